Source: an optimization exercise on an open RTL-to-GDS flow (aim: small area). Production flows keep margins and buffers that such runs may drop.
Function was checked by simulation only, so behaviour that the tests miss may differ from the original.
Order is by start time. A run may have started before the one above it ended, and the first run may already hold edits.
Some runs may be left out. An edit can pass the tests and still lose a function that they never use. No driver is modelled on the clock port, so clocking that relies on it looks cheaper here than on a real chip.

<file path="design/flow/design.v">
`default_nettype none
package radar_pkg;
	localparam int unsigned frame_bits = 408;
	typedef struct packed {
		logic [63:0] sys_time;    
		logic [47:0] freq;
		logic [47:0] freq_step;
		logic [31:0] freq_rate;   
		logic [63:0] time_start;  
		logic [15:0] n_pulse;
		logic [7:0]  pulse_type;
		logic [31:0] ti;          
		logic [31:0] tp;          
		logic [31:0] tblank1;     
		logic [31:0] tblank2;     
	} frame_t;
	typedef struct packed {
		logic [63:0] time_start;
		logic [15:0] n_pulse;
		logic [31:0] ti;
		logic [31:0] tp;
		logic [31:0] tblank1;
		logic [31:0] tblank2;
	} timing_cmd_t;
	typedef struct packed {
		logic [47:0] freq;
		logic [47:0] freq_step;
		logic [31:0] freq_rate;
		logic [7:0]  pulse_type;
	} freq_cmd_t;
	localparam logic [7:0] type_fixed = 8'd0;  
	localparam logic [7:0] type_chirp = 8'd1;  
	localparam logic [7:0] type_hop   = 8'd2;  
endpackage
`default_nettype wire
`timescale 1ns/1ps
`default_nettype none
module spi_frame_rx #(
	parameter int unsigned sync_stages = 2
) (
	input  logic              clk,
	input  logic              rst,
	input  logic              sclk,
	input  logic              cs,
	input  logic              mosi,
	output radar_pkg::frame_t frame,
	output logic              frame_valid,
	output logic              frame_error
);
	localparam int unsigned cnt_w = $clog2(radar_pkg::frame_bits + 2);
	localparam logic [cnt_w-1:0] cnt_full = cnt_w'(radar_pkg::frame_bits);
	localparam logic [cnt_w-1:0] cnt_sat = cnt_w'(radar_pkg::frame_bits + 1);
	logic [sync_stages-1:0] sclk_sync;
	logic [sync_stages-1:0] cs_sync;
	logic [sync_stages-1:0] mosi_sync;
	logic sclk_d;
	logic cs_d;
	logic sclk_s;
	logic cs_s;
	logic mosi_s;
	logic sclk_rise;
	logic cs_rise;
	logic cs_fall;
	logic [radar_pkg::frame_bits-1:0] shreg;
	logic [cnt_w-1:0] bit_cnt;
	assign sclk_s = sclk_sync[sync_stages-1];
	assign cs_s = cs_sync[sync_stages-1];
	assign mosi_s = mosi_sync[sync_stages-1];  
	assign sclk_rise = sclk_s & ~sclk_d;
	assign cs_rise = cs_s & ~cs_d;
	assign cs_fall = ~cs_s & cs_d;
	assign frame = radar_pkg::frame_t'(shreg);
	always_ff @(posedge clk)
	begin
		if (rst)
		begin
			sclk_sync <= '0;
			cs_sync <= '1;  
			mosi_sync <= '0;
			sclk_d <= 1'b0;
			cs_d <= 1'b1;
			bit_cnt <= '0;
			frame_valid <= 1'b0;
			frame_error <= 1'b0;
		end
		else
		begin
			sclk_sync <= {sclk_sync[sync_stages-2:0], sclk};
			cs_sync <= {cs_sync[sync_stages-2:0], cs};
			mosi_sync <= {mosi_sync[sync_stages-2:0], mosi};
			sclk_d <= sclk_s;
			cs_d <= cs_s;
			if (cs_fall)
				bit_cnt <= '0;  
			else if (sclk_rise && !cs_s && bit_cnt != cnt_sat)
				bit_cnt <= bit_cnt + 1'b1;
			frame_valid <= cs_rise && (bit_cnt == cnt_full);
			frame_error <= cs_rise && (bit_cnt != cnt_full);
		end
	end
	always_ff @(posedge clk)
	begin
		if (sclk_rise && !cs_s)
			shreg <= {shreg[radar_pkg::frame_bits-2:0], mosi_s};  
	end
endmodule
`default_nettype wire
`timescale 1ns/1ps
`default_nettype none
module cmd_decode (
	input  logic                   clk,
	input  logic                   rst,
	input  logic                   frame_valid,
	input  radar_pkg::frame_t      frame,
	output radar_pkg::timing_cmd_t timing,
	output radar_pkg::freq_cmd_t   fcmd,
	output logic [63:0]            time_preset,
	output logic                   cmd_valid,
	output logic                   cmd_reject
);
	logic [33:0] span;  
	logic type_ok;
	logic bad;
	always_comb
	begin
		span = {2'b00, frame.tblank1} + {2'b00, frame.ti} + {2'b00, frame.tblank2};
		type_ok = (frame.pulse_type == radar_pkg::type_fixed) ||
			(frame.pulse_type == radar_pkg::type_chirp) ||
			(frame.pulse_type == radar_pkg::type_hop);
		bad = (frame.n_pulse == '0) || (frame.ti == '0) || (frame.ti >= frame.tp) ||
			(span > {2'b00, frame.tp}) || !type_ok;
	end
	always_ff @(posedge clk)
	begin
		if (rst)
		begin
			cmd_valid <= 1'b0;
			cmd_reject <= 1'b0;
		end
		else
		begin
			cmd_valid <= frame_valid && !bad;
			cmd_reject <= frame_valid && bad;
		end
	end
	always_ff @(posedge clk)
	begin
		if (frame_valid)
		begin
			time_preset <= frame.sys_time;
			timing.time_start <= frame.time_start;
			timing.n_pulse <= frame.n_pulse;
			timing.ti <= frame.ti;
			timing.tp <= frame.tp;
			timing.tblank1 <= frame.tblank1;
			timing.tblank2 <= frame.tblank2;
			fcmd.freq <= frame.freq;
			fcmd.freq_step <= frame.freq_step;
			fcmd.freq_rate <= frame.freq_rate;
			fcmd.pulse_type <= frame.pulse_type;
		end
	end
endmodule
`default_nettype wire
`timescale 1ns/1ps
`default_nettype none
module cmd_shadow #(
	parameter int unsigned width = 1
) (
	input  logic     clk,
	input  logic     rst,
	input  logic     load,
	input  logic [width-1:0] din,
	input  logic     busy,
	output logic [width-1:0] dout,
	output logic     applied
);
	logic [width-1:0] pend;
	logic pending;
	always_ff @(posedge clk)
	begin
		if (rst)
		begin
			dout <= '0;
			pending <= 1'b0;
			applied <= 1'b0;
		end
		else
		begin
			applied <= 1'b0;
			if (load && !busy)
			begin
				dout <= din;  
				pending <= 1'b0;
				applied <= 1'b1;
			end
			else if (load)
				pending <= 1'b1;  
			else if (pending && !busy)
			begin
				dout <= pend;
				pending <= 1'b0;
				applied <= 1'b1;
			end
		end
	end
	always_ff @(posedge clk)
	begin
		if (load)
			pend <= din;
	end
endmodule
`default_nettype wire
`timescale 1ns/1ps
`default_nettype none
module pulse_sequencer #(
	parameter int unsigned time_width = 64
) (
	input  logic                   clk,
	input  logic                   rst,
	input  logic                   time_load,
	input  logic [time_width-1:0]  time_preset,
	input  logic                   arm,
	input  radar_pkg::timing_cmd_t timing,
	output logic [time_width-1:0]  sys_time,
	output logic                   time_update,
	output logic                   busy,
	output logic                   pulse,
	output logic                   blank,
	output logic                   pulse_start
);
	logic [time_width-1:0] time_n;
	logic armed;
	logic armed_n;
	logic running;
	logic run_n;
	logic [31:0] phase;
	logic [31:0] phase_n;
	logic [15:0] pcount;
	logic [15:0] pcount_n;
	logic start_hit;
	logic last_slot;
	logic [32:0] blank_head;  
	logic [31:0] blank_tail;  
	assign blank_head = {1'b0, timing.ti} + {1'b0, timing.tblank2};
	assign blank_tail = timing.tp - timing.tblank1;
	always_comb
	begin
		time_n = time_load ? time_preset : sys_time + 1'b1;
		start_hit = (armed || arm) && !running &&
			(time_n == timing.time_start[time_width-1:0]);
		last_slot = (phase == timing.tp - 32'd1);
		armed_n = armed;
		run_n = running;
		phase_n = phase;
		pcount_n = pcount;
		if (start_hit)
		begin
			armed_n = 1'b0;
			run_n = 1'b1;
			phase_n = '0;
			pcount_n = '0;
		end
		else if (running)
		begin
			if (last_slot)
			begin
				phase_n = '0;
				pcount_n = pcount + 16'd1;
				if (pcount == timing.n_pulse - 16'd1)
					run_n = 1'b0;  
			end
			else
				phase_n = phase + 32'd1;
		end
		else if (arm)
			armed_n = 1'b1;
		else if (time_load)
			armed_n = 1'b0;  
	end
	always_ff @(posedge clk)
	begin
		if (rst)
		begin
			sys_time <= '0;
			time_update <= 1'b0;
			armed <= 1'b0;
			running <= 1'b0;
			phase <= '0;
			pcount <= '0;
			busy <= 1'b0;
			pulse <= 1'b0;
			blank <= 1'b0;
			pulse_start <= 1'b0;
		end
		else
		begin
			sys_time <= time_n;
			time_update <= time_load;
			armed <= armed_n;
			running <= run_n;
			phase <= phase_n;
			pcount <= pcount_n;
			busy <= armed_n || run_n;
			pulse <= run_n && (phase_n < timing.ti);
			blank <= run_n && (({1'b0, phase_n} < blank_head) || (phase_n >= blank_tail));
			pulse_start <= run_n && (phase_n == '0);
		end
	end
endmodule
`default_nettype wire
`timescale 1ns/1ps
`default_nettype none
module freq_sweep (
	input  logic                 clk,
	input  logic                 rst,
	input  logic                 pulse_start,
	input  logic                 pulse,
	input  radar_pkg::freq_cmd_t fcmd,
	output logic [47:0]          freq_word
);
	logic started;  
	logic [31:0] rate_cnt;  
	always_ff @(posedge clk)
	begin
		if (rst)
		begin
			freq_word <= '0;
			started <= 1'b0;
			rate_cnt <= '0;
		end
		else if (pulse_start)
		begin
			started <= 1'b1;
			rate_cnt <= 32'd1;
			if (started && fcmd.pulse_type == radar_pkg::type_hop)
				freq_word <= freq_word + fcmd.freq_step;
			else
				freq_word <= fcmd.freq;  
		end
		else if (!started)
			freq_word <= fcmd.freq;
		else
		begin
			case (fcmd.pulse_type)
				radar_pkg::type_chirp:
				begin
					if (pulse)
					begin
						if (rate_cnt >= fcmd.freq_rate)
						begin
							freq_word <= freq_word + fcmd.freq_step;
							rate_cnt <= 32'd1;
						end
						else
							rate_cnt <= rate_cnt + 32'd1;
					end
				end
				radar_pkg::type_hop:
					freq_word <= freq_word;  
				default:
					freq_word <= fcmd.freq;
			endcase
		end
	end
endmodule
`default_nettype wire
`timescale 1ns/1ps
`default_nettype none
module radar_ctrl_top #(
	parameter int unsigned sync_stages = 2,
	parameter int unsigned time_width = 64
) (
	input  logic                  clk,
	input  logic                  rst,
	input  logic                  sclk,
	input  logic                  cs,
	input  logic                  mosi,
	output logic [time_width-1:0] sys_time,
	output logic                  time_update,
	output logic                  busy,
	output logic                  pulse,
	output logic                  blank,
	output logic [47:0]           freq_word,
	output logic                  frame_error,
	output logic                  cmd_reject
);
	radar_pkg::frame_t frame;
	radar_pkg::timing_cmd_t timing_cmd;
	radar_pkg::timing_cmd_t timing_act;
	radar_pkg::freq_cmd_t freq_cmd;
	radar_pkg::freq_cmd_t freq_act;
	logic frame_valid;
	logic [63:0] time_preset;
	logic cmd_valid;
	logic arm;
	logic freq_applied;
	logic sweep_rst;
	logic [time_width-1:0] seq_time;
	logic seq_update;
	logic seq_busy;
	logic seq_pulse;
	logic seq_blank;
	logic seq_start;
	assign sweep_rst = rst | freq_applied;  
	spi_frame_rx #(.sync_stages(sync_stages)) spi_frame_rx_i (
		.clk(clk), .rst(rst), .sclk(sclk), .cs(cs), .mosi(mosi),
		.frame(frame), .frame_valid(frame_valid), .frame_error(frame_error)
	);
	cmd_decode cmd_decode_i (
		.clk(clk), .rst(rst), .frame_valid(frame_valid), .frame(frame),
		.timing(timing_cmd), .fcmd(freq_cmd), .time_preset(time_preset),
		.cmd_valid(cmd_valid), .cmd_reject(cmd_reject)
	);
	cmd_shadow #(.width(208)) timing_shadow_i (
		.clk(clk), .rst(rst), .load(cmd_valid), .din(timing_cmd),
		.busy(seq_busy), .dout(timing_act), .applied(arm)
	);
	cmd_shadow #(.width(136)) freq_shadow_i (
		.clk(clk), .rst(rst), .load(cmd_valid), .din(freq_cmd),
		.busy(seq_busy), .dout(freq_act), .applied(freq_applied)
	);
	pulse_sequencer #(.time_width(time_width)) pulse_sequencer_i (
		.clk(clk), .rst(rst), .time_load(cmd_valid),
		.time_preset(time_preset[time_width-1:0]), .arm(arm), .timing(timing_act),
		.sys_time(seq_time), .time_update(seq_update), .busy(seq_busy),
		.pulse(seq_pulse), .blank(seq_blank), .pulse_start(seq_start)
	);
	freq_sweep freq_sweep_i (
		.clk(clk), .rst(sweep_rst), .pulse_start(seq_start), .pulse(seq_pulse),
		.fcmd(freq_act), .freq_word(freq_word)
	);
	always_ff @(posedge clk)
	begin
		if (rst)
		begin
			sys_time <= '0;
			time_update <= 1'b0;
			busy <= 1'b0;
			pulse <= 1'b0;
			blank <= 1'b0;
		end
		else
		begin
			sys_time <= seq_time;
			time_update <= seq_update;
			busy <= seq_busy;
			pulse <= seq_pulse;
			blank <= seq_blank;
		end
	end
endmodule
`default_nettype wire
</file>
<file path="design/flow/run.sh">
#!/bin/bash
# synth_recipe.tcl (not shown) runs the flow's synth.tcl, then flattens the netlist and writes it again
# the make line also repeats each setting of config.mk as NAME=value (left out here)
make -C /OpenROAD-flow-scripts/flow DESIGN_CONFIG=/design/flow/config.mk WORK_HOME=/design/flow/orfs CLKGATE_MAP_FILE= SYNTH_SCRIPT=/design/flow/synth_recipe.tcl finish
</file>
<file path="design/flow/config.mk">
export PLATFORM = sky130hd
export DESIGN_NAME = radar_ctrl_top
export DESIGN_NICKNAME = radar_ctrl_top
export VERILOG_FILES = /design/flow/design.v
export SDC_FILE = /design/flow/constraint.sdc
export NUM_CORES = 4
export LEC_CHECK = 0
export CAP_MARGIN = 20
export CORE_MARGIN = 2
export CORE_UTILIZATION = 40
export SLEW_MARGIN = 20
</file>
<file path="design/flow/constraint.sdc">
create_clock -name core_clock -period 10.0 [get_ports {clk}]
set_input_delay 2.0000 -clock core_clock [delete_from_list [all_inputs] [get_ports {clk}]]
set_output_delay 2.0000 -clock core_clock [all_outputs]
set_load 0.01 [all_outputs]
</file>
==> results.cfg, run 1 <==
[status]
outcome = finished clean

[logic_synthesis]
ys_seq_area_share_pct = 59.8
ys_ff_latch = 1797
synth-simple-area-share_pct = 9.73
yosys.area.top_type = edfxtp_1
synth_warnings = 7
synth.area.top_cells = edfxtp_1 (44%), dfxtp_1 (16%), ha_1 (5.9%)
syn_nets = 7083
synth_comb_area_leader = compound AO/OA/AOI/OAI gates
synth_xor_xnor_area_share_pct = 4.63
synth_area_um2 = 79600
ys.flop_type = edfxtp_1
synth-compound-area-share_pct = 16.3
async_flop_share_pct = 0
netlist_instances = 6698
synth_fa_ha_area_share_pct = 6.02
synth_area_per_cell_um2 = 11.9
synthTopCellsByCount = edfxtp_1 (1,160), dfxtp_1 (637), a21oi_1 (592)
muxShareOfSynthArea_pct = 0.450
synth_top_area_share_pct = 43.8
synth.most_common_cell = edfxtp_1
yosysUniqueCellTypes = 99
synth_edf_count = 1160

[drt]
firstDrtPassIters = 5
drc = 0
wl_per_cell_um = 22.8
drtIter0Drc = 4321
wirelength_um = 217000
vias = 54852
vias_per_cell = 5.78
ant_nets = 0

[timing]
max_slew_margin_pct = 23.3
clock.fmax_ghz = 0.129
tightest_slew_ns = 1.15
finalCritPeriodShare_pct = 77.4
final_max_slew_viol_count = 0
hold_ws_ns = 0.403
final-hold-violation-count = 0
finalCriticalPeriod_ns = 7.74
setup_viol_count_final = 0
fin_skew_ns = 0.0326
grt_setup_unrepaired = no

[placement]
place_area_um2 = 83200
io_buffers = 122
gp_congestion = 0.945
place_hpwl_um = 143000

[global_routing]
grt_pass1_wl_um = 332000
gr-total-overflow = 0
antenna_found_initial = 8
track_usage_pct = 20.9
grt_max_degree = 171
grt_pass1_vias = 53345

[clocking]
cts_tree = done
clock_sinks = 1797
postCtsSetupBuffers = 0
cts_made_buffers = 186
insertion_delay_ns = 0.85
root_buffer = clkbuf_16
ctsHoldBuffers = 0
clkTransAtPathRegs_ns = 0.06
htreeDepth = 4
cts_resized = 0
clockBufferDepth = 3

[floorplan]
start_util_pct = 40.3
core_area_um2 = 198000
placementRows = 163
die_y_um = 450
dieWidth_um = 450
io_pins = 123
die_area_um2 = 203000

[setup_path]
cp.required_ns = 10.76
r2r-end = pulse_sequencer_i.blank$_SDFF_PP0_
regToRegSetupSlack_ns = 2.26
startpoint_type = flip-flop
rr_startpoint = pulse_sequencer_i.sys_time[0]$_SDFF_PP0_
worstSetupPathType = reg2reg
startpoint = pulse_sequencer_i.sys_time[0]$_SDFF_PP0_
cp_data_arrival_time_ns = 8.51
cp-end-kind = flip-flop
worstPathMaxFanout = 32
r2r_cells = 24

[worst_hold_path]
min_path_type = reg2reg
min_from = spi_frame_rx_i.mosi_sync[1]$_SDFF_PP0_
hold_path_end = spi_frame_rx_i.shreg[0]$_DFFE_PP_
min_path_cells = 0

[final_layout]
area_growth_pct = 12.7
drive_gt1_share_pct = 6.50
nNetsFinal = 7068
fin_area_um2 = 89700
post-route-util_pct = 45.4

[job]
drv_cap = 0
-- critical path, cell delays in order, from the launching register on --
cell	delay, ns
dfxtp_1	0.42
ha_1	0.24
nand3_1	0.41
nor4_4	0.72
nand4_1	0.50
a221oi_1	0.37
o21ai_0	0.36
a211oi_1	0.39
o2111ai_2	0.19
a2111oi_4	0.72
or2_2	0.65
nor2_1	0.23
ha_1	0.36
a21o_1	0.19
a21o_1	0.17
a21o_1	0.17
a21o_1	0.16
a21o_1	0.16
a21oi_1	0.17
nor2b_1	0.06
o21ai_0	0.24
a32o_1	0.25
a21boi_0	0.23
o31ai_1	0.11
a31oi_1	0.18
-- per-stage QoR --
| step | worst slack (ns) | setup TNS [ns] | instances |
|---|---|---|---|
| 3_3_place_gp | 2.31 | 0 | 9133 |
| 5_1_grt | 1.91 | 0 | 9488 |
| 2_1_floorplan | -2.54 | -481.25 | 6698 |
| 3_5_place_dp | 2.37 | 0 | 9133 |
| 4_1_cts | 2.31 | 0 | 9486 |
| 6_report | 2.26 | 0 | 9490 |
-- sequential cells by signal, indices dropped and copies added (netlist names), 64 cells and up --
register / cells
sys_time: 64
timing_shadow_i.pend: 208
spi_frame_rx_i.shreg: 408
freq_shadow_i.dout: 136
pulse_sequencer_i.sys_time: 64
cmd_decode_i.timing: 208
cmd_decode_i.fcmd: 136
freq_shadow_i.pend: 136
timing_shadow_i.dout: 208
cmd_decode_i.time_preset: 64
-- layout make-up --
| cell class | instances | area (µm²) |
|---|---|---|
| fillers | 17842 | 108000 |
| multi-input cells | 4263 | 29600 |
| diodes | 2 | 5.00 |
| clock inverters | 117 | 1230 |
| inverters | 258 | 991 |
| repair buffers | 177 | 1760 |
| flip-flops and latches | 1797 | 47600 |
| clock buffers | 236 | 5180 |
| well taps | 2640 | 3300 |
-- cell families (layout without fill, tap and decap cells) --
family          Yosys count  in the layout
mux                      35             35
compound gates         1939           1939
xor+xnor                421            421
buf+inv                 638            788
fa+ha+maj               380            380
simple gates           1488           1488
other cells               0              2
flops                  1797           1797
-- cell usage in the layout, fill, tap and decap left out, types with 31 or more instances in the layout --
| master | count |
|---|---|
| ha_1 | 375 |
| edfxtp_1 | 1160 |
| clkinv_2 | 35 |
| o21ai_0 | 146 |
| clkdlybuf4s50_1 | 121 |
| nor3_1 | 123 |
| nand2_1 | 231 |
| xnor2_1 | 237 |
| clkbuf_16 | 196 |
| a31oi_1 | 34 |
| o22ai_1 | 357 |
| nor2_1 | 430 |
| nand3_1 | 110 |
| inv_1 | 254 |
| a211oi_1 | 76 |
| nor2b_1 | 116 |
| nand4_1 | 118 |
| a21oi_1 | 592 |
| nor4_1 | 55 |
| buf_4 | 45 |
| xor2_1 | 184 |
| dfxtp_1 | 633 |
| or3_1 | 47 |
| o21a_1 | 31 |
| and3_1 | 50 |
| a21o_1 | 135 |
| nand2b_1 | 55 |
| o221ai_1 | 349 |
-- how the worst max path moves through the flow --
stage / to / slack [ns] / depth (start not counted)
2_1_floorplan: spi_frame_rx_i.bit_cnt[5]$_SDFFE_PP0P_ / -2.54 / 4
5_1_grt: pulse_sequencer_i.blank$_SDFF_PP0_ / 1.91 / 25
3_5_place_dp: pulse_sequencer_i.blank$_SDFF_PP0_ / 2.37 / 24
6_report: pulse_sequencer_i.blank$_SDFF_PP0_ / 2.26 / 24
4_1_cts: pulse_sequencer_i.blank$_SDFF_PP0_ / 2.31 / 24
3_3_place_gp: pulse_sequencer_i.blank$_SDFF_PP0_ / 2.31 / 24
-- layer usage --
metal	vias up	wire length, µm	global-route usage, %
li1	25724	-	-
met1	27361	103000	30.6
met2	1492	97800	32.4
met3	273	10900	2.74
met4	2	5480	5.87
met5	-	15	0
Power of run 1 is not shown: the default activity estimate is doubtful for this run.
==> run 2: changes to the inputs <==
==> design/flow/design.v (replaced) <==
`default_nettype none
package radar_pkg;
	localparam int unsigned frame_bits = 408;
	localparam logic [7:0] type_fixed = 8'd0;  
	localparam logic [7:0] type_chirp = 8'd1;  
	localparam logic [7:0] type_hop   = 8'd2;  
endpackage
`default_nettype wire
`timescale 1ns/1ps
`default_nettype none
module radar_ctrl_top #(
	parameter int unsigned sync_stages = 2,
	parameter int unsigned time_width = 64
) (
	input  logic                  clk,
	input  logic                  rst,
	input  logic                  sclk,
	input  logic                  cs,
	input  logic                  mosi,
	output logic [time_width-1:0] sys_time,
	output logic                  time_update,
	output logic                  busy,
	output logic                  pulse,
	output logic                  blank,
	output logic [47:0]           freq_word,
	output logic                  frame_error,
	output logic                  cmd_reject
);
	logic [1:0] sclk_sync;
	logic [1:0] cs_sync;
	logic [1:0] mosi_sync;
	logic sclk_d;
	logic cs_d;
	logic [8:0] bit_cnt;
	logic frame_valid;
	logic [408:0] sh;  
	logic shifted;  
	wire sclk_s = sclk_sync[1];
	wire cs_s = cs_sync[1];
	wire mosi_s = mosi_sync[1];
	wire sclk_rise = sclk_s & ~sclk_d;
	wire cs_rise = cs_s & ~cs_d;
	wire cs_fall = ~cs_s & cs_d;
	wire shift = sclk_rise & ~cs_s;
	always_ff @(posedge clk)
	begin
		if (rst)
		begin
			sclk_sync <= '0;
			cs_sync <= '1;
			mosi_sync <= '0;
			sclk_d <= 1'b0;
			cs_d <= 1'b1;
			bit_cnt <= '0;
			frame_valid <= 1'b0;
			frame_error <= 1'b0;
		end
		else
		begin
			sclk_sync <= {sclk_sync[0], sclk};
			cs_sync <= {cs_sync[0], cs};
			mosi_sync <= {mosi_sync[0], mosi};
			sclk_d <= sclk_s;
			cs_d <= cs_s;
			if (cs_fall)
				bit_cnt <= '0;
			else if (sclk_rise && !cs_s && bit_cnt != 9'd409)
				bit_cnt <= bit_cnt + 1'b1;
			frame_valid <= cs_rise && (bit_cnt == 9'd408);
			frame_error <= cs_rise && (bit_cnt != 9'd408);
		end
	end
	always_ff @(posedge clk)
	begin
		shifted <= shift;
		if (shift)
			sh <= {sh[407:0], mosi_s};
	end
	wire [63:0] f_ts = sh[215:152];
	wire [15:0] f_np = sh[151:136];
	wire [7:0]  f_pt = sh[135:128];
	wire [31:0] f_ti = sh[127:96];
	wire [31:0] f_tp = sh[95:64];
	wire [31:0] f_tb1 = sh[63:32];
	wire [31:0] f_tb2 = sh[31:0];
	logic [32:0] f_head;  
	logic [32:0] f_tail;  
	logic bad;
	always_comb
	begin
		f_head = {1'b0, f_ti} + {1'b0, f_tb2};
		f_tail = {1'b0, f_tp} - {1'b0, f_tb1};
		bad = (f_np == '0) || (f_ti == '0) || (f_ti == f_tp) ||
			f_tail[32] || (f_head > {1'b0, f_tail[31:0]}) ||
			(f_pt[7:2] != '0) || (f_pt[1:0] == 2'b11);
	end
	logic cmd_valid;
	always_ff @(posedge clk)
	begin
		if (rst)
		begin
			cmd_valid <= 1'b0;
			cmd_reject <= 1'b0;
		end
		else
		begin
			cmd_valid <= frame_valid && !bad;
			cmd_reject <= frame_valid && bad;
		end
	end
	logic [63:0] p_ts;
	logic [15:0] p_np;
	logic [31:0] p_ti;
	logic [31:0] p_tp;
	logic [31:0] p_head;
	logic [31:0] p_tail;
	logic [47:0] p_freq;
	logic [47:0] p_step;
	logic [31:0] p_rate;
	logic p_chirp;
	logic p_hop;
	always_ff @(posedge clk)
	begin
		if (frame_valid && !bad)
		begin
			p_ts <= f_ts;
			p_np <= f_np;
			p_ti <= f_ti;
			p_tp <= f_tp;
			p_head <= f_head[31:0];
			p_tail <= f_tail[31:0];
			p_freq <= sh[343:296];
			p_step <= sh[295:248];
			p_rate <= sh[247:216];
			p_chirp <= f_pt[0];
			p_hop <= f_pt[1];
		end
	end
	wire [63:0] preset = shifted ? sh[408:345] : sh[407:344];
	logic pending;
	logic applied;
	logic have_cmd;
	logic seq_busy;
	wire apply = !seq_busy && (cmd_valid || pending);
	always_ff @(posedge clk)
	begin
		if (rst)
		begin
			pending <= 1'b0;
			applied <= 1'b0;
			have_cmd <= 1'b0;
		end
		else
		begin
			applied <= apply;
			if (apply)
				have_cmd <= 1'b1;
			if (cmd_valid)
				pending <= seq_busy;
			else if (!seq_busy)
				pending <= 1'b0;
		end
	end
	logic [63:0] a_ts;  
	logic [15:0] a_np;  
	logic [31:0] a_ti;
	logic [31:0] a_tp;
	logic [31:0] a_head;
	logic [31:0] a_tail;
	logic [47:0] a_freq;
	logic [47:0] a_step;
	logic [31:0] a_rate;
	logic a_chirp;
	logic a_hop;
	logic [63:0] seq_time;
	logic seq_update;
	logic armed;
	logic running;
	logic seq_pulse;
	logic seq_bh;  
	logic seq_bt;  
	logic seq_start;
	logic [63:0] time_n;
	logic start_hit;
	logic last_slot;
	logic last_pulse;
	logic [31:0] phase_inc;
	always_comb
	begin
		time_n = cmd_valid ? preset : seq_time + 1'b1;
		start_hit = (armed || applied) && !running && (time_n == a_ts);
		phase_inc = a_ts[31:0] + 32'd1;
		last_slot = (phase_inc == a_tp);
		last_pulse = (a_np == 16'd1);
	end
	always_ff @(posedge clk)
	begin
		if (rst)
		begin
			seq_time <= '0;
			seq_update <= 1'b0;
			armed <= 1'b0;
			running <= 1'b0;
			seq_busy <= 1'b0;
			seq_pulse <= 1'b0;
			seq_bh <= 1'b0;
			seq_bt <= 1'b0;
			seq_start <= 1'b0;
		end
		else
		begin
			seq_time <= time_n;
			seq_update <= cmd_valid;
			if (start_hit)
			begin
				armed <= 1'b0;
				running <= 1'b1;
				seq_busy <= 1'b1;
				seq_pulse <= 1'b1;
				seq_bh <= 1'b1;
				seq_bt <= 1'b0;
				seq_start <= 1'b1;
			end
			else if (running)
			begin
				if (last_slot)
				begin
					running <= !last_pulse;
					seq_busy <= !last_pulse;
					seq_pulse <= !last_pulse;
					seq_bh <= !last_pulse;
					seq_bt <= 1'b0;
					seq_start <= !last_pulse;
				end
				else
				begin
					seq_pulse <= seq_pulse && (phase_inc != a_ti);
					seq_bh <= seq_bh && (phase_inc != a_head);
					seq_bt <= seq_bt || (phase_inc == a_tail);
					seq_start <= 1'b0;
				end
			end
			else
			begin
				if (applied)
					armed <= 1'b1;
				else if (cmd_valid)
					armed <= 1'b0;
				seq_busy <= applied || (armed && !cmd_valid);
				seq_pulse <= 1'b0;
				seq_bh <= 1'b0;
				seq_bt <= 1'b0;
				seq_start <= 1'b0;
			end
		end
	end
	logic started;
	wire [31:0] rate_cnt = a_ts[63:32];
	wire rate_hit = (rate_cnt == a_rate) || (a_rate == '0);
	wire [47:0] freq_sum = freq_word + a_step;
	always_ff @(posedge clk)
	begin
		if (rst || applied)
		begin
			freq_word <= '0;
			started <= 1'b0;
		end
		else if (seq_start)
		begin
			started <= 1'b1;
			freq_word <= (started && a_hop) ? freq_sum : a_freq;
		end
		else if (!started)
		begin
			if (have_cmd)
				freq_word <= a_freq;
		end
		else if (a_chirp)
		begin
			if (seq_pulse && rate_hit)
				freq_word <= freq_sum;
		end
		else if (!a_hop)
			freq_word <= a_freq;
	end
	always_ff @(posedge clk)
	begin
		if (apply)
		begin
			a_ti <= p_ti;
			a_tp <= p_tp;
			a_head <= p_head;
			a_tail <= p_tail;
			a_freq <= p_freq;
			a_step <= p_step;
			a_rate <= p_rate;
			a_chirp <= p_chirp;
			a_hop <= p_hop;
		end
		if (apply)
			a_np <= p_np;
		else if (running && last_slot)
			a_np <= a_np - 16'd1;
		if (start_hit)
			a_ts[31:0] <= '0;
		else if (running)
			a_ts[31:0] <= last_slot ? 32'd0 : phase_inc;
		else if (apply)
			a_ts[31:0] <= p_ts[31:0];
		if (apply)
			a_ts[63:32] <= p_ts[63:32];
		else if (!rst && !applied)
		begin
			if (seq_start)
				a_ts[63:32] <= 32'd1;
			else if (started && a_chirp && seq_pulse)
				a_ts[63:32] <= rate_hit ? 32'd1 : rate_cnt + 32'd1;
		end
	end
	always_ff @(posedge clk)
	begin
		if (rst)
		begin
			sys_time <= '0;
			time_update <= 1'b0;
			busy <= 1'b0;
			pulse <= 1'b0;
			blank <= 1'b0;
		end
		else
		begin
			sys_time <= seq_time;
			time_update <= seq_update;
			busy <= seq_busy;
			pulse <= seq_pulse;
			blank <= seq_bh || seq_bt;
		end
	end
endmodule
`default_nettype wire
==> run 2 against run 1 <==
Largest cell class unchanged. Register-to-register slack got worse by 0.08 ns. Critical endpoint is now p_ts[43]$_DFFE_PP_. Highest routed layer is now met4. Hold slack got worse by 0.0043 ns. Critical path depth fell by 1. Routed wire length fell by 26%. Count of clock-buffer cells in the layout fell by 41. Still clean on timing, DRC and antenna. Sequential cell count fell by 498.
==> results.cfg, run 2 <==
[setup_path]
cp_data_arrival_time_ns = 8.22
cp-end-kind = flip-flop
worstPathMaxFanout = 87
startpoint_type = flip-flop
worstSetupPathType = reg2reg
rr_startpoint = sh[97]$_DFFE_PP_
cp.required_ns = 10.40
startpoint = sh[97]$_DFFE_PP_

[logic_synthesis]
async_flop_share_pct = 0
synth_area_um2 = 57400
yosys.area.top_type = edfxtp_1
synth_warnings = 1
yosysUniqueCellTypes = 89
syn_nets = 4723
synth.most_common_cell = edfxtp_1
ys_ff_latch = 1299
synthTopCellsByCount = edfxtp_1 (1,053), xnor2_1 (317), nor2_1 (306)
ys.flop_type = edfxtp_1
synth_top_area_share_pct = 55.1
netlist_instances = 4564
synth.area.top_cells = edfxtp_1 (55%), dfxtp_1 (8.6%), xnor2_1 (4.8%)
synth_edf_count = 1053
synth_area_per_cell_um2 = 12.6
ys_seq_area_share_pct = 63.6

[drt]
vias = 37035
wirelength_um = 161000
vias_per_cell = 5.54
wl_per_cell_um = 24.2
firstDrtPassIters = 6
drc = 0
ant_nets = 0
drtIter0Drc = 3490

[worst_hold_path]
min_path_type = reg2reg
min_from = p_freq[9]$_DFFE_PP_

[timing]
grt_setup_unrepaired = no
setup_viol_count_final = 0
clock.fmax_ghz = 0.128
tightest_slew_ns = 1.31
final-hold-violation-count = 0
max_slew_margin_pct = 12.5
finalCritPeriodShare_pct = 78.2
hold_ws_ns = 0.399
finalCriticalPeriod_ns = 7.82
fin_skew_ns = 0.0422
final_max_slew_viol_count = 0
tns_ns = 0

[clocking]
cts_tree = done
postCtsSetupBuffers = 0
clkTransAtPathRegs_ns = 0.06
ctsHoldBuffers = 0
insertion_delay_ns = 0.78
cts_made_buffers = 141
clock_sinks = 1299
root_buffer = clkbuf_16
htreeDepth = 4
clockBufferDepth = 3
cts_resized = 0

[final_layout]
post-route-util_pct = 45.7
final_cell_mix = edfxtp_1 (1,053), xnor2_1 (317), nor2_1 (305), nand2_1 (291), dfxtp_1 (244)
nNetsFinal = 4819
multi_input_area_um2 = 19500
top_register = sh
n_fill_cell = 12870
largest_reg_flops = 409
area_growth_pct = 13.9
final_common_cell = edfxtp_1
drive_gt1_share_pct = 6.55
register_area_um2 = 36600

[floorplan]
placementRows = 139
dieWidth_um = 383
die_area_um2 = 147000
die_y_um = 383
io_pins = 123
start_util_pct = 40.1
core_area_um2 = 143000

[job]
drv_cap = 0

[status]
outcome = finished clean

[placement]
place_hpwl_um = 116000
io_buffers = 122
gp_congestion = 0.964

[global_routing]
antenna_found_initial = 4
grt_pass1_vias = 35903
gr-total-overflow = 0
track_usage_pct = 21.8
grt_max_degree = 166
grt_pass1_wl_um = 239000
[run 2: per-stage QoR]
stage | std cells | setup WS (ns) | area, µm²
final | 6681 | 2.18 | 65400
after global placement | 6420 | 2.46 | 60700
after CTS | 6680 | 2.19 | 65400
after detailed placement | 6420 | 2.24 | 60700
after global routing | 6680 | 1.62 | 65400
after floorplan | 4564 | -2.56 | 57400
[run 2: final cells by class]
class                           count  share of cell area [%]
Sequential cell                  1299                    55.9
Multi-Input combinational cell   2904                    29.9
Clock buffer                      195                    6.05
Tap cell                         1903                    3.64
Timing Repair Buffer              177                    2.60
Clock inverter                     65                    1.17
Inverter                          137                   0.798
Antenna cell                        1                 0.00383
[run 2: critical path: stages, from the launching register on]
cell	delay (ns)
edfxtp_1	0.49
ha_1	0.35
a211oi_1	0.30
nor4_1	0.14
o41ai_1	0.74
a211oi_1	0.24
a311o_1	0.46
a211o_1	0.39
nand4_1	0.14
nand3_1	0.08
a31oi_1	0.27
o21ai_0	0.16
xor2_1	0.18
ha_1	0.22
a2111oi_0	0.43
nand2_1	0.16
a211o_1	0.26
a221oi_1	0.24
o21ai_0	0.17
o2111ai_1	0.12
o211ai_1	0.12
a211oi_1	0.54
and2_4	0.60
buf_12	0.39
[run 2: final timing paths]
path | endpoint | slack, ns | cells past startpoint
max | p_ts[43]$_DFFE_PP_ | 2.18 | 23
min | a_freq[9]$_DFFE_PP_ | 0.40 | 0
max reg2reg | p_ts[43]$_DFFE_PP_ | 2.18 | 23
min reg2reg | a_freq[9]$_DFFE_PP_ | 0.40 | 0
[run 2: cell families (layout without fill, tap and decap cells)]
group	Yosys count	in the layout	synth area share, %
AND/OR/NAND/NOR	1327	1327	11.8
flip-flops	1299	1299	63.6
AO/OA/AOI/OAI	844	844	9.54
XOR/XNOR	489	489	7.56
buffers and inverters	361	574	2.46
adder cells (fa/ha/maj)	154	154	3.39
multiplexers	90	90	1.58
other	0	1	0
[run 2: layer usage]
layer / share of wire [%] / global-route usage, % / wire length, µm
met5: 0 / 0 / 0
met3: 5.1 / 3.04 / 8170
met2: 45 / 33.8 / 73400
met1: 46 / 31.4 / 74900
met4: 3.1 / 7.29 / 5000
Power of run 2 is not shown: the default activity estimate is doubtful for this run.
==> run 3: changes to the inputs <==
--- a/design/flow/config.mk
+++ b/design/flow/config.mk
@@ -8,4 +8,5 @@
 export CAP_MARGIN = 20
 export CORE_MARGIN = 2
 export CORE_UTILIZATION = 40
+export CTS_BUF_LIST = sky130_fd_sc_hd__clkbuf_4
 export SLEW_MARGIN = 20
==> run 3 against run 2 <==
Non-clock buffer count is the same. Global-route usage grew 0.37 points. Register-to-register slack gained 0.02 ns. Maximum frequency grew 0.30%. Clock skew grew 0.083 ns. Cell count grew 5.4%. Design area shrank 0.41%. Still clean on timing, DRC and antenna. Area after synthesis is the same. Sequential cell count is the same. Sequential share of layout area grew 0.23 points. Setup slack gained 0.023 ns.
==> results.cfg, run 3 <==
[logic_synthesis]
synth.area.top_cells = edfxtp_1 (55%), dfxtp_1 (8.6%), xnor2_1 (4.8%)
synth.most_common_cell = edfxtp_1
yosysUniqueCellTypes = 89
async_flop_share_pct = 0
synthTopCellsByCount = edfxtp_1 (1,053), xnor2_1 (317), nor2_1 (306)
yosys.area.top_type = edfxtp_1
synth_warnings = 1
netlist_instances = 4564
syn_nets = 4723
synth_top_area_share_pct = 55.1
ys.flop_type = edfxtp_1
synth_area_um2 = 57400
ys_seq_area_share_pct = 63.6
synth_area_per_cell_um2 = 12.6
ys_ff_latch = 1299
synth_edf_count = 1053

[status]
outcome = finished clean

[final_layout]
largest_reg_flops = 409
final_common_cell = edfxtp_1
nNetsFinal = 5029
fin_area_um2 = 65100
area_growth_pct = 13.4
top_register = sh
drive_gt1_share_pct = 12.8
final_cell_mix = edfxtp_1 (1,053), clkbuf_4 (520), xnor2_1 (317), nor2_1 (305), nand2_1 (291)

[clocking]
cts_made_buffers = 351
insertion_delay_ns = 1.29
clkTransAtPathRegs_ns = 0.06
postCtsSetupBuffers = 0
cts_resized = 0
cts_tree = done
ctsHoldBuffers = 0
clock_sinks = 1299
root_buffer = clkbuf_4
clockBufferDepth = 4
htreeDepth = 5

[global_routing]
antenna_found_initial = 6
grt_max_degree = 166
track_usage_pct = 22.2
grt_pass1_wl_um = 243000
grt_pass1_vias = 37785
gr-total-overflow = 0

[floorplan]
core_area_um2 = 143000
die_y_um = 383
die_area_um2 = 147000
dieWidth_um = 383
io_pins = 123
start_util_pct = 40.1
placementRows = 139

[setup_path]
worstPathMaxFanout = 107
cp.required_ns = 10.78
cp_data_arrival_time_ns = 8.58
startpoint_type = flip-flop
cp-end-kind = flip-flop
worstSetupPathType = reg2reg

[timing]
finalCritPeriodShare_pct = 78.0
clock.fmax_ghz = 0.128
finalCriticalPeriod_ns = 7.80
fin_skew_ns = 0.125
grt_setup_unrepaired = no
tightest_slew_ns = 1.08
setup_viol_count_final = 0
final-hold-violation-count = 0
final_max_slew_viol_count = 0
max_slew_margin_pct = 27.7

[drt]
wl_per_cell_um = 23.3
drc = 0
ant_nets = 0
wirelength_um = 164000
drtIter0Drc = 3455
vias = 38440
firstDrtPassIters = 5
vias_per_cell = 5.46

[job]
drv_cap = 0

[placement]
place_area_um2 = 60700
io_buffers = 122
gp_congestion = 0.964
place_hpwl_um = 116000

[worst_hold_path]
min_path_type = reg2reg
[run 3: cell counts after synthesis]
No cell type changed its count.
[run 3: worst paths after layout]
path | start | to | slack (ns) | cells after the start
max | sh[97]$_DFFE_PP_ | p_tail[1]$_DFFE_PP_ | 2.20 | 23
min | p_freq[46]$_DFFE_PP_ | a_freq[46]$_DFFE_PP_ | 0.35 | 0
max reg2reg | sh[97]$_DFFE_PP_ | p_tail[1]$_DFFE_PP_ | 2.20 | 23
min reg2reg | p_freq[46]$_DFFE_PP_ | a_freq[46]$_DFFE_PP_ | 0.35 | 0
[run 3: cell type report]
cell class	count	area, µm²
multi-input cells	2904	19500
well taps	1903	2380
flip-flops and latches	1299	36600
repair buffers	177	1700
inverters	137	522
clock buffers	520	3900
fillers	13202	78000
diodes	7	17.5
clock inverters	93	531
[run 3: kinds of logic (layout without fill, tap and decap cells)]
family          after synthesis  in the layout  synth area share (%)
compound gates              844            844                  9.54
fa+ha+maj                   154            154                  3.39
other cells                   0              7                     0
flops                      1299           1299                  63.6
buf+inv                     361            927                  2.46
simple gates               1327           1327                  11.8
mux                          90             90                  1.58
xor+xnor                    489            489                  7.56
[run 3: layer usage]
layer	vias up	wire length (µm)	global-route usage (%)
li1	17871	-	-
met1	18886	75200	31.3
met2	1412	73900	33.8
met3	271	9420	4.03
met4	0	5520	8.66
met5	-	0	0
[run 3: worst max-delay path, stage by stage, from the launching register on]
cell,delay [ns]
edfxtp_1,0.50
ha_1,0.35
a211oi_1,0.31
nor4_1,0.14
o41ai_1,0.72
a211oi_1,0.24
a311o_1,0.47
a211o_1,0.39
nand4_1,0.14
nand3_1,0.08
a31oi_1,0.27
o21ai_0,0.15
xor2_1,0.17
ha_1,0.22
a2111oi_0,0.43
nand2_1,0.16
a211o_1,0.26
a221oi_1,0.24
o21ai_0,0.17
o2111ai_1,0.12
o211ai_1,0.12
a211oi_1,0.51
and2_4,0.61
buf_12,0.50
[run 3: stage by stage]
stage / hold slack, ns / setup slack, ns / TNS, ns / std cells / util (%)
3_3_place_gp: 0.396 / 2.46 / 0 / 6420 / 42.4
2_1_floorplan: 0.386 / -2.56 / -491.33 / 4564 / -
3_5_place_dp: 0.399 / 2.24 / 0 / 6420 / 42.4
6_report: 0.353 / 2.20 / 0 / 7040 / 45.5
5_1_grt: 0.331 / 1.56 / 0 / 7038 / 45.5
4_1_cts: 0.332 / 2.16 / 0 / 7033 / 45.5
Power of run 3 is not shown: the default activity estimate is doubtful for this run.
==> run 4: changes to the inputs <==
--- a/design/flow/design.v
+++ b/design/flow/design.v
@@ -8,6 +8,89 @@
 `default_nettype wire
 `timescale 1ns/1ps
 `default_nettype none
+module rc_cla #(
+	parameter int unsigned W = 32,
+	parameter int unsigned K = 8
+) (
+	input  logic [W-1:0] a,
+	input  logic [W-1:0] b,
+	input  logic         cin,
+	output logic [W-1:0] s,
+	output logic         cout
+);
+	localparam int unsigned NB = (W + K - 1) / K;
+	logic [W-1:0] p;
+	logic [W-1:0] g;
+	logic [W-1:0] gi;  
+	logic [W-1:0] pi;  
+	logic [NB:0] bc;  
+	always_comb
+	begin
+		p = a ^ b;
+		g = a & b;
+		for (int i = 0; i < W; i++)
+		begin
+			if (i % K == 0)
+			begin
+				gi[i] = g[i];
+				pi[i] = p[i];
+			end
+			else
+			begin
+				gi[i] = g[i] | (p[i] & gi[i-1]);
+				pi[i] = p[i] & pi[i-1];
+			end
+		end
+		bc[0] = cin;
+		for (int j = 0; j < NB; j++)
+		begin
+			if (j * K + K - 1 < W)
+				bc[j+1] = gi[j*K+K-1] | (pi[j*K+K-1] & bc[j]);
+			else
+				bc[j+1] = gi[W-1] | (pi[W-1] & bc[j]);
+		end
+		for (int i = 0; i < W; i++)
+		begin
+			if (i % K == 0)
+				s[i] = p[i] ^ bc[i/K];
+			else
+				s[i] = p[i] ^ (gi[i-1] | (pi[i-1] & bc[i/K]));
+		end
+		cout = bc[NB];
+	end
+endmodule
+module rc_inc #(
+	parameter int unsigned W = 32,
+	parameter int unsigned K = 8,
+	parameter bit down = 1'b0
+) (
+	input  logic [W-1:0] a,
+	output logic [W-1:0] s
+);
+	localparam int unsigned NG = (W + K - 1) / K;
+	logic [W-1:0] t;  
+	logic [W-1:0] c;
+	logic [NG:0] gc;
+	always_comb
+	begin
+		t = down ? ~a : a;
+		gc[0] = 1'b1;
+		for (int j = 0; j < NG; j++)
+		begin
+			gc[j+1] = gc[j];
+			for (int i = j * K; i < j * K + K && i < W; i++)
+				gc[j+1] = gc[j+1] & t[i];
+		end
+		for (int i = 0; i < W; i++)
+		begin
+			if (i % K == 0)
+				c[i] = gc[i/K];
+			else
+				c[i] = c[i-1] & t[i-1];
+		end
+		s = a ^ c;
+	end
+endmodule
 module radar_ctrl_top #(
 	parameter int unsigned sync_stages = 2,
 	parameter int unsigned time_width = 64
@@ -33,8 +116,9 @@
 	logic cs_d;
 	logic [8:0] bit_cnt;
 	logic frame_valid;
-	logic [408:0] sh;  
-	logic shifted;  
+	logic [407:0] sh;
+	logic late;  
+	logic late_bit;
 	wire sclk_s = sclk_sync[1];
 	wire cs_s = cs_sync[1];
 	wire mosi_s = mosi_sync[1];
@@ -64,7 +148,7 @@
 			cs_d <= cs_s;
 			if (cs_fall)
 				bit_cnt <= '0;
-			else if (sclk_rise && !cs_s && bit_cnt != 9'd409)
+			else if (shift && bit_cnt != 9'd409)
 				bit_cnt <= bit_cnt + 1'b1;
 			frame_valid <= cs_rise && (bit_cnt == 9'd408);
 			frame_error <= cs_rise && (bit_cnt != 9'd408);
@@ -72,9 +156,38 @@
 	end
 	always_ff @(posedge clk)
 	begin
-		shifted <= shift;
-		if (shift)
-			sh <= {sh[407:0], mosi_s};
+		late <= shift && frame_valid;
+		late_bit <= mosi_s;
+		if ((shift && !frame_valid) || late)
+			sh <= {sh[406:0], late ? late_bit : mosi_s};
+	end
+	logic ti_eq_tp;  
+	logic [2:0] span_st;  
+	localparam logic [2:0] span_pos = 3'd3;  
+	localparam logic [2:0] span_neg = 3'd4;  
+	wire in_tp = (bit_cnt >= 9'd312) && (bit_cnt <= 9'd343);
+	wire in_tb2 = (bit_cnt >= 9'd376) && (bit_cnt <= 9'd407);
+	logic [3:0] span_v;
+	always_comb
+	begin
+		span_v = {1'b0, (bit_cnt == 9'd376) ? 2'd0 : span_st[1:0], 1'b0} + {3'b000, sh[63]} -
+			{3'b000, sh[95]} - {3'b000, sh[31]} - {3'b000, mosi_s};
+	end
+	always_ff @(posedge clk)
+	begin
+		if (shift && in_tp)
+			ti_eq_tp <= (bit_cnt == 9'd312 || ti_eq_tp) && (mosi_s == sh[31]);
+		if (shift && in_tb2)
+		begin
+			if (bit_cnt != 9'd376 && (span_st == span_pos || span_st == span_neg))
+				span_st <= span_st;
+			else if (span_v[3])
+				span_st <= span_neg;
+			else if (span_v[2:0] >= 3'd3)
+				span_st <= span_pos;
+			else
+				span_st <= {1'b0, span_v[1:0]};
+		end
 	end
 	wire [63:0] f_ts = sh[215:152];
 	wire [15:0] f_np = sh[151:136];
@@ -83,17 +196,18 @@
 	wire [31:0] f_tp = sh[95:64];
 	wire [31:0] f_tb1 = sh[63:32];
 	wire [31:0] f_tb2 = sh[31:0];
-	logic [32:0] f_head;  
-	logic [32:0] f_tail;  
-	logic bad;
-	always_comb
-	begin
-		f_head = {1'b0, f_ti} + {1'b0, f_tb2};
-		f_tail = {1'b0, f_tp} - {1'b0, f_tb1};
-		bad = (f_np == '0) || (f_ti == '0) || (f_ti == f_tp) ||
-			f_tail[32] || (f_head > {1'b0, f_tail[31:0]}) ||
-			(f_pt[7:2] != '0) || (f_pt[1:0] == 2'b11);
-	end
+	logic [31:0] f_head;  
+	logic [31:0] f_tail;  
+	logic unused_c0;
+	logic unused_c1;
+	rc_cla #(.W(32), .K(8)) head_add (
+		.a(f_ti), .b(f_tb2), .cin(1'b0), .s(f_head), .cout(unused_c0)
+	);
+	rc_cla #(.W(32), .K(8)) tail_sub (
+		.a(f_tp), .b(~f_tb1), .cin(1'b1), .s(f_tail), .cout(unused_c1)
+	);
+	wire bad = (f_np == '0) || (f_ti == '0) || ti_eq_tp || (span_st == span_neg) ||
+		(f_pt[7:2] != '0) || (f_pt[1:0] == 2'b11);
 	logic cmd_valid;
 	always_ff @(posedge clk)
 	begin
@@ -127,8 +241,8 @@
 			p_np <= f_np;
 			p_ti <= f_ti;
 			p_tp <= f_tp;
-			p_head <= f_head[31:0];
-			p_tail <= f_tail[31:0];
+			p_head <= f_head;
+			p_tail <= f_tail;
 			p_freq <= sh[343:296];
 			p_step <= sh[295:248];
 			p_rate <= sh[247:216];
@@ -136,7 +250,7 @@
 			p_hop <= f_pt[1];
 		end
 	end
-	wire [63:0] preset = shifted ? sh[408:345] : sh[407:344];
+	wire [63:0] preset = sh[407:344];
 	logic pending;
 	logic applied;
 	logic have_cmd;
@@ -180,16 +294,20 @@
 	logic seq_bh;  
 	logic seq_bt;  
 	logic seq_start;
+	logic [63:0] time_inc;
 	logic [63:0] time_n;
 	logic start_hit;
 	logic last_slot;
 	logic last_pulse;
 	logic [31:0] phase_inc;
+	logic [15:0] np_dec;
+	rc_inc #(.W(64), .K(8)) time_inc_i (.a(seq_time), .s(time_inc));
+	rc_inc #(.W(32), .K(8)) phase_inc_i (.a(a_ts[31:0]), .s(phase_inc));
+	rc_inc #(.W(16), .K(8), .down(1'b1)) np_dec_i (.a(a_np), .s(np_dec));
 	always_comb
 	begin
-		time_n = cmd_valid ? preset : seq_time + 1'b1;
+		time_n = cmd_valid ? preset : time_inc;
 		start_hit = (armed || applied) && !running && (time_n == a_ts);
-		phase_inc = a_ts[31:0] + 32'd1;
 		last_slot = (phase_inc == a_tp);
 		last_pulse = (a_np == 16'd1);
 	end
@@ -255,9 +373,15 @@
 		end
 	end
 	logic started;
-	wire [31:0] rate_cnt = a_ts[63:32];
-	wire rate_hit = (rate_cnt == a_rate) || (a_rate == '0);
-	wire [47:0] freq_sum = freq_word + a_step;
+	wire [31:0] rate_left = a_ts[63:32];
+	wire rate_hit = (rate_left[31:1] == '0);
+	logic [31:0] rate_dec;
+	logic [47:0] freq_sum;
+	logic unused_c2;
+	rc_inc #(.W(32), .K(8), .down(1'b1)) rate_dec_i (.a(rate_left), .s(rate_dec));
+	rc_cla #(.W(48), .K(12)) freq_add (
+		.a(freq_word), .b(a_step), .cin(1'b0), .s(freq_sum), .cout(unused_c2)
+	);
 	always_ff @(posedge clk)
 	begin
 		if (rst || applied)
@@ -300,7 +424,7 @@
 		if (apply)
 			a_np <= p_np;
 		else if (running && last_slot)
-			a_np <= a_np - 16'd1;
+			a_np <= np_dec;
 		if (start_hit)
 			a_ts[31:0] <= '0;
 		else if (running)
@@ -311,10 +435,10 @@
 			a_ts[63:32] <= p_ts[63:32];
 		else if (!rst && !applied)
 		begin
-			if (seq_start)
-				a_ts[63:32] <= 32'd1;
+			if (seq_start || (started && a_chirp && seq_pulse && rate_hit))
+				a_ts[63:32] <= a_rate;
 			else if (started && a_chirp && seq_pulse)
-				a_ts[63:32] <= rate_hit ? 32'd1 : rate_cnt + 32'd1;
+				a_ts[63:32] <= rate_dec;
 		end
 	end
 	always_ff @(posedge clk)
--- a/design/flow/config.mk
+++ b/design/flow/config.mk
@@ -8,5 +8,4 @@
 export CAP_MARGIN = 20
 export CORE_MARGIN = 2
 export CORE_UTILIZATION = 40
-export CTS_BUF_LIST = sky130_fd_sc_hd__clkbuf_4
 export SLEW_MARGIN = 20
==> run 4 against run 3 <==
The layout now fails its checks (setup timing). First-iteration DRC count fell by 38%. Critical path depth rose by 47. Maximum frequency is 33% lower. Clock skew is 0.095 ns lower. Via count is 33% lower. Area after synthesis fell by 12%. Global-route usage down 6.1 points. Critical path type unchanged. Critical endpoint is now a_ts[14]$_SDFFE_PP0P_.
==> results.cfg, run 4 <==
[setup_path]
startpoint_type = flip-flop
worstPathMaxFanout = 19
cp.required_ns = 10.63
rr_startpoint = seq_time[1]$_SDFF_PP0_
worstSetupPathType = reg2reg
cpMostUsedCell = ha_4
regToRegSetupSlack_ns = -1.66
r2r-end = a_ts[14]$_SDFFE_PP0P_
cpPeakStageDelay_ns = 0.52
cp-end-kind = flip-flop
slowest_stage = or4_4
r2r_cells = 70
cp_data_arrival_time_ns = 12.28

[floorplan]
io_pins = 123
start_util_pct = 40.2
core_area_um2 = 125000
placementRows = 130
die_y_um = 359
die_area_um2 = 129000
dieWidth_um = 359

[timing]
grt_setup_unrepaired = yes
final-hold-violation-count = 0
setup_viol_count_final = 43
finalCritPeriodShare_pct = 117
max_slew_margin_pct = 26.2
fin_skew_ns = 0.0299
clock.fmax_ghz = 0.0858
setup_ws_ns = -1.66
final_max_slew_viol_count = 0
tightest_slew_ns = 1.11
finalCriticalPeriod_ns = 11.66

[final_layout]
top_register = sh
nNetsFinal = 3717
fin_area_um2 = 58900
antenna_cells = 0
area_growth_pct = 17.1
fin_cells = 5211
final_common_cell = edfxtp_1
final_cell_mix = edfxtp_1 (1,056), dfxtp_1 (243), nor2_1 (220), xnor2_1 (182), ha_1 (173)
drive_gt1_share_pct = 10.3
largest_reg_flops = 408

[placement]
place_hpwl_um = 67100
gp_congestion = 0.844
io_buffers = 122
dp_cells = 4955
place_area_um2 = 54300

[logic_synthesis]
synthTopCellsByCount = edfxtp_1 (1,056), dfxtp_1 (247), ha_1 (235)
ys_seq_area_share_pct = 72.9
async_flop_share_pct = 0
yosysUniqueCellTypes = 79
synth_edf_count = 1056
synth_area_per_cell_um2 = 15.4
netlist_instances = 3261
synth_area_um2 = 50300
synth.area.top_cells = edfxtp_1 (63%), dfxtp_1 (9.8%), ha_1 (5.8%)
synth_top_area_share_pct = 63.0
ys_ff_latch = 1303
syn_nets = 3530
ys.flop_type = edfxtp_1
synth.most_common_cell = edfxtp_1
synth_warnings = 7
yosys.area.top_type = edfxtp_1

[worst_hold_path]
min_path_type = reg2reg
hold_path_end = a_tail[31]$_DFFE_PP_
min_path_cells = 0
min_from = p_tail[31]$_DFFE_PP_

[global_routing]
gr-total-overflow = 0
track_usage_pct = 16.1
antenna_found_initial = 1
grt_max_degree = 161
grt_pass1_wl_um = 156000
grt_pass1_vias = 25761

[drt]
vias_per_cell = 4.94
wirelength_um = 103000
vias = 25747
ant_nets = 0
drtIter0Drc = 2128
firstDrtPassIters = 5
wl_per_cell_um = 19.8
drc = 0

[clocking]
cts_made_buffers = 137
root_buffer = clkbuf_16
htreeDepth = 4
insertion_delay_ns = 0.76
clkTransAtPathRegs_ns = 0.06
clockBufferDepth = 3
cts_tree = done
clock_sinks = 1303

[status]
outcome = complete, but fails checks
violatedChecks = setup timing

[job]
drv_cap = 0
[run 4: changes by cell type after synthesis, moves of 59 or more]
| cell | before | now |
|---|---|---|
| nand3_1 | 111 | 52 |
| nand4_1 | 118 | 37 |
| clkbuf_1 | 188 | 97 |
| nand2_1 | 292 | 131 |
| nor2_1 | 306 | 221 |
| xnor2_1 | 317 | 183 |
| ha_1 | 151 | 235 |
| a211oi_1 | 83 | 19 |
| xor2_1 | 168 | 73 |
| o21ai_0 | 220 | 114 |
[run 4: layout make-up]
class                      count  area, µm²
fill                       10678      66300
sequential                  1303      36700
multi-input combinational   1720      13600
clock buffer                 187       3890
tap                         1650       2060
timing repair buffer         169       1660
clock inverter                65        653
inverter                     117        447
[run 4: through the flow]
step           util [%]  TNS, ns  hold slack (ns)  worst slack (ns)
6_report           47.0   -65.06            0.403             -1.66
2_1_floorplan         -   -52.99            0.389             -1.40
4_1_cts            47.0   -66.49            0.403             -1.70
3_5_place_dp       43.3   -71.00            0.405             -1.84
5_1_grt            47.0   -76.13            0.416             -1.92
3_3_place_gp       43.3   -70.31            0.400             -1.82
[run 4: logic make-up after synthesis]
logic type	after synthesis	synth area share, %
AO/OA/AOI/OAI	417	5.05
multiplexers	98	2.03
AND/OR/NAND/NOR	685	6.66
adder cells (fa/ha/maj)	264	7.00
buffers and inverters	238	1.94
flip-flops	1303	72.9
XOR/XNOR	256	4.46
[run 4: routing by layer]
metal  wire (µm)  global-route usage (%)
met1       47900                    22.5
met2       47200                    25.0
met3        5140                    3.31
met4        2910                    5.59
met5           0                       0
[run 4: what timing repair did]
action                     in CTS  in global routing
cloned                          1                  0
resized for setup               6                  8
setup buffers                   2                  1
setup endpoints to repair      43                 44
hold buffers                    0                  0
pin swaps                       3                  0
[run 4: worst max-delay path: cells and delay by family (launching register included)]
family                     cells  cell delay (ns)
xor gates and xnor gates       1             0.14
muxes                          1             0.16
adders and majority gates     62             9.53
DFF                            1             0.33
and+or+nand+nor                5             1.06
buffers and inverters          1             0.20
[run 4: worst max-delay path by stage]
stage / from / endpoint / slack (ns) / cells after the start
after floorplan: seq_time[0]$_SDFF_PP0_ / a_ts[10]$_SDFFE_PP0P_ / -1.40 / 71
after CTS: seq_time[1]$_SDFF_PP0_ / seq_bt$_SDFF_PP0_ / -1.70 / 71
after global routing: seq_time[1]$_SDFF_PP0_ / seq_bt$_SDFF_PP0_ / -1.92 / 71
after detailed placement: seq_time[1]$_SDFF_PP0_ / seq_bt$_SDFF_PP0_ / -1.84 / 71
final: seq_time[1]$_SDFF_PP0_ / a_ts[14]$_SDFFE_PP0P_ / -1.66 / 70
after global placement: seq_time[1]$_SDFF_PP0_ / seq_bt$_SDFF_PP0_ / -1.82 / 71
Power of run 4 is not shown: the default activity estimate is doubtful for this run.
==> run 5: changes to the inputs <==
--- a/design/flow/design.v
+++ b/design/flow/design.v
@@ -70,17 +70,20 @@
 	localparam int unsigned NG = (W + K - 1) / K;
 	logic [W-1:0] t;  
 	logic [W-1:0] c;
+	logic [NG-1:0] ga;  
 	logic [NG:0] gc;
 	always_comb
 	begin
 		t = down ? ~a : a;
-		gc[0] = 1'b1;
 		for (int j = 0; j < NG; j++)
 		begin
-			gc[j+1] = gc[j];
+			ga[j] = 1'b1;
 			for (int i = j * K; i < j * K + K && i < W; i++)
-				gc[j+1] = gc[j+1] & t[i];
+				ga[j] = ga[j] & t[i];
 		end
+		gc[0] = 1'b1;
+		for (int j = 0; j < NG; j++)
+			gc[j+1] = gc[j] & ga[j];
 		for (int i = 0; i < W; i++)
 		begin
 			if (i % K == 0)
==> run 5 against run 4 <==
The run now finishes clean. Register-to-register slack improved by 4.1 ns. Critical endpoint is now freq_word[37]$_SDFFE_PN0P_. Largest cell class unchanged. Design area fell by 1.6%. Critical path depth decreased by 47. Die area up 0.15%. Routed wire length up 0.63%. Area after synthesis grew 0.15%. Non-clock buffer count decreased by 19.
==> results.cfg, run 5 <==
[logic_synthesis]
synth.most_common_cell = edfxtp_1
ys_ff_latch = 1303
ys_seq_area_share_pct = 72.7
synth_area_um2 = 50400
syn_nets = 3558
ys.flop_type = edfxtp_1
synth.area.top_cells = edfxtp_1 (63%), dfxtp_1 (9.8%), ha_1 (5.6%)
synthTopCellsByCount = edfxtp_1 (1,056), nor2_1 (279), dfxtp_1 (247)
synth_top_area_share_pct = 62.9
synth_edf_count = 1056
netlist_instances = 3299
synth_area_per_cell_um2 = 15.3
yosysUniqueCellTypes = 71
synth_warnings = 7
yosys.area.top_type = edfxtp_1
async_flop_share_pct = 0

[drt]
wirelength_um = 104000
drc = 0
vias_per_cell = 5.00
wl_per_cell_um = 19.8
firstDrtPassIters = 5
ant_nets = 0
vias = 26151
drtIter0Drc = 1998

[timing]
grt_setup_unrepaired = no
hold_ws_ns = 0.405
final-hold-violation-count = 0
fin_skew_ns = 0.0275
setup_ws_ns = 2.40
finalCriticalPeriod_ns = 7.60
setup_viol_count_final = 0
clock.fmax_ghz = 0.132
tightest_slew_ns = 1.04
max_slew_margin_pct = 30.5
finalCritPeriodShare_pct = 76.0
tns_ns = 0
final_max_slew_viol_count = 0

[final_layout]
largest_reg_flops = 408
final_common_cell = edfxtp_1
fin_cells = 5233
area_growth_pct = 15.0
nNetsFinal = 3730
top_register = sh
final_cell_mix = edfxtp_1 (1,056), nor2_1 (277), dfxtp_1 (245), ha_1 (225), nand2_1 (162)
drive_gt1_share_pct = 7.23
n_fill_cell = 10809

[floorplan]
die_area_um2 = 129000
start_util_pct = 40.2
placementRows = 130
die_y_um = 359
dieWidth_um = 359
core_area_um2 = 125000
io_pins = 123

[setup_path]
startpoint = a_step[0]$_DFFE_PP_
cpPeakStageDelay_ns = 0.44
worstSetupPathType = reg2reg
slowest_stage = fa_1
startpoint_type = flip-flop
r2r_cells = 23
cp-end-kind = flip-flop
rr_startpoint = a_step[0]$_DFFE_PP_
cp_data_arrival_time_ns = 8.20
worstPathMaxFanout = 5
cp.required_ns = 10.60
cpMostUsedCell = fa_1
regToRegSetupSlack_ns = 2.40
crit_chain = ha_1, fa_1, fa_1, fa_1, fa_1, fa_1, fa_1, fa_1, fa_1, fa_1, fa_1, fa_1, a211oi_1, o21a_1, o211a_1, o21ai_0, a21boi_0, inv_1, fa_1, xnor2_1, o21ai_0, mux2i_1, nor2_1
r2r-end = freq_word[37]$_SDFFE_PN0P_

[worst_hold_path]
min_from = p_rate[14]$_DFFE_PP_
min_path_type = reg2reg
hold_path_end = a_rate[14]$_DFFE_PP_
min_path_cells = 0

[placement]
dp_cells = 4981
gp_congestion = 0.873
io_buffers = 122
pre_cts_slack_ns = 2.38
place_hpwl_um = 68900

[clocking]
cts_made_buffers = 138
clock_sinks = 1303
ctsHoldBuffers = 0
root_buffer = clkbuf_16
clockBufferDepth = 3
cts_tree = done
cts_resized = 0
clkTransAtPathRegs_ns = 0.06
postCtsSetupBuffers = 0
insertion_delay_ns = 0.75
htreeDepth = 4

[global_routing]
track_usage_pct = 16.0
grtUsageMet3_pct = 2.91
grt_max_degree = 157
antenna_found_initial = 1
grt_pass1_vias = 25981
gr-total-overflow = 0
grt_pass1_wl_um = 158000
busiest_layer = met2
grt_use_met2_pct = 25.1
use_met1_pct = 22.8

[status]
outcome = finished clean

[job]
drv_cap = 0
## run 5: cell families (layout without fill, tap and decap cells)
kind of cell             Yosys count  count (layout)  share of synthesized area [%]
AO/OA/AOI/OAI                    390             390                           5.00
XOR/XNOR                         286             286                           4.97
other                              0               1                              0
adder cells (fa/ha/maj)          254             254                           6.74
AND/OR/NAND/NOR                  736             736                           6.93
flip-flops                      1303            1303                           72.7
buffers and inverters            241             524                           1.85
multiplexers                      89              89                           1.77
## run 5: per-stage QoR
step                      util, %  instance area [µm²]
final                        46.3                58000
after global routing         46.3                58000
after CTS                    46.3                58000
after detailed placement     42.7                53500
after global placement       42.7                53500
after floorplan                 -                50400
## run 5: routing by layer
metal	wire length, µm	part of all wire, %	vias up
li1	-	-	12483
met1	49000	47	12907
met2	47600	46	593
met3	4660	4.5	168
met4	2460	2.4	0
met5	0	0	-
## run 5: critical path: cells and delay by family, from the launching register on
kind | cells | cell delay (ns)
adder cells (fa/ha/maj) | 13 | 5.03
flip-flops | 1 | 0.36
XOR/XNOR | 1 | 0.15
AO/OA/AOI/OAI | 6 | 1.55
multiplexers | 1 | 0.17
buffers and inverters | 1 | 0.13
AND/OR/NAND/NOR | 1 | 0.05
## run 5: worst max path at each step
stage	to	slack [ns]
floorplan	sh[0]$_DFFE_PP_	0.43
global placement	freq_word[37]$_SDFFE_PN0P_	2.50
detailed placement	freq_word[37]$_SDFFE_PN0P_	2.38
CTS	freq_word[37]$_SDFFE_PN0P_	2.34
global route	freq_word[37]$_SDFFE_PN0P_	2.01
finish	freq_word[37]$_SDFFE_PN0P_	2.40
## run 5: area by class of cell
cell class | count | area [µm²] | area share [%]
timing repair buffer | 150 | 1450 | 2.50
multi-input combinational | 1755 | 12800 | 22.2
inverter | 123 | 469 | 0.810
clock inverter | 79 | 772 | 1.33
clock buffer | 172 | 3690 | 6.37
tap | 1650 | 2060 | 3.56
sequential | 1303 | 36700 | 63.3
antenna | 1 | 2.50 | 0.00432
Power of run 5 is not shown: the default activity estimate is doubtful for this run.
==> run 6: changes to the inputs <==
--- a/design/flow/config.mk
+++ b/design/flow/config.mk
@@ -8,4 +8,6 @@
 export CAP_MARGIN = 20
 export CORE_MARGIN = 2
 export CORE_UTILIZATION = 40
+export CTS_CLUSTER_DIAMETER = 100
+export CTS_CLUSTER_SIZE = 28
 export SLEW_MARGIN = 20
==> run 6 against run 5 <==
Sequential share of layout area increased by 3.2 points. Still clean. Largest cell class unchanged. Die area unchanged. Critical path type unchanged. Count of clock-buffer cells in the layout decreased by 79.
==> results.cfg, run 6 <==
[timing]
setup_viol_count_final = 0
final-hold-violation-count = 0
setup_ws_ns = 2.39
tightest_slew_ns = 1.06
fin_skew_ns = 0.0474
hold_ws_ns = 0.393
grt_setup_unrepaired = no
finalCritPeriodShare_pct = 76.1
tns_ns = 0
finalCriticalPeriod_ns = 7.61
clock.fmax_ghz = 0.131
final_max_slew_viol_count = 0
max_slew_margin_pct = 29.6

[setup_path]
cp.depth = 23
cp_data_arrival_time_ns = 8.18
r2r-end = freq_word[37]$_SDFFE_PN0P_
cp-end-kind = flip-flop
worstSetupPathType = reg2reg
startpoint = a_step[0]$_DFFE_PP_
crit_end = freq_word[37]$_SDFFE_PN0P_
cpPeakStageDelay_ns = 0.45
rr_startpoint = a_step[0]$_DFFE_PP_
r2r_cells = 23
cpMostUsedCell = fa_1
worstPathMaxFanout = 5
cp.required_ns = 10.57
crit_buf_inv = 1
startpoint_type = flip-flop
crit_chain = ha_1, fa_1, fa_1, fa_1, fa_1, fa_1, fa_1, fa_1, fa_1, fa_1, fa_1, fa_1, a211oi_1, o21a_1, o211a_1, o21ai_0, a21boi_0, inv_1, fa_1, xnor2_1, o21ai_0, mux2i_1, nor2_1
critical-path-top-delay-family = adder cells
slowest_stage = fa_1
regToRegSetupSlack_ns = 2.39

[final_layout]
fin_area_um2 = 55200
area_growth_pct = 9.51
largest_reg_flops = 408
final_cell_mix = edfxtp_1 (1,056), nor2_1 (277), dfxtp_1 (245), ha_1 (225), nand2_1 (162)
nNetsFinal = 3647
drive_gt1_share_pct = 3.50
top_register = sh
n_fill_cell = 11026
final_common_cell = edfxtp_1

[placement]
io_buffers = 122
place_area_um2 = 53500
pre_cts_slack_ns = 2.38
gp_congestion = 0.873
place_hpwl_um = 68900

[clocking]
postCtsSetupBuffers = 0
cts_resized = 0
clockBufferDepth = 3
root_buffer = clkbuf_16
cts_made_buffers = 55
insertion_delay_ns = 0.71
htreeDepth = 2
ctsHoldBuffers = 0
clkTransAtPathRegs_ns = 0.12
cts_tree = done
clock_sinks = 1303

[floorplan]
dieWidth_um = 359
core_area_um2 = 125000
placementRows = 130
io_pins = 123
die_y_um = 359
die_area_um2 = 129000
start_util_pct = 40.2

[drt]
drtIter0Drc = 1979
drc = 0
vias = 25403
wl_per_cell_um = 20.0
wirelength_um = 102000
firstDrtPassIters = 5
ant_nets = 0
vias_per_cell = 4.99

[logic_synthesis]
synth_warnings = 7
ys.flop_type = edfxtp_1
yosys.area.top_type = edfxtp_1
synthTopCellsByCount = edfxtp_1 (1,056), nor2_1 (279), dfxtp_1 (247)
synth.most_common_cell = edfxtp_1
async_flop_share_pct = 0
synth_edf_count = 1056
syn_nets = 3558
synth_top_area_share_pct = 62.9
synth_area_per_cell_um2 = 15.3
synth.area.top_cells = edfxtp_1 (63%), dfxtp_1 (9.8%), ha_1 (5.6%)
ys_seq_area_share_pct = 72.7
synth_area_um2 = 50400
netlist_instances = 3299
yosysUniqueCellTypes = 71
ys_ff_latch = 1303

[worst_hold_path]
min_path_type = reg2reg

[global_routing]
grt_pass1_wl_um = 155000
gr-total-overflow = 0
grt_pass1_vias = 24935
track_usage_pct = 15.5
antenna_found_initial = 1
grt_max_degree = 157

[status]
outcome = finished clean

[job]
drv_cap = 0
==> run 6: cell types whose count changed in the layout (fill, tap and decap cells not counted), moves of 5 or more <==
cell | previous run | this run
bufinv_16 | 9 | 0
clkbuf_1 | 26 | 38
clkbuf_16 | 141 | 55
clkbuf_8 | 5 | 0
clkinv_1 | 22 | 0
clkinv_2 | 21 | 0
clkinvlp_4 | 6 | 0
==> run 6: logic make-up (layout without fill, tap and decap cells) <==
logic type                 Yosys count  count (layout)  synth area share, %
muxes                               89              89                 1.77
buffers and inverters              241             375                 1.85
DFF                               1303            1303                 72.7
xor gates and xnor gates           286             286                 4.97
AOI/OAI and AO/OA                  390             390                 5.00
and+or+nand+nor                    736             736                 6.93
other                                0               3                    0
adders and majority gates          254             254                 6.74
==> run 6: area by class of cell <==
type,instances,area [µm²],area share [%]
sequential,1303,36700,66.4
clock buffer,93,1520,2.75
tap,1650,2060,3.74
multi-input combinational,1755,12800,23.3
timing repair buffer,150,1450,2.63
inverter,123,469,0.850
antenna,3,7.51,0.0136
clock inverter,9,164,0.297
==> run 6: routing by layer <==
metal  track usage (%)  part of all wire, %  up-vias
li1                  -                    -    12214
met1              22.8                   48    12625
met2              24.7                   46      469
met3              1.96                  4.0       95
met4              3.38                  2.0        0
met5                 0                    0        -
==> run 6: how the worst min path moves through the flow <==
| stage | startpoint | to | slack [ns] | cells past startpoint |
|---|---|---|---|---|
| global route | p_freq[9]$_DFFE_PP_ | a_freq[9]$_DFFE_PP_ | 0.41 | 0 |
| finish | p_ti[31]$_DFFE_PP_ | a_ti[31]$_DFFE_PP_ | 0.39 | 0 |
| detailed placement | cs_sync[0]$_SDFF_PP1_ | cs_sync[1]$_SDFF_PP1_ | 0.40 | 1 |
| floorplan | cs_sync[0]$_SDFF_PP1_ | cs_sync[1]$_SDFF_PP1_ | 0.39 | 1 |
| global placement | cs_sync[0]$_SDFF_PP1_ | cs_sync[1]$_SDFF_PP1_ | 0.40 | 1 |
| CTS | p_ti[5]$_DFFE_PP_ | a_ti[5]$_DFFE_PP_ | 0.40 | 0 |
==> run 6: metrics by stage <==
stage | instances | util, %
after floorplan | 3299 | -
after global placement | 4981 | 42.7
after detailed placement | 4981 | 42.7
after CTS | 5083 | 44.1
after global routing | 5083 | 44.1
final | 5086 | 44.1
Power of run 6 is not shown: the default activity estimate is doubtful for this run.
==> run 7: changes to the inputs <==
--- a/design/flow/config.mk
+++ b/design/flow/config.mk
@@ -7,7 +7,8 @@
 export LEC_CHECK = 0
 export CAP_MARGIN = 20
 export CORE_MARGIN = 2
-export CORE_UTILIZATION = 40
+export CORE_UTILIZATION = 60
 export CTS_CLUSTER_DIAMETER = 100
 export CTS_CLUSTER_SIZE = 28
+export PLACE_DENSITY = 0.7
 export SLEW_MARGIN = 20
==> run 7 against run 6 <==
Hold slack improved by 0.020 ns. Routed wire length shrank 4.0%. Still clean on timing, DRC and antenna. Design area fell by 1.6%. Highest routed layer unchanged. Largest cell class unchanged. Setup slack got worse by 0.00058 ns.
==> results.cfg, run 7 <==
[logic_synthesis]
async_flop_share_pct = 0
synthTopCellsByCount = edfxtp_1 (1,056), nor2_1 (279), dfxtp_1 (247)
yosysUniqueCellTypes = 71
synth_area_per_cell_um2 = 15.3
syn_nets = 3558
synth_area_um2 = 50400
synth.most_common_cell = edfxtp_1
ys_seq_area_share_pct = 72.7
netlist_instances = 3299
synth_warnings = 7
ys_ff_latch = 1303
synth.area.top_cells = edfxtp_1 (63%), dfxtp_1 (9.8%), ha_1 (5.6%)
synth_top_area_share_pct = 62.9
yosys.area.top_type = edfxtp_1
synth_edf_count = 1056
ys.flop_type = edfxtp_1

[drt]
wirelength_um = 97700
drc = 0
drtIter0Drc = 1958
wl_per_cell_um = 21.7
firstDrtPassIters = 5
vias_per_cell = 5.71
vias = 25686
ant_nets = 0

[clocking]
htreeDepth = 2
root_buffer = clkbuf_16
clkTransAtPathRegs_ns = 0.11
ctsHoldBuffers = 0
cts_resized = 0
insertion_delay_ns = 0.66
cts_tree = done
cts_made_buffers = 52
clock_sinks = 1303
clockBufferDepth = 3
postCtsSetupBuffers = 0

[final_layout]
largest_reg_flops = 408
drive_gt1_share_pct = 3.04
antenna_cells = 0
area_growth_pct = 7.71
nNetsFinal = 3637
top_register = sh
final_cell_mix = edfxtp_1 (1,056), nor2_1 (278), dfxtp_1 (245), ha_1 (225), nand2_1 (162)
final_common_cell = edfxtp_1

[setup_path]
cpMostUsedCell = fa_1
slowest_stage = fa_1
cp_data_arrival_time_ns = 8.12
worstSetupPathType = reg2reg
crit_chain = ha_1, fa_1, fa_1, fa_1, fa_1, fa_1, fa_1, fa_1, fa_1, fa_1, fa_1, fa_1, a211oi_1, o21a_1, o211a_1, o21ai_0, a21boi_0, inv_1, fa_1, xnor2_1, o21ai_0, mux2i_1, nor2_1
cp.required_ns = 10.52
startpoint_type = flip-flop
cpPeakStageDelay_ns = 0.46
cp-end-kind = flip-flop
worstPathMaxFanout = 5

[floorplan]
core_area_um2 = 83400
dieWidth_um = 294
placementRows = 106
io_pins = 123
die_y_um = 294
start_util_pct = 60.4
die_area_um2 = 86300

[placement]
place_hpwl_um = 67400
gp_congestion = 0.908
io_buffers = 122

[timing]
fin_skew_ns = 0.0417
final-hold-violation-count = 0
setup_viol_count_final = 0
clock.fmax_ghz = 0.131
finalCritPeriodShare_pct = 76.1
tns_ns = 0
tightest_slew_ns = 1.10
max_slew_margin_pct = 26.8
finalCriticalPeriod_ns = 7.61
final_max_slew_viol_count = 0
grt_setup_unrepaired = no

[global_routing]
track_usage_pct = 22.8
antenna_found_initial = 0
grt_pass1_wl_um = 150000
grt_pass1_vias = 25779
grt_max_degree = 199
gr-total-overflow = 0

[job]
drv_cap = 0

[worst_hold_path]
min_path_type = reg2reg

[status]
outcome = finished clean
==> run 7: changes by cell type in the layout (fill, tap and decap cells not counted), moves of 2 or more <==
cell,change
diode_2,-3
inv_8,-2
inv_16,-2
clkinv_16,-2
clkbuf_1,+3
buf_12,+2
buf_4,-8
==> run 7: logic make-up (layout without fill, tap and decap cells) <==
kind of cell             after synthesis  in the layout  synth area share, %
AO/OA/AOI/OAI                        390            390                 5.00
XOR/XNOR                             286            286                 4.97
adder cells (fa/ha/maj)              254            254                 6.74
buffers and inverters                241            363                 1.85
flip-flops                          1303           1303                 72.7
multiplexers                          89             89                 1.77
AND/OR/NAND/NOR                      736            736                 6.93
==> run 7: stage by stage <==
stage	std cells	hold WS [ns]	instance area (µm²)	util, %	setup WS, ns
floorplan	3299	0.389	50400	-	0.432
CTS	4501	0.420	54300	65.1	2.39
finish	4501	0.412	54300	65.1	2.39
global route	4501	0.423	54300	65.1	1.96
detailed placement	4404	0.404	52700	63.2	2.43
global placement	4404	0.401	52700	63.2	2.41
==> run 7: worst paths after layout <==
| kind | startpoint | endpoint | slack [ns] | cells past startpoint |
|---|---|---|---|---|
| setup / recovery | a_step[0]$_DFFE_PP_ | freq_word[37]$_SDFFE_PN0P_ | 2.39 | 23 |
| hold / removal | p_rate[24]$_DFFE_PP_ | a_rate[24]$_DFFE_PP_ | 0.41 | 0 |
| setup reg to reg | a_step[0]$_DFFE_PP_ | freq_word[37]$_SDFFE_PN0P_ | 2.39 | 23 |
| hold reg to reg | p_rate[24]$_DFFE_PP_ | a_rate[24]$_DFFE_PP_ | 0.41 | 0 |
==> run 7: routing by layer <==
| layer | vias up | wire length (µm) | track usage (%) |
|---|---|---|---|
| met3 | 118 | 4220 | 2.79 |
| met4 | 0 | 2660 | 6.35 |
| met2 | 576 | 47700 | 37.9 |
| li1 | 12180 | - | - |
| met1 | 12812 | 43100 | 32.0 |
| met5 | - | 0 | 0 |
==> run 7: final cells by class <==
type                            instances  area (µm²)
Clock buffer                           95        1510
Clock inverter                          2        32.5
Tap cell                             1080        1350
Fill cell                            5802       29100
Timing Repair Buffer                  143        1420
Sequential cell                      1303       36700
Multi-Input combinational cell       1755       12800
Inverter                              123         469
==> run 7: worst max-delay path, delay by kind of cell (launching register included) <==
| family | cells | cell delay, ns |
|---|---|---|
| AOI/OAI and AO/OA | 6 | 1.56 |
| buffers and inverters | 1 | 0.11 |
| xor gates and xnor gates | 1 | 0.17 |
| muxes | 1 | 0.18 |
| and+or+nand+nor | 1 | 0.07 |
| adders and majority gates | 13 | 5.00 |
| DFF | 1 | 0.38 |
Power of run 7 is not shown: the default activity estimate is doubtful for this run.
==> run 8: changes to the inputs <==
==> design/flow/flow/run.sh (new file) <==
#!/bin/bash
# Standard ORFS layout, with CTS told not to add dummy loads.
set -euo pipefail
export CTS_ARGS="-sink_clustering_enable -repair_clock_nets -dont_use_dummy_load -sink_clustering_size 28 -sink_clustering_max_diameter 100"
bash standard.sh > standard_flow.log 2>&1
==> design/flow/standard.sh (new file) <==
#!/bin/bash
# synth_recipe.tcl (not shown) runs the flow's synth.tcl, then flattens the netlist and writes it again
# the make line also repeats each setting of config.mk as NAME=value (left out here)
make -C /OpenROAD-flow-scripts/flow DESIGN_CONFIG=/design/flow/config.mk WORK_HOME=/design/flow/orfs CLKGATE_MAP_FILE= SYNTH_SCRIPT=/design/flow/synth_recipe.tcl "${@:-finish}"
removed: design/flow/run.sh
==> run 8 against run 7 <==
Maximum frequency shrank 0.19%. Count of clock-buffer cells in the layout down 43. Largest cell class unchanged. Sequential cell count is the same.
==> results.cfg, run 8 <==
[setup_path]
r2r-end = freq_word[37]$_SDFFE_PN0P_
slowest_stage = a21boi_0
crit_buf_inv = 1
rr_startpoint = a_step[0]$_DFFE_PP_
critical-path-top-delay-family = adder cells
cpMostUsedCell = fa_1
cp-end-kind = flip-flop
r2r_cells = 23
startpoint = a_step[0]$_DFFE_PP_
crit_chain = ha_1, fa_1, fa_1, fa_1, fa_1, fa_1, fa_1, fa_1, fa_1, fa_1, fa_1, fa_1, a211oi_1, o21a_1, o211a_1, o21ai_0, a21boi_0, inv_1, fa_1, xnor2_1, o21ai_0, mux2i_1, nor2_1
cp.depth = 23
worstPathMaxFanout = 5
worstSetupPathType = reg2reg
cpPeakStageDelay_ns = 0.46
startpoint_type = flip-flop
cp_data_arrival_time_ns = 8.14
regToRegSetupSlack_ns = 2.38
cp.required_ns = 10.52
crit_end = freq_word[37]$_SDFFE_PN0P_

[logic_synthesis]
ys.flop_type = edfxtp_1
ys_ff_latch = 1303
synthTopCellsByCount = edfxtp_1 (1,056), nor2_1 (279), dfxtp_1 (247)
netlist_instances = 3299
synth.most_common_cell = edfxtp_1
synth_top_area_share_pct = 62.9
async_flop_share_pct = 0
synth.area.top_cells = edfxtp_1 (63%), dfxtp_1 (9.8%), ha_1 (5.6%)
synth_warnings = 7
yosysUniqueCellTypes = 71
yosys.area.top_type = edfxtp_1
synth_area_um2 = 50400
synth_area_per_cell_um2 = 15.3
syn_nets = 3558
synth_edf_count = 1056
ys_seq_area_share_pct = 72.7

[timing]
max_slew_margin_pct = 25.6
tns_ns = 0
finalCritPeriodShare_pct = 76.2
finalCriticalPeriod_ns = 7.62
final_max_slew_viol_count = 0
grt_setup_unrepaired = no
clock.fmax_ghz = 0.131
setup_viol_count_final = 0
tightest_slew_ns = 1.12
final-hold-violation-count = 0
fin_skew_ns = 0.0748

[clocking]
root_buffer = clkbuf_16
insertion_delay_ns = 0.65
postCtsSetupBuffers = 0
clock_sinks = 1303
cts_tree = done
htreeDepth = 2
cts_resized = 0
ctsHoldBuffers = 0
clkTransAtPathRegs_ns = 0.11
clockBufferDepth = 3
cts_made_buffers = 52

[floorplan]
io_pins = 123
core_area_um2 = 83400
placementRows = 106
die_area_um2 = 86300
start_util_pct = 60.4
dieWidth_um = 294
die_y_um = 294

[global_routing]
grt_max_degree = 199
grt_pass1_wl_um = 150000
grt_pass1_vias = 25716
track_usage_pct = 22.7
antenna_found_initial = 0
gr-total-overflow = 0

[final_layout]
largest_reg_flops = 408
area_growth_pct = 7.24
post-route-util_pct = 64.8
top_register = sh
final_cell_mix = edfxtp_1 (1,056), nor2_1 (278), dfxtp_1 (245), ha_1 (225), nand2_1 (162)
fin_area_um2 = 54000
antenna_cells = 0
drive_gt1_share_pct = 2.96
nNetsFinal = 3637
final_common_cell = edfxtp_1
fin_cells = 4456

[placement]
place_area_um2 = 52700
gp_congestion = 0.908
place_hpwl_um = 67400
dp_cells = 4404
io_buffers = 122

[job]
drv_cap = 0

[worst_hold_path]
min_from = p_rate[24]$_DFFE_PP_
min_path_cells = 0
min_path_type = reg2reg

[drt]
wirelength_um = 97600
ant_nets = 0
vias_per_cell = 5.73
vias = 25530
drc = 0
drtIter0Drc = 1954
wl_per_cell_um = 21.9
firstDrtPassIters = 5

[status]
outcome = finished clean
-- run 8: changes by cell type in the layout (fill, tap and decap cells not counted), sizes merged --
| cell | previous run | this run |
|---|---|---|
| clkbuf | 95 | 52 |
| clkinv | 2 | 0 |
-- run 8: cell type report --
| class | instances | area, µm² |
|---|---|---|
| flip-flops and latches | 1303 | 36700 |
| multi-input cells | 1755 | 12800 |
| repair buffers | 143 | 1420 |
| inverters | 123 | 469 |
| fillers | 5813 | 29400 |
| well taps | 1080 | 1350 |
| clock buffers | 52 | 1300 |
-- run 8: logic make-up after synthesis --
group           Yosys count  share of synthesized area [%]
buf+inv                 241                           1.85
mux                      89                           1.77
flops                  1303                           72.7
xor+xnor                286                           4.97
compound gates          390                           5.00
simple gates            736                           6.93
fa+ha+maj               254                           6.74
-- run 8: metal layers --
layer / part of all wire, % / track usage, % / vias to the layer above
li1: - / - / 12137
met3: 4.2 / 2.77 / 115
met1: 44 / 31.8 / 12732
met5: 0 / 0 / -
met2: 49 / 38.0 / 546
met4: 2.7 / 6.35 / 0
-- run 8: worst min path at each step --
| stage | endpoint | slack (ns) |
|---|---|---|
| after floorplan | cs_sync[1]$_SDFF_PP1_ | 0.39 |
| after global placement | a_rate[23]$_DFFE_PP_ | 0.40 |
| after detailed placement | cs_sync[1]$_SDFF_PP1_ | 0.40 |
| after CTS | a_rate[24]$_DFFE_PP_ | 0.40 |
| after global routing | a_rate[24]$_DFFE_PP_ | 0.41 |
| final | a_rate[24]$_DFFE_PP_ | 0.40 |
-- run 8: metrics by stage --
| stage | setup slack [ns] | hold slack [ns] |
|---|---|---|
| 2_1_floorplan | 0.432 | 0.389 |
| 3_3_place_gp | 2.41 | 0.401 |
| 3_5_place_dp | 2.43 | 0.404 |
| 4_1_cts | 2.39 | 0.398 |
| 5_1_grt | 1.96 | 0.413 |
| 6_report | 2.38 | 0.401 |
-- run 8: worst reg2reg max path, delay by kind of cell, from the launching register on --
family                     cells  cell delay (ns)
xor gates and xnor gates       1             0.17
muxes                          1             0.18
buffers and inverters          1             0.11
and+or+nand+nor                1             0.06
adders and majority gates     13             4.98
AOI/OAI and AO/OA              6             1.59
DFF                            1             0.38
Power of run 8 is not shown: the default activity estimate is doubtful for this run.
==> run 9: changes to the inputs <==
==> design/flow/flow/run.sh (replaced) <==
#!/bin/bash
# Standard ORFS layout, with CTS told not to add dummy loads.
set -euo pipefail
export CTS_ARGS="-sink_clustering_enable -repair_clock_nets -dont_use_dummy_load -sink_clustering_size 28 -sink_clustering_max_diameter 100"
export BUFFER_PORTS_ARGS="-buffer_cell sky130_fd_sc_hd__buf_1"
bash standard.sh > standard_flow.log 2>&1
==> run 9 against run 8 <==
Still clean. Synthesized cell count unchanged. Routed wire length up 0.51%. Clock skew down 0.030 ns. Setup slack worse by 0.098 ns. Sequential share of layout area increased by 0.92 points. Critical path depth did not move. Register-to-register slack worse by 0.098 ns. Via count increased by 1.7%. Area after synthesis stayed put. Critical endpoint unchanged.
==> results.cfg, run 9 <==
[logic_synthesis]
synth_edf_count = 1056
synth.area.top_cells = edfxtp_1 (63%), dfxtp_1 (9.8%), ha_1 (5.6%)
yosysUniqueCellTypes = 71
yosys.area.top_type = edfxtp_1
ys_seq_area_share_pct = 72.7
synth_fa_ha_area_share_pct = 6.74
synth-compound-area-share_pct = 5.00
synth_area_per_cell_um2 = 15.3
synth_warnings = 7
syn_nets = 3558
ys_ff_latch = 1303
synth_top_area_share_pct = 62.9
synth_xor_xnor_area_share_pct = 4.97
synth.most_common_cell = edfxtp_1
netlist_instances = 3299
synthTopCellsByCount = edfxtp_1 (1,056), nor2_1 (279), dfxtp_1 (247)
synth-simple-area-share_pct = 6.93
ys.flop_type = edfxtp_1
synth_area_um2 = 50400
synth_comb_area_leader = simple AND/OR/NAND/NOR gates
muxShareOfSynthArea_pct = 1.77
async_flop_share_pct = 0

[drt]
drc = 0
firstDrtPassIters = 6
wirelength_um = 98100
vias_per_cell = 5.82
wl_per_cell_um = 22.0
drtIter0Drc = 2264
ant_nets = 0
vias = 25954

[global_routing]
grt_pass1_wl_um = 150000
grt_pass1_vias = 25853
gr-total-overflow = 0
track_usage_pct = 22.7
grt_max_degree = 194
antenna_found_initial = 0

[status]
outcome = finished clean

[timing]
fin_skew_ns = 0.0451
final_max_slew_viol_count = 0
tns_ns = 0
finalCriticalPeriod_ns = 7.72
finalCritPeriodShare_pct = 77.2
clock.fmax_ghz = 0.130
grt_setup_unrepaired = no
final-hold-violation-count = 0
max_slew_margin_pct = 31.3
setup_viol_count_final = 0
tightest_slew_ns = 1.03

[floorplan]
dieWidth_um = 294
die_y_um = 294
start_util_pct = 60.4
die_area_um2 = 86300
io_pins = 123
placementRows = 106
core_area_um2 = 83400

[setup_path]
worstPathMaxFanout = 5
startpoint = a_step[0]$_DFFE_PP_
regToRegSetupSlack_ns = 2.28
cp_data_arrival_time_ns = 8.23
startpoint_type = flip-flop
worstSetupPathType = reg2reg
r2r_cells = 23
cp.required_ns = 10.51
r2r-end = freq_word[37]$_SDFFE_PN0P_
rr_startpoint = a_step[0]$_DFFE_PP_
cp-end-kind = flip-flop
crit_end = freq_word[37]$_SDFFE_PN0P_

[placement]
place_hpwl_um = 67200
io_buffers = 122
gp_congestion = 0.934

[clocking]
cts_tree = done
clkTransAtPathRegs_ns = 0.10
root_buffer = clkbuf_16
cts_made_buffers = 52
postCtsSetupBuffers = 0
clock_sinks = 1303
clockBufferDepth = 3
cts_resized = 0
ctsHoldBuffers = 0
htreeDepth = 2
insertion_delay_ns = 0.64

[final_layout]
final_common_cell = edfxtp_1
largest_reg_flops = 408
register_area_um2 = 36700
top_register = sh
n_fill_cell = 5942
final_cell_mix = edfxtp_1 (1,056), nor2_1 (278), dfxtp_1 (245), ha_1 (225), nand2_1 (162)
area_growth_pct = 5.80
multi_input_area_um2 = 12800
nNetsFinal = 3637
drive_gt1_share_pct = 2.96

[worst_hold_path]
min_path_type = reg2reg

[job]
drv_cap = 0
run 9: cell type report:
type / count / area share, %
antenna: 1 / 0.00469
clock buffer: 52 / 2.44
inverter: 123 / 0.880
multi-input combinational: 1755 / 24.1
sequential: 1303 / 68.8
tap: 1080 / 2.53
timing repair buffer: 143 / 1.29
run 9: how the worst min path moves through the flow:
| stage | start | end | slack, ns | depth (start not counted) |
|---|---|---|---|---|
| after global placement | p_step[11]$_DFFE_PP_ | a_step[11]$_DFFE_PP_ | 0.40 | 0 |
| after global routing | p_tp[16]$_DFFE_PP_ | a_tp[16]$_DFFE_PP_ | 0.41 | 0 |
| final | p_tail[14]$_DFFE_PP_ | a_tail[14]$_DFFE_PP_ | 0.41 | 0 |
| after detailed placement | cs_sync[0]$_SDFF_PP1_ | cs_sync[1]$_SDFF_PP1_ | 0.40 | 1 |
| after floorplan | cs_sync[0]$_SDFF_PP1_ | cs_sync[1]$_SDFF_PP1_ | 0.39 | 1 |
| after CTS | p_tp[6]$_DFFE_PP_ | a_tp[6]$_DFFE_PP_ | 0.42 | 0 |
run 9: cells by family (layout without fill, tap and decap cells):
logic type | after synthesis | count (layout)
fa+ha+maj | 254 | 254
simple gates | 736 | 736
mux | 89 | 89
compound gates | 390 | 390
flops | 1303 | 1303
buf+inv | 241 | 318
other cells | 0 | 1
xor+xnor | 286 | 286
run 9: routing by layer:
metal  wire length (µm)  track usage (%)
met5                  0                0
met3               4740             2.76
met1              42700             31.7
met2              47600             37.9
met4               3000             6.78
run 9: critical path, cell delays in order, from the launching register on:
cell	delay, ns
edfxtp_1	0.39
ha_1	0.20
fa_1	0.39
fa_1	0.40
fa_1	0.42
fa_1	0.39
fa_1	0.39
fa_1	0.39
fa_1	0.40
fa_1	0.39
fa_1	0.40
fa_1	0.41
fa_1	0.44
a211oi_1	0.30
o21a_1	0.26
o211a_1	0.34
o21ai_0	0.15
a21boi_0	0.50
inv_1	0.13
fa_1	0.40
xnor2_1	0.15
o21ai_0	0.10
mux2i_1	0.18
nor2_1	0.06
run 9: stage by stage:
| step | util (%) | cell area (µm²) | std cells | hold slack [ns] | setup WS, ns |
|---|---|---|---|---|---|
| floorplan | - | 50400 | 3299 | 0.389 | 0.432 |
| global placement | 62.3 | 52000 | 4403 | 0.401 | 2.41 |
| detailed placement | 62.3 | 52000 | 4403 | 0.396 | 2.37 |
| CTS | 63.9 | 53300 | 4455 | 0.416 | 2.30 |
| global route | 63.9 | 53300 | 4456 | 0.414 | 1.80 |
| finish | 63.9 | 53300 | 4457 | 0.409 | 2.28 |
Power of run 9 is not shown: the default activity estimate is doubtful for this run.
==> run 10: changes to the inputs <==
--- a/design/flow/design.v
+++ b/design/flow/design.v
@@ -112,6 +112,14 @@
 	output logic                  frame_error,
 	output logic                  cmd_reject
 );
+	function automatic logic sum_eq(input logic [31:0] a, input logic [31:0] b,
+		input logic [31:0] k);
+		logic [31:0] c;
+		c[0] = 1'b0;
+		for (int i = 1; i < 32; i++)
+			c[i] = (a[i-1] & b[i-1]) | ((a[i-1] | b[i-1]) & ~k[i-1]);
+		sum_eq = ((a ^ b ^ k) == c);
+	endfunction
 	logic [1:0] sclk_sync;
 	logic [1:0] cs_sync;
 	logic [1:0] mosi_sync;
@@ -199,16 +207,6 @@
 	wire [31:0] f_tp = sh[95:64];
 	wire [31:0] f_tb1 = sh[63:32];
 	wire [31:0] f_tb2 = sh[31:0];
-	logic [31:0] f_head;  
-	logic [31:0] f_tail;  
-	logic unused_c0;
-	logic unused_c1;
-	rc_cla #(.W(32), .K(8)) head_add (
-		.a(f_ti), .b(f_tb2), .cin(1'b0), .s(f_head), .cout(unused_c0)
-	);
-	rc_cla #(.W(32), .K(8)) tail_sub (
-		.a(f_tp), .b(~f_tb1), .cin(1'b1), .s(f_tail), .cout(unused_c1)
-	);
 	wire bad = (f_np == '0) || (f_ti == '0) || ti_eq_tp || (span_st == span_neg) ||
 		(f_pt[7:2] != '0) || (f_pt[1:0] == 2'b11);
 	logic cmd_valid;
@@ -229,8 +227,8 @@
 	logic [15:0] p_np;
 	logic [31:0] p_ti;
 	logic [31:0] p_tp;
-	logic [31:0] p_head;
-	logic [31:0] p_tail;
+	logic [31:0] p_tb1;
+	logic [31:0] p_tb2;
 	logic [47:0] p_freq;
 	logic [47:0] p_step;
 	logic [31:0] p_rate;
@@ -244,8 +242,8 @@
 			p_np <= f_np;
 			p_ti <= f_ti;
 			p_tp <= f_tp;
-			p_head <= f_head;
-			p_tail <= f_tail;
+			p_tb1 <= f_tb1;
+			p_tb2 <= f_tb2;
 			p_freq <= sh[343:296];
 			p_step <= sh[295:248];
 			p_rate <= sh[247:216];
@@ -282,8 +280,8 @@
 	logic [15:0] a_np;  
 	logic [31:0] a_ti;
 	logic [31:0] a_tp;
-	logic [31:0] a_head;
-	logic [31:0] a_tail;
+	logic [31:0] a_tb1;
+	logic [31:0] a_tb2;
 	logic [47:0] a_freq;
 	logic [47:0] a_step;
 	logic [31:0] a_rate;
@@ -304,6 +302,8 @@
 	logic last_pulse;
 	logic [31:0] phase_inc;
 	logic [15:0] np_dec;
+	logic at_head;  
+	logic at_tail;  
 	rc_inc #(.W(64), .K(8)) time_inc_i (.a(seq_time), .s(time_inc));
 	rc_inc #(.W(32), .K(8)) phase_inc_i (.a(a_ts[31:0]), .s(phase_inc));
 	rc_inc #(.W(16), .K(8), .down(1'b1)) np_dec_i (.a(a_np), .s(np_dec));
@@ -313,6 +313,8 @@
 		start_hit = (armed || applied) && !running && (time_n == a_ts);
 		last_slot = (phase_inc == a_tp);
 		last_pulse = (a_np == 16'd1);
+		at_head = sum_eq(a_ti, a_tb2, phase_inc);
+		at_tail = sum_eq(phase_inc, a_tb1, a_tp);
 	end
 	always_ff @(posedge clk)
 	begin
@@ -356,8 +358,8 @@
 				else
 				begin
 					seq_pulse <= seq_pulse && (phase_inc != a_ti);
-					seq_bh <= seq_bh && (phase_inc != a_head);
-					seq_bt <= seq_bt || (phase_inc == a_tail);
+					seq_bh <= seq_bh && !at_head;
+					seq_bt <= seq_bt || at_tail;
 					seq_start <= 1'b0;
 				end
 			end
@@ -416,8 +418,8 @@
 		begin
 			a_ti <= p_ti;
 			a_tp <= p_tp;
-			a_head <= p_head;
-			a_tail <= p_tail;
+			a_tb1 <= p_tb1;
+			a_tb2 <= p_tb2;
 			a_freq <= p_freq;
 			a_step <= p_step;
 			a_rate <= p_rate;
==> run 10 against run 9 <==
Synthesized cell count down 4.6%. Die area down 1.3%. Register-to-register slack gained 0.39 ns. Global-route usage down 0.95 points. First-iteration DRC count fell by 17%.
==> results.cfg, run 10 <==
[floorplan]
start_util_pct = 60.6
io_pins = 123
dieWidth_um = 292
die_y_um = 292
core_area_um2 = 82100
placementRows = 105
die_area_um2 = 85200

[logic_synthesis]
yosysUniqueCellTypes = 72
synth_comb_area_leader = adder cells
synth_xor_xnor_area_share_pct = 4.12
ys_ff_latch = 1303
async_flop_share_pct = 0
yosys.area.top_type = edfxtp_1
ys_seq_area_share_pct = 73.7
synth_area_um2 = 49700
synth_area_per_cell_um2 = 15.8
synth_warnings = 6
synth.most_common_cell = edfxtp_1
synth-compound-area-share_pct = 4.03
synth_top_area_share_pct = 63.8
synthTopCellsByCount = edfxtp_1 (1,056), dfxtp_1 (247), nor2_1 (206)
synth_fa_ha_area_share_pct = 7.39
muxShareOfSynthArea_pct = 1.85
synth-simple-area-share_pct = 6.54
syn_nets = 3399
synth_edf_count = 1056
ys.flop_type = edfxtp_1
synth.area.top_cells = edfxtp_1 (64%), dfxtp_1 (9.9%), ha_1 (4.3%)
netlist_instances = 3147

[drt]
drc = 0
vias_per_cell = 5.71
firstDrtPassIters = 5
wirelength_um = 92200
wl_per_cell_um = 21.3
ant_nets = 0
drtIter0Drc = 1882
vias = 24705

[timing]
tns_ns = 0
clock.fmax_ghz = 0.137
fin_skew_ns = 0.0726
setup_viol_count_final = 0
tightest_slew_ns = 1.07
finalCriticalPeriod_ns = 7.33
max_slew_margin_pct = 28.4
final_max_slew_viol_count = 0
setup_ws_ns = 2.67
final-hold-violation-count = 0
grt_setup_unrepaired = no
hold_ws_ns = 0.361
finalCritPeriodShare_pct = 73.3

[final_layout]
nNetsFinal = 3509
antenna_cells = 0
final_common_cell = edfxtp_1
drive_gt1_share_pct = 3.59
final_cell_mix = edfxtp_1 (1,056), dfxtp_1 (245), nor2_1 (204), inv_1 (194), ha_1 (169)
area_growth_pct = 5.91
fin_cells = 4325
largest_reg_flops = 408
top_register = sh

[setup_path]
cpMostUsedCell = fa_1
cp.required_ns = 10.49
crit_chain = ha_1, fa_1, fa_1, fa_1, fa_1, fa_1, fa_1, fa_1, fa_1, fa_1, fa_1, fa_1, a211oi_1, o21a_1, o211ai_1, o211ai_2, nand2_2, a221o_1, or3_1, nand4_1, a31oi_1
cp_data_arrival_time_ns = 7.82
cpPeakStageDelay_ns = 0.46
worstPathMaxFanout = 5
startpoint_type = flip-flop
cp-end-kind = flip-flop
worstSetupPathType = reg2reg
slowest_stage = fa_1

[global_routing]
gr-total-overflow = 0
antenna_found_initial = 3
track_usage_pct = 21.8
grt_max_degree = 166
grt_pass1_wl_um = 143000
grt_pass1_vias = 24903

[clocking]
cts_resized = 0
postCtsSetupBuffers = 0
clkTransAtPathRegs_ns = 0.11
root_buffer = clkbuf_16
clockBufferDepth = 3
insertion_delay_ns = 0.64
htreeDepth = 2
cts_tree = done
cts_made_buffers = 53
clock_sinks = 1303
ctsHoldBuffers = 0

[status]
outcome = finished clean

[job]
drv_cap = 0

[placement]
io_buffers = 122
dp_cells = 4272
pre_cts_slack_ns = 2.76
gp_congestion = 0.894
place_hpwl_um = 63500

[worst_hold_path]
min_path_type = reg2reg
## run 10: cell count changes after synthesis, sizes merged, moves of 46 or more
cell | before | now
ha | 225 | 169
xor2 | 132 | 70
nor2 | 279 | 206
nand2 | 163 | 117
fa | 29 | 78
inv | 123 | 195
## run 10: worst paths after layout
check / from / endpoint / slack (ns) / cells past startpoint
max: a_step[0]$_DFFE_PP_ / freq_word[39]$_SDFFE_PN0P_ / 2.67 / 21
min: p_ti[22]$_DFFE_PP_ / a_ti[22]$_DFFE_PP_ / 0.36 / 0
max reg2reg: a_step[0]$_DFFE_PP_ / freq_word[39]$_SDFFE_PN0P_ / 2.67 / 21
min reg2reg: p_ti[22]$_DFFE_PP_ / a_ti[22]$_DFFE_PP_ / 0.36 / 0
## run 10: layout make-up
class                      count  area, µm²
timing repair buffer         145        663
inverter                     195        739
clock buffer                  53       1330
multi-input combinational   1559      11900
sequential                  1303      36700
tap                         1070       1340
fill                        5776      29400
## run 10: kinds of logic (layout without fill, tap and decap cells)
group           count (synthesis)  in the layout
fa+ha+maj                     247            247
buf+inv                       285            393
flops                        1303           1303
xor+xnor                      234            234
simple gates                  653            653
mux                            89             89
compound gates                336            336
## run 10: layer usage
metal  part of all wire (%)  up-vias  routed length [µm]  GRT usage (%)
met2                     48      677               44300           35.9
met5                      0        -                   0              0
li1                       -    11529                   -              -
met1                     43    12349               40100           30.7
met3                    4.9      150                4480           2.24
met4                    3.7        0                3370           7.73
## run 10: metrics by stage
step                util [%]  cell area [µm²]
global placement        62.5            51300
floorplan                  -            49700
global route            64.1            52700
detailed placement      62.5            51300
CTS                     64.1            52700
finish                  64.1            52700
## run 10: worst max-delay path, delay by kind of cell, from the launching register on
family	cells	cell delay, ns
compound gates	6	1.53
simple gates	3	0.57
fa+ha+maj	12	4.72
flops	1	0.39
Power of run 10 is not shown: the default activity estimate is doubtful for this run.
==> run 11: changes to the inputs <==
==> design/flow/flow/run.sh (replaced) <==
#!/bin/bash
# Standard ORFS layout, with CTS told not to add dummy loads.
set -euo pipefail
export CTS_ARGS="-sink_clustering_enable -repair_clock_nets -dont_use_dummy_load -sink_clustering_size 16 -sink_clustering_max_diameter 80 -buf_list sky130_fd_sc_hd__clkbuf_8"
export BUFFER_PORTS_ARGS="-buffer_cell sky130_fd_sc_hd__buf_1"
bash standard.sh > standard_flow.log 2>&1
==> run 11 against run 10 <==
Setup slack gained 0.033 ns. Register-to-register slack improved by 0.03 ns. Sequential share of layout area up 0.091 points. First-iteration DRC count up 3.4%. Largest cell class unchanged. Still clean on timing, DRC and antenna.
==> results.cfg, run 11 <==
[status]
outcome = finished clean

[logic_synthesis]
ys_seq_area_share_pct = 73.7
synth_area_per_cell_um2 = 15.8
async_flop_share_pct = 0
syn_nets = 3399
synthTopCellsByCount = edfxtp_1 (1,056), dfxtp_1 (247), nor2_1 (206)
synth_warnings = 6
synth_edf_count = 1056
ys.flop_type = edfxtp_1
synth_area_um2 = 49700
yosysUniqueCellTypes = 72
synth_top_area_share_pct = 63.8
synth.area.top_cells = edfxtp_1 (64%), dfxtp_1 (9.9%), ha_1 (4.3%)
netlist_instances = 3147
synth.most_common_cell = edfxtp_1
yosys.area.top_type = edfxtp_1
ys_ff_latch = 1303

[final_layout]
drive_gt1_share_pct = 4.71
fin_cells = 4365
final_common_cell = edfxtp_1
largest_reg_flops = 408
post-route-util_pct = 64.1
final_cell_mix = edfxtp_1 (1,056), dfxtp_1 (245), nor2_1 (204), inv_1 (194), ha_1 (169)
area_growth_pct = 5.77
top_register = sh
nNetsFinal = 3547

[setup_path]
rr_startpoint = a_step[0]$_DFFE_PP_
worstSetupPathType = reg2reg
worstPathMaxFanout = 5
r2r_cells = 21
cp_data_arrival_time_ns = 7.86
startpoint_type = flip-flop
cp.required_ns = 10.57
cp-end-kind = flip-flop
r2r-end = freq_word[39]$_SDFFE_PN0P_
regToRegSetupSlack_ns = 2.71

[clocking]
cts_resized = 0
ctsHoldBuffers = 0
htreeDepth = 3
clockBufferDepth = 3
insertion_delay_ns = 0.71
cts_tree = done
clkTransAtPathRegs_ns = 0.10
cts_made_buffers = 91
clock_sinks = 1303
root_buffer = clkbuf_8
postCtsSetupBuffers = 0

[global_routing]
gr-total-overflow = 0
track_usage_pct = 22.0
grt_max_degree = 166
grt_pass1_wl_um = 144000
antenna_found_initial = 3
grt_pass1_vias = 25198

[timing]
finalCriticalPeriod_ns = 7.29
finalCritPeriodShare_pct = 72.9
fin_skew_ns = 0.0296
clock.fmax_ghz = 0.137
max_slew_margin_pct = 26.8
tns_ns = 0
setup_ws_ns = 2.71
tightest_slew_ns = 1.10
final-hold-violation-count = 0
grt_setup_unrepaired = no
final_max_slew_viol_count = 0
setup_viol_count_final = 0

[worst_hold_path]
min_path_type = reg2reg
min_from = p_step[2]$_DFFE_PP_
hold_path_end = a_step[2]$_DFFE_PP_
min_path_cells = 0

[floorplan]
io_pins = 123
placementRows = 105
dieWidth_um = 292
start_util_pct = 60.6
die_y_um = 292
core_area_um2 = 82100
die_area_um2 = 85200

[drt]
firstDrtPassIters = 5
wl_met1_um = 40500
wl_per_cell_um = 21.2
wl_met2_um = 44100
drc = 0
wirelength_um = 92700
routed.top_layer = met4
wl_met3_um = 4670
ant_nets = 0
vias_per_cell = 5.68
vias = 24790
drtIter0Drc = 1946

[job]
drv_cap = 0

[placement]
io_buffers = 122
dp_cells = 4272
pre_cts_slack_ns = 2.76
gp_congestion = 0.894
place_hpwl_um = 63500
[run 11: cell counts after synthesis]
No cell type changed its count.
[run 11: worst max-delay path by stage]
| stage | from | end | slack (ns) |
|---|---|---|---|
| 6_report | a_step[0]$_DFFE_PP_ | freq_word[39]$_SDFFE_PN0P_ | 2.71 |
| 5_1_grt | a_step[0]$_DFFE_PP_ | freq_word[39]$_SDFFE_PN0P_ | 2.42 |
| 4_1_cts | a_step[0]$_DFFE_PP_ | freq_word[39]$_SDFFE_PN0P_ | 2.69 |
| 3_5_place_dp | a_step[0]$_DFFE_PP_ | freq_word[39]$_SDFFE_PN0P_ | 2.76 |
| 3_3_place_gp | a_step[0]$_DFFE_PP_ | freq_word[37]$_SDFFE_PN0P_ | 2.85 |
| 2_1_floorplan | sclk_sync[1]$_SDFF_PP0_ | sh[0]$_DFFE_PP_ | 0.43 |
[run 11: critical path, cell delays in order (launching register included)]
cell	delay, ns
edfxtp_1	0.39
ha_1	0.21
fa_1	0.39
fa_1	0.39
fa_1	0.40
fa_1	0.40
fa_1	0.39
fa_1	0.40
fa_1	0.42
fa_1	0.42
fa_1	0.41
fa_1	0.41
fa_1	0.45
a211oi_1	0.30
o21a_1	0.32
o211ai_1	0.19
o211ai_2	0.26
nand2_2	0.13
a221o_1	0.36
or3_1	0.33
nand4_1	0.10
a31oi_1	0.09
[run 11: kinds of logic after synthesis]
logic type | Yosys count | synth area share, %
multiplexers | 89 | 1.85
adder cells (fa/ha/maj) | 247 | 7.39
XOR/XNOR | 234 | 4.12
AND/OR/NAND/NOR | 653 | 6.54
AO/OA/AOI/OAI | 336 | 4.03
flip-flops | 1303 | 73.7
buffers and inverters | 285 | 2.36
[run 11: routing by layer]
metal / global-route usage, % / vias up
li1: - / 11592
met1: 30.9 / 12322
met2: 35.6 / 714
met3: 2.55 / 162
met4: 8.96 / 0
met5: 0 / -
[run 11: through the flow]
stage	hold WS [ns]	area, µm²
after floorplan	0.389	49700
after global placement	0.401	51300
after detailed placement	0.404	51300
after CTS	0.400	52600
after global routing	0.417	52600
final	0.402	52600
[run 11: area by class of cell]
type | instances | area (µm²)
Antenna cell | 2 | 5.00
Clock buffer | 91 | 1250
Fill cell | 5798 | 29500
Inverter | 195 | 739
Multi-Input combinational cell | 1559 | 11900
Sequential cell | 1303 | 36700
Tap cell | 1070 | 1340
Timing Repair Buffer | 145 | 663
Power of run 11 is not shown: the default activity estimate is doubtful for this run.
==> run 12: changes to the inputs <==
==> design/flow/flow/run.sh (replaced) <==
#!/bin/bash
# Standard ORFS layout, with CTS told not to add dummy loads.
set -euo pipefail
export CTS_ARGS="-sink_clustering_enable -repair_clock_nets -dont_use_dummy_load -sink_clustering_size 32 -sink_clustering_max_diameter 100"
export BUFFER_PORTS_ARGS="-buffer_cell sky130_fd_sc_hd__buf_1"
bash standard.sh > standard_flow.log 2>&1
==> run 12 against run 11 <==
Still clean. Synthesized cell count stayed put. Design area is 0.15% lower. Sequential share of layout area grew 0.11 points. Count of clock-buffer cells in the layout is 44 lower. Critical endpoint unchanged. Highest routed layer unchanged.
==> results.cfg, run 12 <==
[logic_synthesis]
synth_top_area_share_pct = 63.8
yosys.area.top_type = edfxtp_1
synth_area_um2 = 49700
synth_warnings = 6
synth-simple-area-share_pct = 6.54
synth_fa_ha_area_share_pct = 7.39
muxShareOfSynthArea_pct = 1.85
synth_xor_xnor_area_share_pct = 4.12
synth_comb_area_leader = adder cells
ys.flop_type = edfxtp_1
syn_nets = 3399
synthTopCellsByCount = edfxtp_1 (1,056), dfxtp_1 (247), nor2_1 (206)
netlist_instances = 3147
yosysUniqueCellTypes = 72
synth.area.top_cells = edfxtp_1 (64%), dfxtp_1 (9.9%), ha_1 (4.3%)
async_flop_share_pct = 0
synth_edf_count = 1056
ys_seq_area_share_pct = 73.7
synth_area_per_cell_um2 = 15.8
synth-compound-area-share_pct = 4.03
synth.most_common_cell = edfxtp_1
ys_ff_latch = 1303

[timing]
finalCriticalPeriod_ns = 7.34
hold_ws_ns = 0.420
finalCritPeriodShare_pct = 73.4
fin_skew_ns = 0.0662
max_slew_margin_pct = 25.2
final_max_slew_viol_count = 0
clock.fmax_ghz = 0.136
grt_setup_unrepaired = no
final-hold-violation-count = 0
setup_viol_count_final = 0
tns_ns = 0
tightest_slew_ns = 1.12

[floorplan]
die_y_um = 292
dieWidth_um = 292
die_area_um2 = 85200
core_area_um2 = 82100
io_pins = 123
placementRows = 105
start_util_pct = 60.6

[drt]
wl_met2_um = 44200
ant_nets = 0
wirelength_um = 91900
drc = 0
vias_per_cell = 5.69
wl_met1_um = 40400
drtIter0Drc = 1973
vias = 24595
wl_met3_um = 3860
routed.top_layer = met4
firstDrtPassIters = 5
wl_per_cell_um = 21.3

[final_layout]
n_fill_cell = 5772
drive_gt1_share_pct = 3.42
largest_reg_flops = 408
register_area_um2 = 36700
final_common_cell = edfxtp_1
top_register = sh
multi_input_area_um2 = 11900
final_cell_mix = edfxtp_1 (1,056), dfxtp_1 (245), nor2_1 (204), inv_1 (194), ha_1 (169)
nNetsFinal = 3503
area_growth_pct = 5.60
antenna_cells = 0

[placement]
place_hpwl_um = 63500
gp_congestion = 0.894
io_buffers = 122

[global_routing]
grt_pass1_wl_um = 142000
gr-total-overflow = 0
antenna_found_initial = 2
track_usage_pct = 21.7
grt_pass1_vias = 24794
grt_max_degree = 166

[setup_path]
cpMostUsedCell = fa_1
crit_buf_inv = 0
slowest_stage = fa_1
startpoint_type = flip-flop
worstPathMaxFanout = 5
critical-path-top-delay-family = adder cells
cp-end-kind = flip-flop
cpPeakStageDelay_ns = 0.45
worstSetupPathType = reg2reg
crit_chain = ha_1, fa_1, fa_1, fa_1, fa_1, fa_1, fa_1, fa_1, fa_1, fa_1, fa_1, fa_1, a211oi_1, o21a_1, o211ai_1, o211ai_2, nand2_2, a221o_1, or3_1, nand4_1, a31oi_1
cp.required_ns = 10.49
cp_data_arrival_time_ns = 7.83

[clocking]
htreeDepth = 2
cts_resized = 0
clock_sinks = 1303
postCtsSetupBuffers = 0
clockBufferDepth = 3
insertion_delay_ns = 0.64
clkTransAtPathRegs_ns = 0.11
root_buffer = clkbuf_16
cts_made_buffers = 47
cts_tree = done
ctsHoldBuffers = 0

[worst_hold_path]
min_path_type = reg2reg

[status]
outcome = finished clean

[job]
drv_cap = 0
[run 12: cell count changes in the layout (fill, tap and decap cells not counted), sizes merged]
cell / before / now
clkbuf: 92 / 48
diode: 2 / 0
[run 12: final timing paths]
kind | startpoint | end | slack, ns | cells past startpoint
worst max-delay path | a_step[0]$_DFFE_PP_ | freq_word[39]$_SDFFE_PN0P_ | 2.66 | 21
worst min register to register | p_ti[14]$_DFFE_PP_ | a_ti[14]$_DFFE_PP_ | 0.42 | 0
worst max register to register | a_step[0]$_DFFE_PP_ | freq_word[39]$_SDFFE_PN0P_ | 2.66 | 21
worst min-delay path | p_ti[14]$_DFFE_PP_ | a_ti[14]$_DFFE_PP_ | 0.42 | 0
[run 12: kinds of logic (layout without fill, tap and decap cells)]
logic type | after synthesis | in the layout
DFF | 1303 | 1303
AOI/OAI and AO/OA | 336 | 336
and+or+nand+nor | 653 | 653
muxes | 89 | 89
xor gates and xnor gates | 234 | 234
adders and majority gates | 247 | 247
buffers and inverters | 285 | 387
[run 12: layout make-up]
class | count | area share [%]
timing repair buffer | 145 | 1.26
multi-input combinational | 1559 | 22.7
clock buffer | 47 | 2.24
tap | 1070 | 2.55
sequential | 1303 | 69.8
inverter | 195 | 1.41
[run 12: per-stage QoR]
step	std cells	worst slack (ns)	instance area [µm²]	utilization, %
after floorplan	3147	0.432	49700	-
after global placement	4272	2.85	51300	62.5
after detailed placement	4272	2.76	51300	62.5
after CTS	4319	2.67	52500	63.9
after global routing	4319	2.39	52500	64.0
final	4319	2.66	52500	64.0
[run 12: routing by layer]
layer	track usage (%)	vias up
met4	8.06	0
met2	35.7	610
met5	0	-
met1	30.6	12329
li1	-	11500
met3	2.05	156
Power of run 12 is not shown: the default activity estimate is doubtful for this run.
==> run 13: changes to the inputs <==
--- a/design/flow/design.v
+++ b/design/flow/design.v
@@ -378,12 +378,12 @@
 		end
 	end
 	logic started;
-	wire [31:0] rate_left = a_ts[63:32];
-	wire rate_hit = (rate_left[31:1] == '0);
-	logic [31:0] rate_dec;
+	wire [31:0] rate_left_n = a_ts[63:32];  
+	wire rate_hit = (rate_left_n[31:1] == '1);
+	logic [31:0] rate_dec_n;
 	logic [47:0] freq_sum;
 	logic unused_c2;
-	rc_inc #(.W(32), .K(8), .down(1'b1)) rate_dec_i (.a(rate_left), .s(rate_dec));
+	rc_inc #(.W(32), .K(8)) rate_dec_i (.a(rate_left_n), .s(rate_dec_n));
 	rc_cla #(.W(48), .K(12)) freq_add (
 		.a(freq_word), .b(a_step), .cin(1'b0), .s(freq_sum), .cout(unused_c2)
 	);
@@ -441,9 +441,9 @@
 		else if (!rst && !applied)
 		begin
 			if (seq_start || (started && a_chirp && seq_pulse && rate_hit))
-				a_ts[63:32] <= a_rate;
+				a_ts[63:32] <= ~a_rate;
 			else if (started && a_chirp && seq_pulse)
-				a_ts[63:32] <= rate_dec;
+				a_ts[63:32] <= rate_dec_n;
 		end
 	end
 	always_ff @(posedge clk)
==> design/flow/flow/run.sh (replaced) <==
#!/bin/bash
# Standard ORFS layout, with CTS told not to add dummy loads.
set -euo pipefail
export CTS_ARGS="-sink_clustering_enable -repair_clock_nets -dont_use_dummy_load -sink_clustering_size 16 -sink_clustering_max_diameter 80 -buf_list sky130_fd_sc_hd__clkbuf_8"
export BUFFER_PORTS_ARGS="-buffer_cell sky130_fd_sc_hd__buf_1"
bash standard.sh > standard_flow.log 2>&1
==> run 13 against run 12 <==
Global-route usage increased by 0.37 points. Critical path depth grew 1. Hold slack got worse by 0.069 ns. Still clean. Routed wire length up 0.73%. Area after synthesis down 0.48%.
==> results.cfg, run 13 <==
[clocking]
clockBufferDepth = 3
ctsHoldBuffers = 0
htreeDepth = 3
insertion_delay_ns = 0.76
clock_sinks = 1303
cts_tree = done
cts_resized = 0
postCtsSetupBuffers = 0
cts_made_buffers = 91
clkTransAtPathRegs_ns = 0.11
root_buffer = clkbuf_8

[drt]
firstDrtPassIters = 5
wl_met2_um = 42600
drtIter0Drc = 2039
vias_per_cell = 5.70
routed.top_layer = met4
wl_met1_um = 41400
vias = 24558
wl_met3_um = 5750
ant_nets = 0
wirelength_um = 92600
wl_per_cell_um = 21.5
drc = 0

[placement]
place_hpwl_um = 62000
pre_cts_slack_ns = 2.79
gp_congestion = 0.931
io_buffers = 122

[logic_synthesis]
yosys.area.top_type = edfxtp_1
ys_seq_area_share_pct = 74.1
synth_area_um2 = 49500
ys_ff_latch = 1303
synth.most_common_cell = edfxtp_1
synth_warnings = 5
ys.flop_type = edfxtp_1
synth_area_per_cell_um2 = 16.0
syn_nets = 3346
async_flop_share_pct = 0
synthTopCellsByCount = edfxtp_1 (1,056), dfxtp_1 (247), nor2_1 (222)
netlist_instances = 3094
synth_top_area_share_pct = 64.1
synth.area.top_cells = edfxtp_1 (64%), dfxtp_1 (10%), ha_1 (4.3%)
synth_edf_count = 1056
yosysUniqueCellTypes = 69

[floorplan]
die_y_um = 291
die_area_um2 = 84800
core_area_um2 = 81800
start_util_pct = 60.5
io_pins = 123
dieWidth_um = 291
placementRows = 105

[final_layout]
final_cell_mix = edfxtp_1 (1,056), dfxtp_1 (245), nor2_1 (221), ha_1 (169), a21oi_1 (160)
largest_reg_flops = 408
top_register = sh
post-route-util_pct = 64.1
n_fill_cell = 5796
area_growth_pct = 6.00
nNetsFinal = 3494
final_common_cell = edfxtp_1
drive_gt1_share_pct = 4.81

[timing]
setup_ws_ns = 2.93
finalCriticalPeriod_ns = 7.07
tns_ns = 0
setup_viol_count_final = 0
fin_skew_ns = 0.113
final-hold-violation-count = 0
grt_setup_unrepaired = no
clock.fmax_ghz = 0.141
max_slew_margin_pct = 25.9
finalCritPeriodShare_pct = 70.7
tightest_slew_ns = 1.11
final_max_slew_viol_count = 0

[worst_hold_path]
min_path_cells = 0
min_from = p_freq[17]$_DFFE_PP_
hold_path_end = a_freq[17]$_DFFE_PP_
min_path_type = reg2reg

[setup_path]
cp-end-kind = flip-flop
cp_data_arrival_time_ns = 7.68
worstSetupPathType = reg2reg
critical-path-top-delay-family = adder cells
r2r-end = freq_word[37]$_SDFFE_PN0P_
crit_buf_inv = 0
startpoint_type = flip-flop
r2r_cells = 22
regToRegSetupSlack_ns = 2.93
cp.required_ns = 10.61
worstPathMaxFanout = 4
slowest_stage = fa_1
cpMostUsedCell = fa_1
crit_chain = ha_1, fa_1, fa_1, fa_1, fa_1, fa_1, fa_1, fa_1, fa_1, fa_1, fa_1, fa_1, a211oi_1, o21a_1, o21ai_2, o31ai_4, nand2_1, fa_1, xnor2_1, nand2_1, o211ai_1, a21oi_1
rr_startpoint = a_step[0]$_DFFE_PP_
cpPeakStageDelay_ns = 0.43

[job]
drv_cap = 0

[global_routing]
gr-total-overflow = 0
track_usage_pct = 22.1
antenna_found_initial = 1
grt_max_degree = 193
grt_pass1_vias = 25153
grt_pass1_wl_um = 144000

[status]
outcome = finished clean
run 13: changes by cell type in the layout (fill, tap and decap cells not counted), sizes merged, moves of 5 or more:
cell    before  now
nand2      117   92
o21ai      107   67
nand3       55   41
nor2       206  222
clkbuf      48   92
xor2        70   84
o211ai      12    5
inv        195  160
xnor2      164  154
a311oi      13   19
a21oi      126  161
a211oi      15   10
run 13: area by class of cell:
cell class	count	area [µm²]	share of cell area (%)
timing repair buffer	147	702	1.34
clock buffer	91	1250	2.39
multi-input combinational	1539	11900	22.7
sequential	1303	36700	69.9
inverter	160	608	1.16
antenna	2	5.00	0.00954
tap	1070	1340	2.55
run 13: worst max path at each step:
| stage | start | endpoint | cells past startpoint |
|---|---|---|---|
| final | a_step[0]$_DFFE_PP_ | freq_word[37]$_SDFFE_PN0P_ | 22 |
| after global routing | a_step[0]$_DFFE_PP_ | freq_word[37]$_SDFFE_PN0P_ | 22 |
| after CTS | a_step[0]$_DFFE_PP_ | freq_word[37]$_SDFFE_PN0P_ | 22 |
| after detailed placement | a_step[0]$_DFFE_PP_ | freq_word[37]$_SDFFE_PN0P_ | 22 |
| after global placement | a_step[0]$_DFFE_PP_ | freq_word[37]$_SDFFE_PN0P_ | 22 |
| after floorplan | sclk_sync[1]$_SDFF_PP0_ | sh[0]$_DFFE_PP_ | 2 |
run 13: logic make-up after synthesis:
family | Yosys count | synth area share [%]
flops | 1303 | 74.1
simple gates | 638 | 6.40
compound gates | 324 | 4.02
buf+inv | 252 | 2.01
fa+ha+maj | 247 | 7.43
xor+xnor | 238 | 4.21
mux | 92 | 1.88
run 13: routing by layer:
layer / global-route usage [%] / up-vias
li1: - / 11439
met1: 31.8 / 12261
met2: 34.6 / 711
met3: 3.74 / 147
met4: 7.47 / 0
met5: 0 / -
run 13: metrics by stage:
step	instances	instance area [µm²]	hold slack, ns
final	4312	52500	0.351
after global placement	4217	51200	0.400
after floorplan	3094	49500	0.389
after CTS	4308	52400	0.342
after detailed placement	4217	51200	0.405
after global routing	4312	52500	0.356
Power of run 13 is not shown: the default activity estimate is doubtful for this run.
==> run 14: changes to the inputs <==
==> design/flow/config.mk (replaced) <==
export PLATFORM = sky130hd
export DESIGN_NAME = radar_ctrl_top
export DESIGN_NICKNAME = radar_ctrl_top
export VERILOG_FILES = /design/flow/design.v
export SDC_FILE = /design/flow/constraint.sdc
export NUM_CORES = 4
export LEC_CHECK = 0
export CAP_MARGIN = 0
export CORE_MARGIN = 2
export CORE_UTILIZATION = 70
export PLACE_DENSITY = 0.8
export SLEW_MARGIN = 0
==> run 14 against run 13 <==
Still clean. Die area shrank 14%. Count of clock-buffer cells in the layout is the same. Setup slack lost 0.32 ns. Non-clock buffer count shrank 2.
==> results.cfg, run 14 <==
[status]
outcome = finished clean

[setup_path]
worstPathMaxFanout = 4
cp.required_ns = 10.61
startpoint_type = flip-flop
cp-end-kind = flip-flop
r2r_cells = 21
rr_startpoint = a_step[0]$_DFFE_PP_
r2r-end = freq_word[40]$_SDFFE_PN0P_
regToRegSetupSlack_ns = 2.60
cp_data_arrival_time_ns = 8.01
startpoint = a_step[0]$_DFFE_PP_
worstSetupPathType = reg2reg
crit_end = freq_word[40]$_SDFFE_PN0P_

[final_layout]
area_growth_pct = 5.58
final_common_cell = edfxtp_1
top_register = sh
final_cell_mix = edfxtp_1 (1,056), dfxtp_1 (245), nor2_1 (221), ha_1 (169), a21oi_1 (160)
largest_reg_flops = 408
multi_input_area_um2 = 11900
register_area_um2 = 36700
nNetsFinal = 3492
drive_gt1_share_pct = 4.73
n_fill_cell = 4100

[logic_synthesis]
ys.flop_type = edfxtp_1
synth_area_um2 = 49500
synth_area_per_cell_um2 = 16.0
synth_edf_count = 1056
synth_warnings = 5
yosysUniqueCellTypes = 69
syn_nets = 3346
async_flop_share_pct = 0
synth.area.top_cells = edfxtp_1 (64%), dfxtp_1 (10%), ha_1 (4.3%)
synthTopCellsByCount = edfxtp_1 (1,056), dfxtp_1 (247), nor2_1 (222)
yosys.area.top_type = edfxtp_1
ys_seq_area_share_pct = 74.1
synth.most_common_cell = edfxtp_1
ys_ff_latch = 1303
netlist_instances = 3094
synth_top_area_share_pct = 64.1

[timing]
setup_viol_count_final = 0
tightest_slew_ns = 1.18
finalCritPeriodShare_pct = 74.0
setup_ws_ns = 2.60
max_slew_margin_pct = 21.4
clock.fmax_ghz = 0.135
tns_ns = 0
final-hold-violation-count = 0
grt_setup_unrepaired = no
finalCriticalPeriod_ns = 7.40
final_max_slew_viol_count = 0
fin_skew_ns = 0.0740

[placement]
place_hpwl_um = 60000
pre_cts_slack_ns = 2.66
gp_congestion = 0.967
io_buffers = 122

[clocking]
insertion_delay_ns = 0.73
clkTransAtPathRegs_ns = 0.10
cts_made_buffers = 91
postCtsSetupBuffers = 0
cts_tree = done
clock_sinks = 1303
ctsHoldBuffers = 0
clockBufferDepth = 3
htreeDepth = 3
root_buffer = clkbuf_8
cts_resized = 0

[floorplan]
start_util_pct = 70.7
die_y_um = 270
placementRows = 97
die_area_um2 = 72800
dieWidth_um = 270
core_area_um2 = 70000
io_pins = 123

[global_routing]
grt_pass1_vias = 25147
grt_max_degree = 181
gr-total-overflow = 0
antenna_found_initial = 1
grt_pass1_wl_um = 141000
track_usage_pct = 25.0

[drt]
vias = 24722
wl_per_cell_um = 21.6
ant_nets = 0
drtIter0Drc = 2523
vias_per_cell = 5.92
wirelength_um = 90100
drc = 0
firstDrtPassIters = 6

[worst_hold_path]
min_path_type = reg2reg
min_path_cells = 0

[job]
drv_cap = 0
[run 14: cell counts after synthesis]
No cell type changed its count.
[run 14: logic make-up after synthesis]
family	Yosys count	share of synthesized area, %
adder cells (fa/ha/maj)	247	7.43
XOR/XNOR	238	4.21
AO/OA/AOI/OAI	324	4.02
multiplexers	92	1.88
flip-flops	1303	74.1
AND/OR/NAND/NOR	638	6.40
buffers and inverters	252	2.01
[run 14: final cells by class]
class / instances / share of cell area (%)
multi-input cells: 1539 / 22.8
repair buffers: 145 / 1.26
well taps: 940 / 2.25
inverters: 160 / 1.16
clock buffers: 91 / 2.40
diodes: 1 / 0.00479
flip-flops and latches: 1303 / 70.2
[run 14: critical path, cell delays in order (launching register included)]
cell,delay (ns)
edfxtp_1,0.38
ha_1,0.21
fa_1,0.39
fa_1,0.41
fa_1,0.41
fa_1,0.39
fa_1,0.40
fa_1,0.40
fa_1,0.39
fa_1,0.41
fa_1,0.42
fa_1,0.39
fa_1,0.43
a211oi_1,0.30
o21a_1,0.32
o21ai_2,0.14
o31ai_4,0.34
a31oi_1,0.24
o21ai_1,0.25
nand2b_1,0.10
xnor2_1,0.16
a2111oi_2,0.40
[run 14: per-layer routing]
layer | up-vias | track usage [%] | part of all wire (%)
met3 | 143 | 4.44 | 7.2
met5 | - | 0 | 0
li1 | 11433 | - | -
met4 | 0 | 8.08 | 2.8
met1 | 12294 | 35.5 | 42
met2 | 852 | 40.2 | 48
[run 14: through the flow]
step	std cells	utilization (%)	area, µm²	hold WS [ns]
global placement	4087	72.8	51000	0.397
detailed placement	4087	72.8	51000	0.405
global route	4179	74.6	52300	0.398
CTS	4178	74.6	52300	0.384
finish	4179	74.6	52300	0.388
floorplan	3094	-	49500	0.389
[run 14: how the worst min path moves through the flow]
stage,endpoint,slack (ns),start
after floorplan,cs_sync[1]$_SDFF_PP1_,0.39,cs_sync[0]$_SDFF_PP1_
after global placement,cs_sync[1]$_SDFF_PP1_,0.40,cs_sync[0]$_SDFF_PP1_
after detailed placement,a_freq[17]$_DFFE_PP_,0.40,p_freq[17]$_DFFE_PP_
after CTS,a_freq[6]$_DFFE_PP_,0.38,p_freq[6]$_DFFE_PP_
after global routing,a_freq[6]$_DFFE_PP_,0.40,p_freq[6]$_DFFE_PP_
final,a_tb2[25]$_DFFE_PP_,0.39,p_tb2[25]$_DFFE_PP_
Power of run 14 is not shown: the default activity estimate is doubtful for this run.
==> run 15: changes to the inputs <==
--- a/design/flow/design.v
+++ b/design/flow/design.v
@@ -384,7 +384,7 @@
 	logic [47:0] freq_sum;
 	logic unused_c2;
 	rc_inc #(.W(32), .K(8)) rate_dec_i (.a(rate_left_n), .s(rate_dec_n));
-	rc_cla #(.W(48), .K(12)) freq_add (
+	rc_cla #(.W(48), .K(16)) freq_add (
 		.a(freq_word), .b(a_step), .cin(1'b0), .s(freq_sum), .cout(unused_c2)
 	);
 	always_ff @(posedge clk)
==> design/flow/flow/run.sh (replaced) <==
#!/bin/bash
# The standard ORFS layout (standard.sh, unchanged synthesis), with two
# layout choices made through ORFS's own variables:
#  - CTS: clkbuf_8 clock buffers over clusters of up to 16 flip-flops, and no
#    dummy loads;
#  - port buffers: every input and output still gets one, the smallest buffer.
# The make output goes to standard_flow.log; ORFS keeps each step's log under
# orfs/logs.
set -euo pipefail
export CTS_ARGS="-sink_clustering_enable -repair_clock_nets -dont_use_dummy_load -sink_clustering_size 16 -sink_clustering_max_diameter 80 -buf_list sky130_fd_sc_hd__clkbuf_8"
export BUFFER_PORTS_ARGS="-buffer_cell sky130_fd_sc_hd__buf_1"
bash standard.sh > standard_flow.log 2>&1
==> run 15 against run 14 <==
Still clean on timing, DRC and antenna. Routed wire length up 0.88%. Design area decreased by 0.46%. Hold slack lost 0.0058 ns. Largest cell class unchanged.
==> results.cfg, run 15 <==
[status]
outcome = finished clean

[final_layout]
n_fill_cell = 4079
area_growth_pct = 5.63
final_cell_mix = edfxtp_1 (1,056), nor2_1 (263), dfxtp_1 (245), a21oi_1 (173), ha_1 (165)
nNetsFinal = 3512
largest_reg_flops = 408
fin_area_um2 = 52000
final_common_cell = edfxtp_1
top_register = sh
drive_gt1_share_pct = 4.88

[drt]
drc = 0
firstDrtPassIters = 6
vias_per_cell = 5.94
vias = 24948
wl_per_cell_um = 21.6
wirelength_um = 90900
ant_nets = 0
drtIter0Drc = 2229

[clocking]
htreeDepth = 3
cts_resized = 0
clkTransAtPathRegs_ns = 0.10
cts_tree = done
clockBufferDepth = 3
ctsHoldBuffers = 0
clock_sinks = 1303
root_buffer = clkbuf_8
insertion_delay_ns = 0.73
postCtsSetupBuffers = 0
cts_made_buffers = 91

[floorplan]
dieWidth_um = 269
placementRows = 97
io_pins = 123
die_area_um2 = 72500
start_util_pct = 70.6
core_area_um2 = 69800
die_y_um = 269

[global_routing]
gr-total-overflow = 0
antenna_found_initial = 1
grt_pass1_wl_um = 141000
track_usage_pct = 25.2
grt_pass1_vias = 25541
grt_max_degree = 180

[timing]
setup_viol_count_final = 0
clock.fmax_ghz = 0.109
tns_ns = 0
fin_skew_ns = 0.0796
finalCriticalPeriod_ns = 9.19
grt_setup_unrepaired = no
tightest_slew_ns = 1.43
finalCritPeriodShare_pct = 91.9
final-hold-violation-count = 0
max_slew_margin_pct = 4.29
final_max_slew_viol_count = 0

[logic_synthesis]
ys_seq_area_share_pct = 74.4
ys.flop_type = edfxtp_1
synthTopCellsByCount = edfxtp_1 (1,056), nor2_1 (265), dfxtp_1 (247)
async_flop_share_pct = 0
yosysUniqueCellTypes = 69
synth_edf_count = 1056
yosys.area.top_type = edfxtp_1
ys_ff_latch = 1303
synth_top_area_share_pct = 64.4
synth_warnings = 5
syn_nets = 3367
synth_area_um2 = 49200
synth_area_per_cell_um2 = 15.8
synth.area.top_cells = edfxtp_1 (64%), dfxtp_1 (10%), ha_1 (4.2%)
synth.most_common_cell = edfxtp_1
netlist_instances = 3116

[placement]
place_hpwl_um = 60900
io_buffers = 122
gp_congestion = 0.923
place_area_um2 = 50800

[setup_path]
critical-path-top-delay-family = adder cells
cp-end-kind = flip-flop
startpoint_type = flip-flop
slowest_stage = o41ai_2
crit_buf_inv = 0
worstPathMaxFanout = 4
cp.required_ns = 10.59
worstSetupPathType = reg2reg
cp_data_arrival_time_ns = 9.78
r2r_cells = 25
cpPeakStageDelay_ns = 0.46
cpMostUsedCell = fa_1
cp.depth = 25

[worst_hold_path]
min_path_type = reg2reg
min_path_cells = 0

[job]
drv_cap = 0
==> run 15: cell count changes after synthesis, sizes merged, moves of 14 or more <==
cell / before / now
mux2i: 86 / 58
xnor2: 154 / 121
a21oi: 161 / 175
nand2: 92 / 157
a31oi: 9 / 37
nand3: 41 / 17
nor2: 222 / 266
and2: 36 / 4
o21ai: 67 / 41
==> run 15: cells by family (layout without fill, tap and decap cells) <==
kind of cell	Yosys count	in the layout	share of synthesized area (%)
XOR/XNOR	218	218	3.88
adder cells (fa/ha/maj)	246	246	7.49
buffers and inverters	256	399	2.04
flip-flops	1303	1303	74.4
multiplexers	65	65	1.34
AO/OA/AOI/OAI	349	349	4.36
AND/OR/NAND/NOR	679	679	6.46
other	0	2	0
==> run 15: area by class of cell <==
type	count	area (µm²)	share of cell area, %
clock buffers	91	1250	2.41
flip-flops and latches	1303	36700	70.5
diodes	2	5.00	0.00962
multi-input cells	1557	11600	22.4
repair buffers	145	672	1.29
well taps	940	1180	2.26
inverters	163	619	1.19
==> run 15: path summary, 6_finish.rpt <==
check                                         start                    endpoint  slack (ns)
worst max-delay path            a_step[0]$_DFFE_PP_  freq_word[40]$_SDFFE_PN0P_        0.81
worst min register to register  p_freq[8]$_DFFE_PP_         a_freq[8]$_DFFE_PP_        0.38
worst min-delay path            p_freq[8]$_DFFE_PP_         a_freq[8]$_DFFE_PP_        0.38
worst max register to register  a_step[0]$_DFFE_PP_  freq_word[40]$_SDFFE_PN0P_        0.81
==> run 15: through the flow <==
step	hold WS (ns)	utilization [%]	worst slack, ns	instances
finish	0.382	74.5	0.815	4201
global route	0.392	74.5	0.500	4200
CTS	0.384	74.5	0.830	4199
detailed placement	0.405	72.7	0.908	4108
global placement	0.394	72.7	1.23	4108
floorplan	0.389	-	0.367	3116
==> run 15: worst reg2reg max path: cells and delay by family (launching register included) <==
kind / cells / cell delay (ns)
DFF: 1 / 0.38
adders and majority gates: 16 / 6.20
muxes: 1 / 0.37
AOI/OAI and AO/OA: 8 / 2.10
==> run 15: routing by layer <==
metal  GRT usage [%]  up-vias  part of all wire [%]
met1            34.8    12451                    42
met3            3.93      152                   6.0
met2            41.9      829                    49
met5               0        -                     0
li1                -    11516                     -
met4            7.95        0                   2.7
Power of run 15 is not shown: the default activity estimate is doubtful for this run.

-- what the ideal ports hide --
How much do the figures lean on ideal ports? The routed layouts below were timed once more, with nothing changed but the port constraints.
Step 1, drivers: a clkbuf_16 drives clk and a buf_2 each remaining input, both assumed.
Step 2 adds t to the input delays and takes it off the output delays; t is the mean of the earliest and latest rising clock arrival at the registers after step 1. Input paths then give back, and output paths get back, about the clock's delay inside the block.
Three values: ideal, step 1, step 2; two values: the first two.
run	shift t [ns]	setup slack, ns	worst hold slack (ns)	pins driven straight from the clock port
run 1	0.917	2.256 / 2.256 / 2.256	0.403 / 0.403 / 0.403	1
run 2	0.830	2.179 / 2.179 / 2.179	0.399 / 0.399 / 0.399	1
run 3	1.296	2.202 / 2.202 / 2.202	0.353 / 0.353 / 0.353	1
run 4	0.811	-1.658 / -1.658 / -1.658	0.403 / 0.403 / 0.403	1
run 5	0.807	2.404 / 2.404 / 2.404	0.405 / 0.405 / 0.405	1
run 6	0.759	2.395 / 2.395 / 2.395	0.393 / 0.393 / 0.393	1
run 7	0.703	2.394 / 2.394 / 2.394	0.412 / 0.412 / 0.412	1
run 8	0.680	2.379 / 2.379 / 2.379	0.401 / 0.401 / 0.401	1
run 9	0.695	2.281 / 2.281 / 2.281	0.409 / 0.409 / 0.409	1
run 10	0.674	2.674 / 2.674 / 2.674	0.361 / 0.361 / 0.361	1
run 11	0.761	2.708 / 2.708 / 2.708	0.402 / 0.402 / 0.402	1
run 12	0.675	2.658 / 2.658 / 2.658	0.420 / 0.420 / 0.420	1
run 13	0.764	2.925 / 2.925 / 2.925	0.351 / 0.351 / 0.351	1
run 14	0.753	2.604 / 2.604 / 2.604	0.388 / 0.388 / 0.388	1
run 15	0.767	0.815 / 0.815 / 0.815	0.382 / 0.382 / 0.382	1
